Context: an optimization exercise on an open-source flow, tuned for small area. The choices shown serve that exercise and are no tape-out recipe.
Only simulation tests tie the RTL to the original design; equivalence was not proved.
Order is by start time. A run may have started before the one above it ended, and the first run may already hold edits.
Not every run is shown, and edits may drop behaviour that the tests do not exercise.
Power is estimated from default activity; no workload was simulated. The clock port is modelled as an ideal driver; clocking choices that lean on that would not hold on a real chip.

File: flow/run.sh
#!/bin/bash
# synth_recipe.tcl (not shown) runs the flow's synth.tcl, then flattens the netlist and writes it again
# the make line also repeats each setting of config.mk as NAME=value (left out here)
make -C /OpenROAD-flow-scripts/flow DESIGN_CONFIG=/design/flow/config.mk WORK_HOME=/design/flow/orfs CLKGATE_MAP_FILE= SYNTH_SCRIPT=/design/flow/synth_recipe.tcl finish
File: flow/config.mk
export PLATFORM = sky130hd
export DESIGN_NAME = spi_slave_top
export DESIGN_NICKNAME = spi_slave_top
export VERILOG_FILES = /design/flow/design.v
export SDC_FILE = /design/flow/constraint.sdc
export NUM_CORES = 4
export LEC_CHECK = 0
export CAP_MARGIN = 20
export CORE_MARGIN = 2
export CORE_UTILIZATION = 40
export SLEW_MARGIN = 20
File: flow/constraint.sdc
create_clock -name core_clock -period 10.0 [get_ports {sclk_i}]
set_input_delay 2.0000 -clock core_clock [delete_from_list [all_inputs] [get_ports {sclk_i}]]
set_output_delay 2.0000 -clock core_clock [all_outputs]
set_load 0.01 [all_outputs]
File: flow/design.v
package spi_slave_pkg;
    localparam int unsigned byte_w         = 8;
    localparam int unsigned head_bytes     = 2;
    localparam int unsigned rd_dummy_bytes = 1;
    typedef logic [byte_w-1:0] byte_t;
    typedef logic [1:0]        bank_t;
    localparam bank_t bank_sys = 2'd0;
    localparam bank_t bank_pat = 2'd1;
    localparam bank_t bank_eep = 2'd2;
    localparam byte_t pat_last_addr   = 8'h7F;
    localparam byte_t erase_ctrl_addr = 8'h03;
    localparam byte_t led_reg_addr    = 8'h04;
    typedef struct packed {
        logic [2:0] rsvd;
        logic       rd;
        logic [3:0] bank_sel;
    } cmd_fields_t;
    typedef union packed {
        byte_t       raw;
        cmd_fields_t f;
    } cmd_u;
    typedef struct packed {
        byte_t data;
        byte_t idx;
    } rx_byte_t;
    typedef struct packed {
        logic  wr;
        logic  rd;
        bank_t bank;
        byte_t addr;
        byte_t wdata;
        logic  pat_arm;
    } reg_acc_t;
    function automatic byte_t default_rd(bank_t bank, byte_t addr);
        byte_t val;
        val = '0;
        if (bank == bank_sys && addr == 8'h00) val = 8'h94;
        if (bank == bank_sys && addr == 8'h01) val = 8'h25;
        if (bank == bank_eep && addr == 8'h04) val = 8'h0F;
        default_rd = val;
    endfunction
    function automatic logic is_writable(bank_t bank, byte_t addr);
        case (bank)
            bank_sys: is_writable = (addr == 8'h04) || (addr == 8'h05) ||
                                    (addr == 8'hF0) || (addr == 8'hF1);
            bank_pat: is_writable = 1'b1;
            bank_eep: is_writable = addr <= 8'h03;
            default:  is_writable = 1'b0;
        endcase
    endfunction
endpackage
module spi_bus_sampler (
    input  logic sclk_i,
    input  logic rst_n,
    input  logic sck_i,
    input  logic cs_n_i,
    input  logic mosi_i,
    output logic sck_rise_o,
    output logic sck_fall_o,
    output logic cs_start_o,
    output logic cs_active_o,
    output logic mosi_o
);
    typedef struct packed {
        logic sck;
        logic cs_n;
        logic mosi;
    } pins_t;
    localparam pins_t pins_idle = 3'b010;
    pins_t sync1_q;
    pins_t sync2_q;
    pins_t hist_q;
    always_ff @(posedge sclk_i or negedge rst_n) begin
        if (!rst_n) begin
            sync1_q     <= pins_idle;
            sync2_q     <= pins_idle;
            hist_q      <= pins_idle;
            sck_rise_o  <= 1'b0;
            sck_fall_o  <= 1'b0;
            cs_start_o  <= 1'b0;
            cs_active_o <= 1'b0;
            mosi_o      <= 1'b0;
        end
        else begin
            sync1_q     <= {sck_i, cs_n_i, mosi_i};
            sync2_q     <= sync1_q;
            hist_q      <= sync2_q;
            sck_rise_o  <= sync2_q.sck & ~hist_q.sck & ~sync2_q.cs_n;
            sck_fall_o  <= ~sync2_q.sck & hist_q.sck & ~sync2_q.cs_n;
            cs_start_o  <= ~sync2_q.cs_n & hist_q.cs_n;
            cs_active_o <= ~sync2_q.cs_n;
            mosi_o      <= sync2_q.mosi;
        end
    end
endmodule
module spi_byte_deserializer (
    input  logic                    sclk_i,
    input  logic                    rst_n,
    input  logic                    sck_rise_i,
    input  logic                    cs_start_i,
    input  logic                    mosi_i,
    output spi_slave_pkg::rx_byte_t rx_o,
    output logic                    rx_valid_o
);
    spi_slave_pkg::byte_t      shift_q;
    logic [2:0] bit_cnt_q;
    spi_slave_pkg::byte_t      idx_q;
    logic       byte_done;
    assign byte_done = sck_rise_i && (bit_cnt_q == 3'd7);
    always_ff @(posedge sclk_i or negedge rst_n) begin
        if (!rst_n) begin
            bit_cnt_q  <= '0;
            idx_q      <= '0;
            rx_valid_o <= 1'b0;
        end
        else if (cs_start_i) begin
            bit_cnt_q  <= '0;
            idx_q      <= '0;
            rx_valid_o <= 1'b0;
        end
        else begin
            rx_valid_o <= byte_done;
            if (sck_rise_i) begin
                bit_cnt_q <= bit_cnt_q + 3'd1;
            end
            if (byte_done && idx_q != 8'hFF) begin
                idx_q <= idx_q + 8'd1;
            end
        end
    end
    always_ff @(posedge sclk_i) begin
        if (sck_rise_i) begin
            shift_q <= {shift_q[6:0], mosi_i};
        end
        if (byte_done) begin
            rx_o <= {shift_q[6:0], mosi_i, idx_q};
        end
    end
endmodule
module spi_cmd_decoder (
    input  logic                    sclk_i,
    input  logic                    rst_n,
    input  spi_slave_pkg::rx_byte_t rx_i,
    input  logic                    rx_valid_i,
    input  logic                    cs_active_i,
    output spi_slave_pkg::reg_acc_t acc_o,
    output logic                    acc_valid_o,
    output spi_slave_pkg::byte_t    cmd_o
);
    spi_slave_pkg::cmd_u  cmd_q;
    spi_slave_pkg::byte_t addr_q;
    logic  pat_arm_q;
    spi_slave_pkg::bank_t cur_bank;
    logic  cur_rd;
    logic  is_cmd_byte;
    logic  is_addr_byte;
    logic  is_data_byte;
    logic  wr_ok;
    always_comb begin
        case (cmd_q.f.bank_sel)
            4'h8:    cur_bank = spi_slave_pkg::bank_sys;
            4'h4:    cur_bank = spi_slave_pkg::bank_pat;
            4'h2:    cur_bank = spi_slave_pkg::bank_eep;
            default: cur_bank = spi_slave_pkg::bank_sys;
        endcase
    end
    assign cur_rd       = cmd_q.f.rd;
    assign cmd_o        = cmd_q.raw;
    assign is_cmd_byte  = (rx_i.idx == 8'd0);
    assign is_addr_byte = (rx_i.idx == spi_slave_pkg::byte_t'(spi_slave_pkg::head_bytes - 1));
    assign is_data_byte = (rx_i.idx >= spi_slave_pkg::byte_t'(spi_slave_pkg::head_bytes));
    assign wr_ok        = !cur_rd && spi_slave_pkg::is_writable(cur_bank, addr_q);
    always_ff @(posedge sclk_i or negedge rst_n) begin
        if (!rst_n) begin
            cmd_q.raw   <= '0;
            addr_q      <= '0;
            pat_arm_q   <= 1'b0;
            acc_valid_o <= 1'b0;
        end
        else if (!cs_active_i) begin
            pat_arm_q   <= 1'b0;
            acc_valid_o <= 1'b0;
        end
        else begin
            acc_valid_o <= 1'b0;
            if (rx_valid_i && is_cmd_byte) begin
                cmd_q.raw <= rx_i.data;
            end
            else if (rx_valid_i && is_addr_byte) begin
                addr_q    <= rx_i.data;
                pat_arm_q <= !cur_rd && (cur_bank == spi_slave_pkg::bank_pat) && (rx_i.data == 8'h00);
                acc_valid_o <= cur_rd;
            end
            else if (rx_valid_i && is_data_byte) begin
                addr_q      <= addr_q + 8'd1;
                acc_valid_o <= cur_rd || wr_ok;
            end
        end
    end
    always_ff @(posedge sclk_i) begin
        if (rx_valid_i) begin
            acc_o.wr      <= wr_ok && is_data_byte;
            acc_o.rd      <= cur_rd && is_data_byte;
            acc_o.bank    <= cur_bank;
            acc_o.addr    <= addr_q;
            acc_o.wdata   <= rx_i.data;
            acc_o.pat_arm <= pat_arm_q;
        end
    end
endmodule
module spi_reg_bank (
    input  logic                    sclk_i,
    input  logic                    rst_n,
    input  spi_slave_pkg::reg_acc_t acc_i,
    input  logic                    acc_valid_i,
    input  logic                    cfg_rd_i,
    input  spi_slave_pkg::bank_t    cfg_bank_i,
    input  spi_slave_pkg::byte_t    cfg_addr_i,
    output spi_slave_pkg::byte_t    cfg_rdata_o,
    input  logic                    pat_done_clr_i,
    input  logic                    erase_done_clr_i,
    output spi_slave_pkg::byte_t    tx_byte_o,
    output logic                    tx_load_o,
    output logic                    pat_done_o,
    output logic                    erase_done_o,
    output spi_slave_pkg::byte_t    erase_ctrl_o,
    output logic [1:0]              led_o
);
    spi_slave_pkg::byte_t sys_q [4];
    spi_slave_pkg::byte_t eep_q [4];
    spi_slave_pkg::byte_t pat_mem [256];
    logic  wr_en;
    logic  pat_hit;
    logic  erase_hit;
    function automatic logic [1:0] sys_idx(spi_slave_pkg::byte_t addr);
        sys_idx = {addr[7], addr[0]};
    endfunction
    function automatic spi_slave_pkg::byte_t stored(spi_slave_pkg::bank_t bank, spi_slave_pkg::byte_t addr);
        spi_slave_pkg::byte_t val;
        case (bank)
            spi_slave_pkg::bank_sys: val = sys_q[sys_idx(addr)];
            spi_slave_pkg::bank_pat: val = pat_mem[addr];
            default:  val = eep_q[addr[1:0]];
        endcase
        stored = val;
    endfunction
    assign wr_en     = acc_valid_i && acc_i.wr;
    assign pat_hit   = wr_en && acc_i.pat_arm && (acc_i.bank == spi_slave_pkg::bank_pat) &&
                       (acc_i.addr == spi_slave_pkg::pat_last_addr);
    assign erase_hit = wr_en && (acc_i.bank == spi_slave_pkg::bank_eep) && (acc_i.addr == spi_slave_pkg::erase_ctrl_addr);
    assign led_o     = sys_q[sys_idx(spi_slave_pkg::led_reg_addr)][1:0];
    always_ff @(posedge sclk_i or negedge rst_n) begin
        if (!rst_n) begin
            for (int i = 0; i < 4; i++) begin
                sys_q[i] <= '0;
                eep_q[i] <= '0;
            end
        end
        else if (wr_en) begin
            case (acc_i.bank)
                spi_slave_pkg::bank_sys: sys_q[sys_idx(acc_i.addr)] <= acc_i.wdata;
                spi_slave_pkg::bank_eep: eep_q[acc_i.addr[1:0]] <= acc_i.wdata;
                default: ;
            endcase
        end
    end
    always_ff @(posedge sclk_i) begin
        if (wr_en && acc_i.bank == spi_slave_pkg::bank_pat) begin
            pat_mem[acc_i.addr] <= acc_i.wdata;
        end
    end
    always_ff @(posedge sclk_i or negedge rst_n) begin
        if (!rst_n) begin
            pat_done_o   <= 1'b0;
            erase_done_o <= 1'b0;
            erase_ctrl_o <= '0;
            cfg_rdata_o  <= '0;
            tx_load_o    <= 1'b0;
        end
        else begin
            if (pat_done_clr_i) begin
                pat_done_o <= 1'b0;
            end
            else if (pat_hit) begin
                pat_done_o <= 1'b1;
            end
            if (erase_done_clr_i) begin
                erase_done_o <= 1'b0;
            end
            else if (erase_hit) begin
                erase_done_o <= 1'b1;
            end
            if (erase_hit) begin
                erase_ctrl_o <= acc_i.wdata;
            end
            if (cfg_rd_i) begin
                cfg_rdata_o <= spi_slave_pkg::is_writable(cfg_bank_i, cfg_addr_i) ?
                               stored(cfg_bank_i, cfg_addr_i) : 8'h00;
            end
            tx_load_o <= acc_valid_i && !acc_i.wr;
        end
    end
    always_ff @(posedge sclk_i) begin
        if (acc_valid_i && acc_i.rd) begin
            tx_byte_o <= spi_slave_pkg::is_writable(acc_i.bank, acc_i.addr) ?
                         stored(acc_i.bank, acc_i.addr) : spi_slave_pkg::default_rd(acc_i.bank, acc_i.addr);
        end
        else if (acc_valid_i) begin
            tx_byte_o <= 8'h00;
        end
    end
endmodule
module spi_miso_serializer (
    input  logic                 sclk_i,
    input  logic                 rst_n,
    input  logic                 cs_start_i,
    input  logic                 cs_active_i,
    input  logic                 sck_fall_i,
    input  spi_slave_pkg::byte_t tx_byte_i,
    input  logic                 tx_load_i,
    output logic                 miso_o
);
    spi_slave_pkg::byte_t      pend_q;
    spi_slave_pkg::byte_t      shift_q;
    logic [2:0] fall_cnt_q;
    assign miso_o = shift_q[7];
    always_ff @(posedge sclk_i or negedge rst_n) begin
        if (!rst_n) begin
            pend_q     <= '0;
            shift_q    <= '0;
            fall_cnt_q <= '0;
        end
        else if (!cs_active_i || cs_start_i) begin
            pend_q     <= '0;
            shift_q    <= '0;
            fall_cnt_q <= '0;
        end
        else begin
            if (sck_fall_i) begin
                fall_cnt_q <= fall_cnt_q + 3'd1;
                if (fall_cnt_q == 3'd7) begin
                    shift_q <= pend_q;
                    pend_q  <= '0;
                end
                else begin
                    shift_q <= {shift_q[6:0], 1'b0};
                end
            end
            if (tx_load_i) begin
                pend_q <= tx_byte_i;
            end
        end
    end
endmodule
module spi_slave_top (
    input  logic                 sclk_i,
    input  logic                 rst_n,
    input  logic                 spi_sck_i,
    input  logic                 spi_cs_n_i,
    input  logic                 spi_mosi_i,
    output logic                 spi_miso_o,
    input  logic                 cfg_rd_i,
    input  spi_slave_pkg::bank_t cfg_bank_i,
    input  spi_slave_pkg::byte_t cfg_addr_i,
    output spi_slave_pkg::byte_t cfg_rdata_o,
    input  logic                 pat_done_clr_i,
    input  logic                 erase_done_clr_i,
    output logic                 pat_done_o,
    output logic                 erase_done_o,
    output spi_slave_pkg::byte_t erase_ctrl_o,
    output logic [1:0]           led_o,
    output spi_slave_pkg::byte_t cmd_o
);
    logic     sck_rise;
    logic     sck_fall;
    logic     cs_start;
    logic     cs_active;
    logic     mosi_s;
    spi_slave_pkg::rx_byte_t rx;
    logic     rx_valid;
    spi_slave_pkg::reg_acc_t acc;
    logic     acc_valid;
    spi_slave_pkg::byte_t    tx_byte;
    logic     tx_load;
    spi_bus_sampler u_sampler (
        .sclk_i      (sclk_i),
        .rst_n       (rst_n),
        .sck_i       (spi_sck_i),
        .cs_n_i      (spi_cs_n_i),
        .mosi_i      (spi_mosi_i),
        .sck_rise_o  (sck_rise),
        .sck_fall_o  (sck_fall),
        .cs_start_o  (cs_start),
        .cs_active_o (cs_active),
        .mosi_o      (mosi_s)
    );
    spi_byte_deserializer u_deser (
        .sclk_i     (sclk_i),
        .rst_n      (rst_n),
        .sck_rise_i (sck_rise),
        .cs_start_i (cs_start),
        .mosi_i     (mosi_s),
        .rx_o       (rx),
        .rx_valid_o (rx_valid)
    );
    spi_cmd_decoder u_decoder (
        .sclk_i      (sclk_i),
        .rst_n       (rst_n),
        .rx_i        (rx),
        .rx_valid_i  (rx_valid),
        .cs_active_i (cs_active),
        .acc_o       (acc),
        .acc_valid_o (acc_valid),
        .cmd_o       (cmd_o)
    );
    spi_reg_bank u_regs (
        .sclk_i           (sclk_i),
        .rst_n            (rst_n),
        .acc_i            (acc),
        .acc_valid_i      (acc_valid),
        .cfg_rd_i         (cfg_rd_i),
        .cfg_bank_i       (cfg_bank_i),
        .cfg_addr_i       (cfg_addr_i),
        .cfg_rdata_o      (cfg_rdata_o),
        .pat_done_clr_i   (pat_done_clr_i),
        .erase_done_clr_i (erase_done_clr_i),
        .tx_byte_o        (tx_byte),
        .tx_load_o        (tx_load),
        .pat_done_o       (pat_done_o),
        .erase_done_o     (erase_done_o),
        .erase_ctrl_o     (erase_ctrl_o),
        .led_o            (led_o)
    );
    spi_miso_serializer u_ser (
        .sclk_i      (sclk_i),
        .rst_n       (rst_n),
        .cs_start_i  (cs_start),
        .cs_active_i (cs_active),
        .sck_fall_i  (sck_fall),
        .tx_byte_i   (tx_byte),
        .tx_load_i   (tx_load),
        .miso_o      (spi_miso_o)
    );
endmodule
==> results of run 1 <==
-- registers in the layout (all words and copies together), names as in the netlist, 16 cells and up, named ones only --
name             flops
u_regs.sys_q        32
u_decoder.acc_o     21
u_regs.eep_q        32
u_deser.rx_o        16
u_regs.pat_mem    2048
-- worst max-delay path, cell delays in order --
cell and delay, ps:
clkbuf_8 540, buf_4 690, and2_2 1000, a22oi_1 250, a21oi_1 390, a21oi_1 80, o221a_2 290, a211oi_1 660
o31a_1 220
-- per-stage QoR --
step	instances	area [um^2]	hold slack (ps)
after CTS	9056	117300	353.5
after global routing	9061	117400	370.2
final	9068	117500	351.5
after floorplan	5257	104800	331.2
after global placement	8618	109600	335.1
after detailed placement	8621	109800	338.9
-- placed cells by master (no fill, tap or decap), types with 9 or more instances in the layout --
master,netlist,layout
mux2i_1,151,151
nand2_1,136,135
nor2b_1,59,56
clkinv_1,1,65
nor2_2,0,49
dfrtp_1,142,142
mux2_2,102,102
clkbuf_1,173,38
bufinv_16,0,17
o22ai_1,19,19
nand4_1,10,10
nor3_1,31,30
a31oi_1,21,21
inv_1,20,19
clkinv_2,0,43
buf_12,0,26
nor2_1,344,294
and3_1,9,9
clkdlybuf4s50_1,0,37
clkinvlp_4,0,11
a221oi_1,15,15
and2_1,11,10
nor4_1,16,16
buf_4,70,202
a22o_1,19,19
a211oi_1,42,42
clkbuf_16,0,237
o21ai_0,47,47
a21oi_1,67,67
nand3_1,54,51
a22oi_1,76,76
edfxtp_1,2100,2100
mux4_2,1197,1197
nand2b_1,23,23
o221ai_1,22,22
-- Yosys cell counts, types with 20 or more instances --
cell type,instances,area (um^2)
edfxtp_1,2100,63060
mux4_2,1197,26960
nor2_1,344,1291
clkbuf_1,173,649.4
mux2i_1,151,1511
dfrtp_1,142,3553
nand2_1,136,510.5
buf_2,107,535.5
mux2_2,102,1149
a22oi_1,76,570.6
buf_4,70,525.5
a21oi_1,67,335.3
nor2b_1,59,369.1
nand3_1,54,270.3
o21ai_0,47,235.2
a211oi_1,42,315.3
buf_1,34,127.6
nor3_1,31,155.2
nand2b_1,23,143.9
buf_6,22,247.7
o221ai_1,22,192.7
a31oi_1,21,131.4
inv_1,20,75.07
-- cells by family (layout without fill, tap and decap cells) --
kind of cell,after synthesis,in the layout,share of synthesized area [%]
other cells,0,8,0
compound gates,391,391,2.622
simple gates,717,717,3.064
fa+ha+maj,8,8,0.09552
xor+xnor,8,8,0.06687
mux,1450,1450,28.26
flops,2253,2253,63.80
buf+inv,430,737,2.091
-- per-layer routing --
layer | routed length, um | vias to the layer above
met5 | 45 | -
met4 | 17880 | 8
met3 | 37900 | 741
met2 | 161100 | 3941
met1 | 131700 | 32560
li1 | - | 22820
-- area by class of cell --
cell class / count / area (um^2) / area share, %
flip-flops and latches: 2253 / 66880 / 56.94
multi-input cells: 2574 / 35930 / 30.59
clock buffers: 282 / 6170 / 5.253
well taps: 3496 / 4374 / 3.724
repair buffers: 280 / 2614 / 2.225
clock inverters: 153 / 1380 / 1.175
inverters: 22 / 87.58 / 0.07457
diodes: 8 / 20.02 / 0.01704
-- power by group through the flow --
stage / registers [mW] / logic (mW) / clock network, mW
after floorplan: 10.4 / 0.457 / 0
after global placement: 10.4 / 0.725 / 0
after detailed placement: 10.4 / 0.724 / 0
after CTS: 10.2 / 0.727 / 8.74
after global routing: 10.2 / 0.753 / 9.09
final: 10.2 / 0.736 / 8.66
-- worst min-delay path by stage --
| stage | cells after the start | start | slack (ps) | end |
|---|---|---|---|---|
| after floorplan | 0 | u_sampler.sync2_q[0]$_DFF_PN0_ | 330 | u_sampler.hist_q[0]$_DFF_PN0_ |
| after global placement | 0 | u_sampler.sync2_q[0]$_DFF_PN0_ | 340 | u_sampler.hist_q[0]$_DFF_PN0_ |
| after detailed placement | 0 | u_sampler.sync1_q[0]$_DFF_PN0_ | 340 | u_sampler.sync2_q[0]$_DFF_PN0_ |
| after CTS | 0 | u_sampler.sync1_q[0]$_DFF_PN0_ | 350 | u_sampler.sync2_q[0]$_DFF_PN0_ |
| after global routing | 0 | u_sampler.sync2_q[0]$_DFF_PN0_ | 370 | u_sampler.hist_q[0]$_DFF_PN0_ |
| final | 0 | u_sampler.sync1_q[0]$_DFF_PN0_ | 350 | u_sampler.sync2_q[0]$_DFF_PN0_ |
==> impl_metrics.py, run 1 <==
metrics = {
    "global_routing": {
        "grt_remaining_overflow": 0,
        "use_met3_pct": 6.669,
        "antenna_found_initial": 15,
        "grt_max_degree": 256,
        "grt.met2_usage_pct": 39.77,
        "use_met1_pct": 35.19,
        "grt_pass1_vias": 58880,
        "grt.total_usage_pct": 26.02,
        "grt-busiest-layer": "met2",
        "grt_pass1_wl_um": 480200,
    },
    "sta": {
        "max_slew.worst_pin.slew_ps": 1299,
        "clock_skew_ps": 97.04,
        "finalHoldViolations": 0,
        "fmax_mhz": 184.6,
        "tns_ps": 0,
        "drv_slew": 0,
        "setup_viol": 0,
        "setup_slack_ps": 4582,
        "slew_headroom_pct": 13.38,
        "rsz0062_at_grt": "no",
        "period_share_pct": 54.18,
        "period_needed_ps": 5418,
    },
    "cts": {
        "cts_tree": "built",
        "h-tree-depth": 4,
        "cts_hold_buf": 0,
        "clock_latency_ps": 930,
        "cts.clk_slew.worst_paths_ps": 60,
        "clock_path_buffers": 3,
        "cts_setup_buffers": 0,
        "post_cts_resize_count": 0,
        "clock_sinks": 2253,
        "cts_buffers": 231,
        "cts_root_buf": "clkbuf_16",
    },
    "detailed_routing": {
        "drt_iter0_markers": 9219,
        "drt-total-wl_um": 348700,
        "final_antenna_net_count": 0,
        "first_pass_iters": 8,
        "viasPerCell": 6.625,
        "wl_per_cell_um": 38.45,
        "drc": 0,
        "vias": 60070,
    },
    "yosys": {
        "ys_ff_latch": 2253,
        "ys_async_sr_fraction_pct": 6.436,
        "ys_seq_area_share_pct": 63.80,
        "synth_cells": 5257,
        "ys_types": 69,
        "avgSynthCellArea_um2": 19.93,
        "yosys_most_used_dff": "edfxtp_1",
        "syn-num-nets": 5283,
        "synth_area_mm2": 0.1048,
        "synth_edf_count": 2100,
        "yosys_warnings": 7,
    },
    "critical_path": {
        "worstPathMaxFanout": 48,
        "crit_path_end": "u_regs.cfg_rdata_o[5]$_DFFE_PN0P_",
        "r2r_cells": 8,
        "critPathRequiredTime_ps": 10850,
        "startpoint_type": "primary input",
        "reg2reg_setup_slack_ps": 4730,
        "cp.arrival_ps": 6260,
        "criticalPathCategory": "in2reg",
        "worstSetupStartpoint": "cfg_addr_i[3]",
        "timing.rr.end": "u_regs.tx_byte_o[6]$_SDFFCE_PN0P_",
        "end_kind": "flop",
    },
    "floorplan": {
        "dieArea_mm2": 0.2661,
        "chipWidth_um": 515.8,
        "start_util_pct": 40.28,
        "core_area_mm2": 0.2602,
        "die_y_um": 515.8,
        "row_count": 187,
        "io_pins": 47,
    },
    "pwr": {
        "p_per_area_mw_per_mm2": 166.6,
        "power_mw": 19.57,
        "vdd.ir_drop.worst_v": 0.0001994,
        "swShare_pct": 21.86,
        "intPower_mw": 15.29,
        "p_comb_share_pct": 3.8,
        "power.net_switching_mw": 4.279,
        "clkPwrFrac_pct": 44.3,
        "pwr-share-seq_pct": 52.0,
        "power.leakage_nw": 37.90,
    },
    "run": {
        "cap_viol_max_count": 0,
    },
    "layout": {
        "drive_above_1_share_pct": 35.12,
        "fin_nets": 5388,
        "syn2layout_area_growth_pct": 12.09,
        "final_util_pct": 45.14,
        "fillers": 21950,
    },
    "place": {
        "place_ws_ps": 3875,
        "hpwl_um": 220700,
        "globalplace.congestion": 0.9335,
        "io_buffers": 46,
    },
    "status": {
        "outcome": "no timing/DRC/antenna violations",
    },
    "worst_hold_path": {
        "min_path_type": "reg2reg",
    },
}
==> run 2, diff against run 1 <==
==> flow/design.v (replaced) <==
module spi_slave_top (
    input  logic       sclk_i,
    input  logic       rst_n,
    input  logic       spi_sck_i,
    input  logic       spi_cs_n_i,
    input  logic       spi_mosi_i,
    output logic       spi_miso_o,
    input  logic       cfg_rd_i,
    input  logic [1:0] cfg_bank_i,
    input  logic [7:0] cfg_addr_i,
    output logic [7:0] cfg_rdata_o,
    input  logic       pat_done_clr_i,
    input  logic       erase_done_clr_i,
    output logic       pat_done_o,
    output logic       erase_done_o,
    output logic [7:0] erase_ctrl_o,
    output logic [1:0] led_o,
    output logic [7:0] cmd_o
);
    localparam logic [1:0] ST_CMD = 2'd0, ST_ADDR = 2'd1, ST_DUMMY = 2'd2, ST_DATA = 2'd3;
    logic sck1_q, sck2_q, sck3_q, sck4_q, sck5_q;
    logic cs1_q, cs2_q;
    logic mosi1_q, mosi2_q;
    always_ff @(posedge sclk_i or negedge rst_n) begin
        if (!rst_n) begin
            sck1_q  <= 1'b0;
            sck2_q  <= 1'b0;
            sck3_q  <= 1'b0;
            sck4_q  <= 1'b0;
            sck5_q  <= 1'b0;
            cs1_q   <= 1'b1;
            cs2_q   <= 1'b1;
            mosi1_q <= 1'b0;
            mosi2_q <= 1'b0;
        end
        else begin
            sck1_q  <= spi_sck_i;
            sck2_q  <= sck1_q;
            sck3_q  <= sck2_q;
            sck4_q  <= sck3_q;
            sck5_q  <= sck4_q;
            cs1_q   <= spi_cs_n_i;
            cs2_q   <= cs1_q;
            mosi1_q <= spi_mosi_i;
            mosi2_q <= mosi1_q;
        end
    end
    logic active, rise;
    assign active = ~cs2_q;
    assign rise   = sck4_q & ~sck5_q;
    logic [7:0] shift_q;
    logic [2:0] bit_q;
    logic [1:0] st_q;
    logic       pend_q;
    logic [7:0] cmd_q;
    logic [7:0] addr_q;
    logic       arm_q;
    logic [7:0] rot_q;
    logic [7:0] sys_q [4];
    logic [7:0] eep_q [4];
    logic       cmd_rd;
    logic [1:0] spi_bank;
    assign cmd_rd   = cmd_q[4];
    assign spi_bank = (cmd_q[3:0] == 4'h4) ? 2'd1 :
                      (cmd_q[3:0] == 4'h2) ? 2'd2 : 2'd0;
    logic [7:0] wpos;
    assign wpos = addr_q + rot_q + 8'd1;
    logic in_wr_data, pat_wr, commit, wr_commit, pat_fire, wp_q;
    assign commit      = pend_q;
    assign in_wr_data  = (st_q == ST_DATA) & ~cmd_rd;
    assign pat_wr      = in_wr_data & (spi_bank == 2'd1);
    assign wr_commit   = commit & in_wr_data;
    assign pat_fire    = ((commit & pat_wr) | wp_q) & (wpos[2:0] == 3'd0);
    always_ff @(posedge sclk_i) begin
        if (rise) shift_q <= {shift_q[6:0], mosi2_q};
        rot_q <= rot_q + 8'd1;
        if (commit & (st_q == ST_ADDR)) addr_q <= shift_q;
        else if ((commit & (st_q == ST_DATA) & ~pat_wr) | pat_fire) addr_q <= addr_q + 8'd1;
    end
    always_ff @(posedge sclk_i or negedge rst_n) begin
        if (!rst_n) begin
            bit_q  <= 3'd0;
            st_q   <= ST_CMD;
            pend_q <= 1'b0;
            wp_q   <= 1'b0;
            cmd_q  <= 8'h00;
            arm_q  <= 1'b0;
        end
        else begin
            pend_q <= rise & (bit_q == 3'd7) & active;
            if (commit & pat_wr) wp_q <= 1'b1;
            if (pat_fire) wp_q <= 1'b0;
            if (!active) begin
                bit_q <= 3'd0;
                st_q  <= ST_CMD;
                arm_q <= 1'b0;
            end
            else begin
                if (rise) bit_q <= bit_q + 3'd1;
                if (commit) begin
                    case (st_q)
                        ST_CMD: begin
                            cmd_q <= shift_q;
                            st_q  <= ST_ADDR;
                        end
                        ST_ADDR: begin
                            arm_q <= ~cmd_rd & (spi_bank == 2'd1) & (shift_q == 8'h00);
                            st_q  <= cmd_rd ? ST_DUMMY : ST_DATA;
                        end
                        ST_DUMMY: st_q <= ST_DATA;
                        default: ;
                    endcase
                end
            end
        end
    end
    always_ff @(posedge sclk_i or negedge rst_n) begin
        if (!rst_n) begin
            for (int i = 0; i < 4; i++) begin
                sys_q[i] <= 8'h00;
                eep_q[i] <= 8'h00;
            end
            pat_done_o   <= 1'b0;
            erase_done_o <= 1'b0;
        end
        else begin
            if (wr_commit && spi_bank == 2'd0) begin
                if (addr_q == 8'h04) sys_q[0] <= shift_q;
                if (addr_q == 8'h05) sys_q[1] <= shift_q;
                if (addr_q == 8'hF0) sys_q[2] <= shift_q;
                if (addr_q == 8'hF1) sys_q[3] <= shift_q;
            end
            if (wr_commit && spi_bank == 2'd2 && addr_q[7:2] == 6'd0)
                eep_q[addr_q[1:0]] <= shift_q;
            if (pat_done_clr_i) pat_done_o <= 1'b0;
            else if (commit && pat_wr && arm_q && addr_q == 8'h7F) pat_done_o <= 1'b1;
            if (erase_done_clr_i) erase_done_o <= 1'b0;
            else if (wr_commit && spi_bank == 2'd2 && addr_q == 8'h03) erase_done_o <= 1'b1;
        end
    end
    assign cmd_o        = cmd_q;
    assign led_o        = sys_q[0][1:0];
    assign erase_ctrl_o = eep_q[3];
    logic [2047:0] ring_q;
    logic [2047:0] ring_d;
    always_comb begin
        ring_d = {ring_q[2039:0], ring_q[2047:2040]};
        for (int j = 0; j < 32; j++) begin
            if (pat_fire && wpos[7:3] == 5'(j)) ring_d[64*j +: 8] = shift_q;
        end
    end
    always_ff @(posedge sclk_i) ring_q <= ring_d;
    logic       host;
    logic [1:0] pbank;
    logic [7:0] paddr;
    logic [7:0] pidx;
    logic [7:0] pat_byte;
    logic [7:0] pdata;
    assign host     = cfg_rd_i;
    assign pbank    = host ? cfg_bank_i : spi_bank;
    assign paddr    = host ? cfg_addr_i : addr_q;
    assign pidx     = paddr + rot_q;
    assign pat_byte = ring_q[{pidx, 3'b000} +: 8];
    always_comb begin
        pdata = 8'h00;
        case (pbank)
            2'd0: begin
                case (paddr)
                    8'h04: pdata = sys_q[0];
                    8'h05: pdata = sys_q[1];
                    8'hF0: pdata = sys_q[2];
                    8'hF1: pdata = sys_q[3];
                    8'h00: pdata = host ? 8'h00 : 8'h94;
                    8'h01: pdata = host ? 8'h00 : 8'h25;
                    default: pdata = 8'h00;
                endcase
            end
            2'd1: pdata = pat_byte;
            2'd2: begin
                if (paddr[7:2] == 6'd0) pdata = eep_q[paddr[1:0]];
                else if (paddr == 8'h04 && !host) pdata = 8'h0F;
            end
            default: pdata = 8'h00;
        endcase
    end
    always_ff @(posedge sclk_i or negedge rst_n) begin
        if (!rst_n) cfg_rdata_o <= 8'h00;
        else if (host) cfg_rdata_o <= pdata;
    end
    logic miso_q;
    always_ff @(posedge sclk_i) begin
        miso_q <= cmd_rd & (st_q == ST_DATA) & pdata[~bit_q];
    end
    assign spi_miso_o = miso_q;
endmodule
==> run 2 against run 1 <==
Net effect: design area is 34% lower; highest routed layer is now met4; flip-flop and latch count is 81 lower; largest cell class unchanged; utilization is 1.0 points higher; clock power is 12% lower.
==> impl_metrics.py, run 2 <==
metrics = {
    "status": {
        "outcome": "no timing/DRC/antenna violations",
    },
    "yosys": {
        "synthTopCellsByArea": "dfxtp_1 61%, mux4_2 17%, mux2_2 5.6%",
        "yosys_most_used_dff": "dfxtp_1",
        "synth_area_mm2": 0.06763,
        "yosys_warnings": 3,
        "yosys.area.top_type": "dfxtp_1",
        "ys_types": 83,
        "syn-num-nets": 4532,
        "synth_cells": 4488,
        "ys_seq_area_share_pct": 65.27,
        "ys_ff_latch": 2172,
        "avgSynthCellArea_um2": 15.07,
        "synth_common_cells": "2057 x dfxtp_1, 507 x mux4_2, 418 x nand2_1",
        "synth_edf_count": 16,
        "ys_async_sr_fraction_pct": 4.558,
        "synth_top_cell_area_share_pct": 60.89,
        "synth.most_common_cell": "dfxtp_1",
    },
    "detailed_routing": {
        "first_pass_iters": 5,
        "viasPerCell": 5.335,
        "drc": 0,
        "wl_per_cell_um": 23.94,
        "drt-total-wl_um": 166400,
        "drt_iter0_markers": 2735,
        "final_antenna_net_count": 0,
        "vias": 37070,
    },
    "layout": {
        "largest_reg_flops": 2048,
        "drive_above_1_share_pct": 27.20,
        "largest-register": "ring_q",
        "final_util_pct": 46.15,
        "fin_nets": 4625,
        "fin_cells": 6949,
        "final_common_cell": "dfxtp_1",
        "fillers": 14600,
        "syn2layout_area_growth_pct": 14.36,
        "largestRegisters": "ring_q (2048), eep_q (32), sys_q (32)",
        "final_cell_mix": "2057 x dfxtp_1, 507 x mux4_2, 417 x nand2_1",
    },
    "cts": {
        "cts_hold_buf": 0,
        "post_cts_resize_count": 0,
        "cts_root_buf": "clkbuf_16",
        "cts_buffers": 199,
        "cts.clk_slew.worst_paths_ps": 70,
        "clock_path_buffers": 3,
        "clock_sinks": 2172,
        "clock_latency_ps": 840,
        "cts_tree": "built",
        "h-tree-depth": 4,
        "cts_setup_buffers": 0,
    },
    "global_routing": {
        "grt.total_usage_pct": 19.19,
        "antenna_found_initial": 9,
        "grt_max_degree": 78,
        "grt_pass1_wl_um": 249800,
        "grt_remaining_overflow": 0,
        "grt_pass1_vias": 38080,
    },
    "place": {
        "placed_cells": 6584,
        "globalplace.congestion": 0.8896,
        "io_buffers": 46,
        "hpwl_um": 108000,
    },
    "sta": {
        "finalHoldViolations": 0,
        "clock_skew_ps": 34.43,
        "fmax_mhz": 136.2,
        "setup_viol": 0,
        "rsz0062_at_grt": "no",
        "tns_ps": 0,
        "drv_slew": 0,
        "period_needed_ps": 7344,
        "period_share_pct": 73.44,
        "whs_ps": 315.4,
        "slew_headroom_pct": 23.97,
        "max_slew.worst_pin.slew_ps": 1128,
    },
    "worst_hold_path": {
        "worstHoldStart": "ring_q[114]$_DFF_P_",
        "min_path_type": "reg2reg",
    },
    "critical_path": {
        "cp.arrival_ps": 8070,
        "worstPathMaxFanout": 21,
        "timing.rr.start": "addr_q[0]$_DFFE_PP_",
        "startpoint_type": "primary input",
        "critPathRequiredTime_ps": 10730,
        "worstSetupStartpoint": "cfg_rd_i",
        "reg2reg_setup_slack_ps": 3980,
        "criticalPathCategory": "in2reg",
        "end_kind": "flop",
    },
    "pwr": {
        "intPower_mw": 13.25,
        "pwr-share-seq_pct": 51.0,
        "vdd.ir_drop.worst_v": 0.0001534,
        "power.net_switching_mw": 3.788,
        "power.leakage_nw": 29.54,
        "swShare_pct": 22.24,
        "p_comb_share_pct": 4.4,
        "clkPwrFrac_pct": 44.6,
        "p_per_area_mw_per_mm2": 220.3,
    },
    "floorplan": {
        "dieArea_mm2": 0.1724,
        "io_pins": 47,
        "die_y_um": 415.2,
        "chipWidth_um": 415.2,
        "core_area_mm2": 0.1676,
        "start_util_pct": 40.35,
        "row_count": 150,
    },
    "run": {
        "cap_viol_max_count": 0,
    },
}
run 2: stage by stage:
step	power [mW]	cell area, um^2	worst slack, ps
2_1_floorplan	9.324	67630	3489
3_3_place_gp	9.634	70710	1900
3_5_place_dp	9.635	70720	1817
4_1_cts	17.18	77330	2690
5_1_grt	17.56	77330	2391
6_report	17.04	77340	2656
run 2: path summary, 6_finish.rpt:
path | cells after the start | endpoint
worst min register to register | 0 | ring_q[122]$_DFF_P_
min in group asynchronous | 1 | eep_q[0][2]$_DFFE_PN0P_
worst max register to register | 18 | miso_q$_DFF_P_
worst max-delay path | 19 | miso_q$_DFF_P_
worst min-delay path | 0 | ring_q[122]$_DFF_P_
max in group asynchronous | 2 | sys_q[0][4]$_DFFE_PN0P_
run 2: cell families (layout without fill, tap and decap cells):
family / count (synthesis) / after routing / share of synthesized area [%]
AO/OA/AOI/OAI: 302 / 302 / 3.234
AND/OR/NAND/NOR: 772 / 772 / 5.068
adder cells (fa/ha/maj): 26 / 26 / 0.4921
multiplexers: 913 / 913 / 23.57
XOR/XNOR: 24 / 24 / 0.3774
buffers and inverters: 279 / 533 / 1.994
other: 0 / 3 / 0
flip-flops: 2172 / 2172 / 65.27
run 2: worst max-delay path, cell delays in order:
cell and delay, ps:
clkdlybuf4s50_1 570, nand2b_1 250, and2_1 380, inv_1 180, ha_4 140, inv_1 50
fa_4 550, xnor2_4 720, buf_12 290, buf_4 320, mux4_2 530, a211oi_1 240
a311oi_1 70, a31oi_1 190, o22ai_1 160, o21ai_0 530, nand4b_1 240, mux2_2 320
o311a_1 290
run 2: routing by layer:
layer | GRT usage (%) | part of all wire (%) | vias up
met2 | 30.09 | 46 | 880
li1 | - | - | 16620
met1 | 27.30 | 47 | 19330
met5 | 0 | 0 | -
met4 | 5.134 | 2.3 | 0
met3 | 3.558 | 5.1 | 243
run 2: final cells by class:
class	count	area, um^2	area share [%]
Sequential cell	2172	44140	57.07
Multi-Input combinational cell	2037	22270	28.79
Clock buffer	299	5873	7.594
Tap cell	2204	2758	3.566
Timing Repair Buffer	148	1469	1.899
Clock inverter	63	738.2	0.9545
Inverter	23	86.33	0.1116
Antenna cell	3	7.507	0.009707
run 2: power groups by stage:
stage | clock, mW | combinational [mW] | sequential [mW]
6_report | 7.60 | 0.755 | 8.68
5_1_grt | 8.09 | 0.797 | 8.68
4_1_cts | 7.73 | 0.762 | 8.68
3_5_place_dp | 0 | 0.761 | 8.87
3_3_place_gp | 0 | 0.760 | 8.87
2_1_floorplan | 0 | 0.454 | 8.87
==> run 3, diff against run 2 <==
--- a/flow/design.v
+++ b/flow/design.v
@@ -68,2 +68,3 @@
     logic in_wr_data, pat_wr, commit, wr_commit, pat_fire, wp_q;
+    logic [7:0] wdata_q;
     assign commit      = pend_q;
@@ -72,3 +73,3 @@
     assign wr_commit   = commit & in_wr_data;
-    assign pat_fire    = ((commit & pat_wr) | wp_q) & (wpos[2:0] == 3'd0);
+    assign pat_fire    = ((commit & pat_wr) | wp_q) & (wpos[6:0] == 7'd0);
     always_ff @(posedge sclk_i) begin
@@ -76,2 +77,5 @@
         rot_q <= rot_q + 8'd1;
+        if (rise & (bit_q == 3'd7)) wdata_q <= {shift_q[6:0], mosi2_q};
+        if (commit & pat_wr) wp_q <= 1'b1;
+        if (pat_fire) wp_q <= 1'b0;
         if (commit & (st_q == ST_ADDR)) addr_q <= shift_q;
@@ -84,3 +88,2 @@
             pend_q <= 1'b0;
-            wp_q   <= 1'b0;
             cmd_q  <= 8'h00;
@@ -90,4 +93,2 @@
             pend_q <= rise & (bit_q == 3'd7) & active;
-            if (commit & pat_wr) wp_q <= 1'b1;
-            if (pat_fire) wp_q <= 1'b0;
             if (!active) begin
@@ -147,5 +148,4 @@
         ring_d = {ring_q[2039:0], ring_q[2047:2040]};
-        for (int j = 0; j < 32; j++) begin
-            if (pat_fire && wpos[7:3] == 5'(j)) ring_d[64*j +: 8] = shift_q;
-        end
+        if (pat_fire && !wpos[7]) ring_d[7:0]       = wdata_q;
+        if (pat_fire &&  wpos[7]) ring_d[1031:1024] = wdata_q;
     end
@@ -158,7 +158,47 @@
     logic [7:0] pdata;
-    assign host     = cfg_rd_i;
-    assign pbank    = host ? cfg_bank_i : spi_bank;
-    assign paddr    = host ? cfg_addr_i : addr_q;
+    logic       hreq_q;
+    logic [1:0] hbank_q;
+    logic [7:0] haddr_q;
+    always_ff @(posedge sclk_i or negedge rst_n) begin
+        if (!rst_n) hreq_q <= 1'b0;
+        else hreq_q <= cfg_rd_i;
+    end
+    always_ff @(posedge sclk_i) begin
+        hbank_q <= cfg_bank_i;
+        haddr_q <= cfg_addr_i;
+    end
+    assign host     = hreq_q;
+    assign pbank    = host ? hbank_q : spi_bank;
+    assign paddr    = host ? haddr_q : addr_q;
     assign pidx     = paddr + rot_q;
-    assign pat_byte = ring_q[{pidx, 3'b000} +: 8];
+    logic [15:0]  hi_n, lo_n;
+    logic [255:0] psel;
+    logic [7:0]   ring_rd;
+    always_comb begin
+        for (int i = 0; i < 16; i++) begin
+            hi_n[i] = ~(pidx[7:4] == 4'(i));
+            lo_n[i] = ~(pidx[3:0] == 4'(i));
+        end
+    end
+    for (genvar i = 0; i < 256; i++) begin : g_sel
+        spi_rd_nor2 u_sel (.a(hi_n[i / 16]), .b(lo_n[i % 16]), .y(psel[i]));
+    end
+    for (genvar b = 0; b < 8; b++) begin : g_rd
+        logic [255:0] lane;
+        logic [85:0]  grp_n;
+        for (genvar i = 0; i < 256; i++) begin : g_lane
+            assign lane[i] = ring_q[8*i + b];
+        end
+        for (genvar k = 0; k < 85; k++) begin : g_aoi
+            spi_rd_aoi3 u_aoi (
+                .s0(psel[3*k]),     .d0(lane[3*k]),
+                .s1(psel[3*k + 1]), .d1(lane[3*k + 1]),
+                .s2(psel[3*k + 2]), .d2(lane[3*k + 2]),
+                .y (grp_n[k])
+            );
+        end
+        spi_rd_nand2 u_last (.a(psel[255]), .b(lane[255]), .y(grp_n[85]));
+        spi_rd_nand86 u_and (.a(grp_n), .y(ring_rd[b]));
+    end
+    assign pat_byte = (wp_q && paddr == addr_q) ? wdata_q : ring_rd;
     always_comb begin
@@ -195 +235,25 @@
 endmodule
+module spi_rd_aoi3 (
+    input  logic s0, d0, s1, d1, s2, d2,
+    output logic y
+);
+    assign y = ~((s0 & d0) | (s1 & d1) | (s2 & d2));
+endmodule
+module spi_rd_nor2 (
+    input  logic a, b,
+    output logic y
+);
+    assign y = ~(a | b);
+endmodule
+module spi_rd_nand2 (
+    input  logic a, b,
+    output logic y
+);
+    assign y = ~(a & b);
+endmodule
+module spi_rd_nand86 (
+    input  logic [85:0] a,
+    output logic        y
+);
+    assign y = ~&a;
+endmodule
--- a/flow/config.mk
+++ b/flow/config.mk
@@ -9,3 +9,6 @@
 export CORE_MARGIN = 2
-export CORE_UTILIZATION = 40
+export CORE_UTILIZATION = 72
+export CTS_CLUSTER_DIAMETER = 100
+export CTS_CLUSTER_SIZE = 30
 export SLEW_MARGIN = 20
+export SYNTH_HIERARCHICAL = 1
==> run 3 against run 2 <==
Net effect: critical path type is now reg2reg; via count rose by 1.2%; still clean on timing, DRC and antenna; sequential power rose by 0.9%; synthesized area fell by 14%; clock power fell by 46%; largest power group unchanged; first-iteration DRC count rose to 3.2 times the previous value; hold slack improved by 6.8 ps; maximum frequency fell by 12%; cell count fell by 27%; sequential share of layout area rose by 15 points.
==> impl_metrics.py, run 3 <==
metrics = {
    "detailed_routing": {
        "first_pass_iters": 13,
        "drt-total-wl_um": 164900,
        "final_antenna_net_count": 0,
        "drt_iter0_markers": 8840,
        "vias": 37530,
        "wl_per_cell_um": 32.34,
        "viasPerCell": 7.362,
        "drc": 0,
    },
    "global_routing": {
        "antenna_found_initial": 12,
        "grt_max_degree": 57,
        "grt.met2_usage_pct": 59.45,
        "grt_remaining_overflow": 0,
        "use_met3_pct": 7.092,
        "grt-busiest-layer": "met2",
        "use_met1_pct": 55.02,
        "grt_pass1_wl_um": 238700,
        "grt.total_usage_pct": 39.05,
        "grt_pass1_vias": 35870,
    },
    "critical_path": {
        "cp_common_cell": "nor2_1",
        "startpoint_type": "flop",
        "crit_path_end": "miso_q$_DFF_P_",
        "cp_slowest_stage_delay_ps": 770,
        "critPathRequiredTime_ps": 10580,
        "timing.rr.end": "miso_q$_DFF_P_",
        "timing.rr.start": "addr_q[0]$_DFFE_PP_",
        "critical_path.slowest_cell": "nor4_1",
        "criticalPathCategory": "reg2reg",
        "r2r_cells": 23,
        "worstSetupStartpoint": "addr_q[0]$_DFFE_PP_",
        "end_kind": "flop",
        "cp.arrival_ps": 8910,
        "reg2reg_setup_slack_ps": 1670,
        "worstPathMaxFanout": 16,
        "cp_cell_sequence": "mux2_2 > ha_1 > fa_1 > a21oi_1 > nor2_1 > nor2_1 > o21bai_1 > a21oi_1 > xor2_1 > nor2_1 > nand2_1 > nor2_1 > a222oi_1 > nand4_1 > nor4_1 > nand4_1 > or4_1 > a31oi_1 > nand3_1 > a221o_1 > mux4_2 > nand4b_1 > o211ai_1",
    },
    "cts": {
        "cts_tree": "built",
        "cts_setup_buffers": 0,
        "clock_path_buffers": 3,
        "cts_root_buf": "clkbuf_16",
        "post_cts_resize_count": 0,
        "cts_buffers": 83,
        "cts_hold_buf": 0,
        "clock_latency_ps": 690,
        "clock_sinks": 2191,
        "cts.clk_slew.worst_paths_ps": 110,
        "h-tree-depth": 3,
    },
    "sta": {
        "rsz0062_at_grt": "no",
        "finalHoldViolations": 0,
        "period_needed_ps": 8328,
        "fmax_mhz": 120.1,
        "drv_slew": 0,
        "clock_skew_ps": 25.02,
        "slew_headroom_pct": 20.19,
        "setup_viol": 0,
        "max_slew.worst_pin.slew_ps": 1186,
        "tns_ps": 0,
        "period_share_pct": 83.28,
    },
    "place": {
        "placed_cells": 4993,
        "globalplace.congestion": 1.011,
        "dpl_cell_area_mm2": 0.05978,
        "io_buffers": 46,
        "hpwl_um": 116400,
    },
    "status": {
        "outcome": "no timing/DRC/antenna violations",
    },
    "pwr": {
        "power.leakage_nw": 22.90,
        "power.net_switching_mw": 2.623,
        "swShare_pct": 20.21,
        "p_per_area_mw_per_mm2": 209.0,
        "intPower_mw": 10.36,
        "clkPwrFrac_pct": 31.6,
        "p_comb_share_pct": 0.8,
        "pwr-share-seq_pct": 67.5,
        "vdd.ir_drop.worst_v": 0.0001876,
    },
    "worst_hold_path": {
        "min_path_type": "reg2reg",
        "worstHoldStart": "ring_q[1112]$_DFF_P_",
    },
    "layout": {
        "fin_nets": 4072,
        "fillers": 4509,
        "finalInstanceArea_mm2": 0.06209,
        "largestRegisters": "ring_q (2048), eep_q (32), sys_q (32)",
        "syn2layout_area_growth_pct": 7.290,
        "final_common_cell": "dfxtp_1",
        "regArea_mm2": 0.04460,
        "final_cell_mix": "2068 x dfxtp_1, 680 x a222oi_1, 297 x nor2_1",
        "multi_input_area_mm2": 0.01307,
        "fin_cells": 5098,
        "largest_reg_flops": 2048,
        "largest-register": "ring_q",
        "drive_above_1_share_pct": 6.503,
    },
    "floorplan": {
        "dieArea_mm2": 0.08267,
        "start_util_pct": 73.02,
        "io_pins": 47,
        "chipWidth_um": 287.5,
        "core_area_mm2": 0.07926,
        "row_count": 103,
        "die_y_um": 287.5,
    },
    "yosys": {
        "synth_edf_count": 24,
        "ys_seq_area_share_pct": 77.06,
        "synth_top_cell_area_share_pct": 71.53,
        "yosys_warnings": 9,
        "synth_common_cells": "2068 x dfxtp_1, 680 x a222oi_1, 297 x nor2_1",
        "ys_async_sr_fraction_pct": 4.518,
        "synth.most_common_cell": "dfxtp_1",
        "yosys_most_used_dff": "dfxtp_1",
        "syn-num-nets": 3938,
        "synth_area_mm2": 0.05788,
        "synthTopCellsByArea": "dfxtp_1 72%, a222oi_1 12%, dfrtp_1 4.2%",
        "synth_cells": 3894,
        "avgSynthCellArea_um2": 14.86,
        "ys_types": 74,
        "ys_ff_latch": 2191,
        "yosys.area.top_type": "dfxtp_1",
    },
    "run": {
        "cap_viol_max_count": 0,
    },
}
[run 3: cell type report]
| type | count | area share, % |
|---|---|---|
| clock buffer | 94 | 3.480 |
| sequential | 2191 | 71.83 |
| timing repair buffer | 82 | 1.193 |
| multi-input combinational | 1654 | 21.04 |
| inverter | 16 | 0.09672 |
| tap | 1050 | 2.116 |
| clock inverter | 7 | 0.2277 |
| antenna | 4 | 0.01612 |
[run 3: cell families after synthesis]
| group | after synthesis | share of synthesized area (%) |
|---|---|---|
| compound gates | 780 | 13.02 |
| xor+xnor | 38 | 0.5751 |
| fa+ha+maj | 26 | 0.5751 |
| buf+inv | 49 | 0.3934 |
| flops | 2191 | 77.06 |
| mux | 122 | 2.460 |
| simple gates | 688 | 5.915 |
[run 3: worst min path at each step]
stage / endpoint / cells after the start
global placement: ring_q[451]$_DFF_P_ / 0
finish: ring_q[1120]$_DFF_P_ / 0
global route: ring_q[1120]$_DFF_P_ / 0
CTS: ring_q[1120]$_DFF_P_ / 0
detailed placement: ring_q[1912]$_DFF_P_ / 0
floorplan: ring_q[1016]$_DFF_P_ / 0
[run 3: critical path: cells and delay by family (launching register included)]
| family | cells | cell delay [ps] |
|---|---|---|
| and+or+nand+nor | 11 | 3950 |
| xor gates and xnor gates | 1 | 220 |
| DFF | 1 | 540 |
| AOI/OAI and AO/OA | 7 | 1810 |
| muxes | 2 | 940 |
| adders and majority gates | 2 | 740 |
[run 3: metal layers]
layer / up-vias / share of wire [%]
met3: 492 / 12
met2: 2749 / 44
met4: 10 / 5.5
met1: 18560 / 39
li1: 15720 / -
met5: - / 0.036
[run 3: metrics by stage]
| step | hold WS [ps] | util (%) | worst slack (ps) | power [mW] |
|---|---|---|---|---|
| after global placement | 331.4 | 75.40 | 1633 | 9.064 |
| after global routing | 313.3 | 78.33 | 1537 | 13.28 |
| after CTS | 322.2 | 78.33 | 1934 | 12.97 |
| after detailed placement | 334.8 | 75.42 | 1929 | 9.067 |
| final | 322.2 | 78.35 | 1672 | 12.98 |
| after floorplan | 329.8 | - | 3563 | 9.003 |
[run 3: modules after synthesis, one instance, submodules excluded]
module	cells inside	flip-flops and latches	cell area, um^2	times used
spi_rd_aoi3	1	0	10.01	680
spi_rd_nand2	1	0	3.754	8
spi_rd_nand86	29	0	181.4	8
spi_rd_nor2	1	0	3.754	256
spi_slave_top	2718	2191	48630	1
[run 3: power groups by stage]
stage	clock [mW]	sequential [mW]	combinational (mW)
global placement	0	8.96	0.103
detailed placement	0	8.96	0.105
global route	4.40	8.77	0.113
floorplan	0	8.95	0.0504
CTS	4.10	8.76	0.106
finish	4.11	8.76	0.110
==> run 4, diff against run 3 <==
==> flow/flow/run.sh (new file) <==
#!/bin/bash
set -euo pipefail
export BUFFER_PORTS_ARGS="-buffer_cell sky130_fd_sc_hd__buf_1"
export CTS_ARGS="-sink_clustering_enable -repair_clock_nets -sink_clustering_size 30 -sink_clustering_max_diameter 100 -dont_use_dummy_load"
bash standard.sh > standard.log 2>&1
==> flow/standard.sh (new file) <==
#!/bin/bash
# synth_recipe.tcl (not shown) runs the flow's synth.tcl, then flattens the netlist and writes it again
# the make line also repeats each setting of config.mk as NAME=value (left out here)
make -C /OpenROAD-flow-scripts/flow DESIGN_CONFIG=/design/flow/config.mk WORK_HOME=/design/flow/orfs CLKGATE_MAP_FILE= SYNTH_SCRIPT=/design/flow/synth_recipe.tcl "${@:-finish}"
removed: flow/run.sh
==> run 4 against run 3 <==
Net effect: clock power decreased by 4%; critical endpoint unchanged; die area unchanged; sequential power about the same; critical path depth unchanged; critical path type unchanged; total power decreased by 1.4%; design area decreased by 0.78%; clock-buffer cell count decreased by 11; largest cell class unchanged; sequential share of layout area increased by 0.56 points.
==> impl_metrics.py, run 4 <==
metrics = {
    "yosys": {
        "syn-num-nets": 3938,
        "synth_common_cells": "2068 x dfxtp_1, 680 x a222oi_1, 297 x nor2_1",
        "synthTopCellsByArea": "dfxtp_1 72%, a222oi_1 12%, dfrtp_1 4.2%",
        "ys_async_sr_fraction_pct": 4.518,
        "synth_top_cell_area_share_pct": 71.53,
        "synth_cells": 3894,
        "yosys.area.top_type": "dfxtp_1",
        "ys_types": 74,
        "avgSynthCellArea_um2": 14.86,
        "yosys_most_used_dff": "dfxtp_1",
        "synth.most_common_cell": "dfxtp_1",
        "yosys_warnings": 9,
        "synth_edf_count": 24,
        "ys_seq_area_share_pct": 77.06,
        "ys_ff_latch": 2191,
        "synth_area_mm2": 0.05788,
    },
    "layout": {
        "finalInstanceArea_mm2": 0.06161,
        "fillers": 4621,
        "final_cell_mix": "2068 x dfxtp_1, 680 x a222oi_1, 297 x nor2_1",
        "final_common_cell": "dfxtp_1",
        "largest-register": "ring_q",
        "largest_reg_flops": 2048,
        "largestRegisters": "ring_q (2048), eep_q (32), sys_q (32)",
        "regArea_mm2": 0.04460,
        "multi_input_area_mm2": 0.01307,
        "drive_above_1_share_pct": 6.380,
        "fin_nets": 4074,
        "syn2layout_area_growth_pct": 6.457,
    },
    "cts": {
        "h-tree-depth": 3,
        "cts_root_buf": "clkbuf_16",
        "cts_buffers": 83,
        "clock_path_buffers": 3,
        "clock_latency_ps": 690,
        "cts_tree": "built",
        "cts_setup_buffers": 0,
        "cts.clk_slew.worst_paths_ps": 120,
        "post_cts_resize_count": 0,
        "cts_hold_buf": 0,
        "clock_sinks": 2191,
    },
    "place": {
        "dpl_cell_area_mm2": 0.05953,
        "hpwl_um": 116700,
        "io_buffers": 46,
        "globalplace.congestion": 1.044,
    },
    "sta": {
        "period_needed_ps": 8356,
        "drv_slew": 0,
        "tns_ps": 0,
        "clock_skew_ps": 66.97,
        "setup_viol": 0,
        "max_slew.worst_pin.slew_ps": 1182,
        "slew_headroom_pct": 21.00,
        "rsz0062_at_grt": "no",
        "period_share_pct": 83.56,
        "finalHoldViolations": 0,
        "fmax_mhz": 119.7,
    },
    "detailed_routing": {
        "final_antenna_net_count": 0,
        "viasPerCell": 7.357,
        "drt_iter0_markers": 8289,
        "drt-total-wl_um": 162300,
        "vias": 37380,
        "wl_per_cell_um": 31.94,
        "first_pass_iters": 13,
        "drc": 0,
    },
    "pwr": {
        "p_per_area_mw_per_mm2": 207.7,
        "power.leakage_nw": 22.71,
        "vdd.ir_drop.worst_v": 0.0001684,
    },
    "critical_path": {
        "end_kind": "flop",
        "cp_slowest_stage_delay_ps": 840,
        "critPathRequiredTime_ps": 10530,
        "cp_common_cell": "nor2_1",
        "cp.arrival_ps": 8880,
        "worstPathMaxFanout": 18,
        "cp_cell_sequence": "mux2_2 > ha_1 > fa_1 > a21oi_1 > nor2_1 > nor2_1 > o21bai_1 > a21oi_1 > xor2_1 > nor2_1 > nand2_1 > nor2_1 > a222oi_1 > nand4_1 > nor4_2 > nand4_1 > or4_1 > a31oi_1 > nand3_1 > a221o_1 > mux4_2 > nand4b_1 > o211ai_1",
        "startpoint_type": "flop",
        "r2r_cells": 23,
        "criticalPathCategory": "reg2reg",
        "critical_path.slowest_cell": "nor4_2",
    },
    "global_routing": {
        "grt_max_degree": 62,
        "grt_remaining_overflow": 0,
        "grt_pass1_wl_um": 235700,
        "grt_pass1_vias": 35750,
        "antenna_found_initial": 9,
        "grt.total_usage_pct": 38.51,
    },
    "run": {
        "cap_viol_max_count": 0,
    },
    "floorplan": {
        "io_pins": 47,
        "die_y_um": 287.5,
        "start_util_pct": 73.02,
        "row_count": 103,
        "chipWidth_um": 287.5,
        "core_area_mm2": 0.07926,
        "dieArea_mm2": 0.08267,
    },
    "worst_hold_path": {
        "hold_depth": 0,
        "min_path_type": "reg2reg",
    },
    "status": {
        "outcome": "no timing/DRC/antenna violations",
    },
}
run 4: per-stage QoR:
stage / setup WS, ps / std cells / hold slack, ps / util [%] / power (mW)
final: 1644 / 5081 / 289.4 / 77.74 / 12.80
after CTS: 1827 / 5078 / 287.5 / 77.73 / 12.80
after detailed placement: 1996 / 4995 / 334.8 / 75.10 / 9.063
after floorplan: 3563 / 3894 / 329.8 / - / 9.003
after global routing: 1452 / 5078 / 275.8 / 77.73 / 13.11
after global placement: 1681 / 4995 / 331.8 / 75.09 / 9.061
run 4: area by class of cell:
type                    instances  area share [%]
flip-flops and latches       2191           72.39
multi-input cells            1654           21.21
clock buffers                  83           3.371
well taps                    1050           2.132
repair buffers                 84          0.7900
inverters                      16         0.09748
diodes                          3         0.01218
run 4: path summary, 6_finish.rpt:
check,end,start,slack (ps)
setup / recovery,miso_q$_DFF_P_,hreq_q$_DFF_PN0_,1640
max in group asynchronous,hreq_q$_DFF_PN0_,rst_n,7480
hold reg to reg,ring_q[1117]$_DFF_P_,ring_q[1109]$_DFF_P_,290
min in group asynchronous,cmd_q[5]$_DFFE_PN0P_,rst_n,1340
hold / removal,ring_q[1117]$_DFF_P_,ring_q[1109]$_DFF_P_,290
setup reg to reg,miso_q$_DFF_P_,hreq_q$_DFF_PN0_,1640
run 4: cell families (layout without fill, tap and decap cells):
group | count (synthesis) | count (layout) | synth area share (%)
buffers and inverters | 49 | 183 | 0.3934
other | 0 | 3 | 0
AO/OA/AOI/OAI | 780 | 780 | 13.02
AND/OR/NAND/NOR | 688 | 688 | 5.915
multiplexers | 122 | 122 | 2.460
adder cells (fa/ha/maj) | 26 | 26 | 0.5751
XOR/XNOR | 38 | 38 | 0.5751
flip-flops | 2191 | 2191 | 77.06
run 4: power breakdown:
| group | leakage (nW) | internal (mW) | switching [mW] |
|---|---|---|---|
| clock | 1.02 | 1.50 | 2.43 |
| combinational | 3.49 | 0.0229 | 0.0828 |
| sequential | 18.2 | 8.75 | 0.0153 |
| total | 22.7 | 10.3 | 2.53 |
run 4: Yosys stat by module, one instance, submodules excluded:
module	cells	times used	area, um^2
spi_slave_top	2718	1	48630
spi_rd_nand86	29	8	181.4
spi_rd_aoi3	1	680	10.01
spi_rd_nand2	1	8	3.754
spi_rd_nor2	1	256	3.754
run 4: per-layer routing:
layer | vias up | track usage (%) | wire, um
li1 | 15760 | - | -
met1 | 18330 | 53.70 | 62980
met2 | 2747 | 57.79 | 70300
met3 | 542 | 7.964 | 18700
met4 | 8 | 19.13 | 10260
met5 | - | 0 | 54
run 4: worst max-delay path: cells and delay by family, from the launching register on:
family	cells	cell delay (ps)
mux	2	990
simple gates	11	3850
xor+xnor	1	220
compound gates	7	1810
fa+ha+maj	2	730
flops	1	590
==> run 5, diff against run 4 <==
--- a/flow/design.v
+++ b/flow/design.v
@@ -25,23 +25,18 @@
         if (!rst_n) begin
-            sck1_q  <= 1'b0;
-            sck2_q  <= 1'b0;
-            sck3_q  <= 1'b0;
-            sck4_q  <= 1'b0;
-            sck5_q  <= 1'b0;
-            cs1_q   <= 1'b1;
-            cs2_q   <= 1'b1;
-            mosi1_q <= 1'b0;
-            mosi2_q <= 1'b0;
-        end
-        else begin
-            sck1_q  <= spi_sck_i;
-            sck2_q  <= sck1_q;
-            sck3_q  <= sck2_q;
-            sck4_q  <= sck3_q;
-            sck5_q  <= sck4_q;
-            cs1_q   <= spi_cs_n_i;
-            cs2_q   <= cs1_q;
-            mosi1_q <= spi_mosi_i;
-            mosi2_q <= mosi1_q;
-        end
+            cs1_q <= 1'b1;
+            cs2_q <= 1'b1;
+        end
+        else begin
+            cs1_q <= spi_cs_n_i;
+            cs2_q <= cs1_q;
+        end
+    end
+    always_ff @(posedge sclk_i) begin
+        sck1_q  <= spi_sck_i;
+        sck2_q  <= sck1_q;
+        sck3_q  <= sck2_q;
+        sck4_q  <= sck3_q;
+        sck5_q  <= sck4_q;
+        mosi1_q <= spi_mosi_i;
+        mosi2_q <= mosi1_q;
     end
@@ -83,5 +78,15 @@
     end
+    always_ff @(posedge sclk_i) begin
+        if (!active) begin
+            bit_q <= 3'd0;
+            arm_q <= 1'b0;
+        end
+        else begin
+            if (rise) bit_q <= bit_q + 3'd1;
+            if (commit & (st_q == ST_ADDR))
+                arm_q <= ~cmd_rd & (spi_bank == 2'd1) & (shift_q == 8'h00);
+        end
+    end
     always_ff @(posedge sclk_i or negedge rst_n) begin
         if (!rst_n) begin
-            bit_q  <= 3'd0;
             st_q   <= ST_CMD;
@@ -89,3 +94,2 @@
             cmd_q  <= 8'h00;
-            arm_q  <= 1'b0;
         end
@@ -94,22 +98,14 @@
             if (!active) begin
-                bit_q <= 3'd0;
-                st_q  <= ST_CMD;
-                arm_q <= 1'b0;
-            end
-            else begin
-                if (rise) bit_q <= bit_q + 3'd1;
-                if (commit) begin
-                    case (st_q)
-                        ST_CMD: begin
-                            cmd_q <= shift_q;
-                            st_q  <= ST_ADDR;
-                        end
-                        ST_ADDR: begin
-                            arm_q <= ~cmd_rd & (spi_bank == 2'd1) & (shift_q == 8'h00);
-                            st_q  <= cmd_rd ? ST_DUMMY : ST_DATA;
-                        end
-                        ST_DUMMY: st_q <= ST_DATA;
-                        default: ;
-                    endcase
-                end
+                st_q <= ST_CMD;
+            end
+            else if (commit) begin
+                case (st_q)
+                    ST_CMD: begin
+                        cmd_q <= shift_q;
+                        st_q  <= ST_ADDR;
+                    end
+                    ST_ADDR:  st_q <= cmd_rd ? ST_DUMMY : ST_DATA;
+                    ST_DUMMY: st_q <= ST_DATA;
+                    default: ;
+                endcase
             end
==> run 5 against run 4 <==
Net effect: clock-buffer cell count did not move; sequential power barely moved; clock power barely moved; total power rose by 0.13%; largest cell class unchanged; design area fell by 0.12%.
==> impl_metrics.py, run 5 <==
metrics = {
    "detailed_routing": {
        "vias": 37450,
        "wl_per_cell_um": 32.38,
        "final_antenna_net_count": 0,
        "drc": 0,
        "drt-total-wl_um": 165100,
        "drt_iter0_markers": 8348,
        "viasPerCell": 7.345,
        "first_pass_iters": 13,
    },
    "critical_path": {
        "end_kind": "flop",
        "crit_buf_inv": 2,
        "cp.arrival_ps": 9430,
        "cp_common_cell": "nor2_1",
        "worstPathMaxFanout": 38,
        "criticalPathCategory": "reg2reg",
        "critPathRequiredTime_ps": 10530,
        "startpoint_type": "flop",
        "critPathTopFamily": "simple AND/OR/NAND/NOR gates",
        "cp_slowest_stage_delay_ps": 1130,
        "critical_path.slowest_cell": "nor4_1",
    },
    "layout": {
        "final_cell_mix": "2079 x dfxtp_1, 681 x a222oi_1, 305 x nor2_1",
        "largest_reg_flops": 2048,
        "final_common_cell": "dfxtp_1",
        "regArea_mm2": 0.04455,
        "fillers": 4622,
        "fin_nets": 4092,
        "drive_above_1_share_pct": 6.303,
        "largest-register": "ring_q",
        "syn2layout_area_growth_pct": 6.523,
        "largestRegisters": "ring_q (2048), eep_q (32), sys_q (32)",
        "multi_input_area_mm2": 0.01310,
    },
    "cts": {
        "cts_buffers": 83,
        "post_cts_resize_count": 0,
        "h-tree-depth": 3,
        "clock_latency_ps": 680,
        "clock_path_buffers": 3,
        "cts.clk_slew.worst_paths_ps": 120,
        "cts_root_buf": "clkbuf_16",
        "cts_setup_buffers": 0,
        "clock_sinks": 2191,
        "cts_hold_buf": 0,
        "cts_tree": "built",
    },
    "yosys": {
        "synth_area_mm2": 0.05777,
        "synth_cells": 3913,
        "synthTopCellsByArea": "dfxtp_1 72%, a222oi_1 12%, dfrtp_1 3.7%",
        "ys_async_sr_fraction_pct": 4.016,
        "yosys.area.top_type": "dfxtp_1",
        "ys_ff_latch": 2191,
        "synth_top_cell_area_share_pct": 72.04,
        "synth_common_cells": "2079 x dfxtp_1, 681 x a222oi_1, 305 x nor2_1",
        "ys_seq_area_share_pct": 77.11,
        "synth_edf_count": 24,
        "ys_types": 77,
        "synth.most_common_cell": "dfxtp_1",
        "yosys_warnings": 9,
        "avgSynthCellArea_um2": 14.76,
        "yosys_most_used_dff": "dfxtp_1",
        "syn-num-nets": 3957,
    },
    "sta": {
        "finalHoldViolations": 0,
        "fmax_mhz": 112.3,
        "slew_headroom_pct": 15.82,
        "setup_slack_ps": 1098,
        "tns_ps": 0,
        "setup_viol": 0,
        "period_share_pct": 89.02,
        "drv_slew": 0,
        "rsz0062_at_grt": "no",
        "period_needed_ps": 8902,
        "max_slew.worst_pin.slew_ps": 1251,
        "whs_ps": 280.7,
        "clock_skew_ps": 64.24,
    },
    "global_routing": {
        "grt_max_degree": 89,
        "antenna_found_initial": 13,
        "grt.total_usage_pct": 39.23,
        "grt_remaining_overflow": 0,
        "grt_pass1_wl_um": 238800,
        "grt_pass1_vias": 35920,
    },
    "floorplan": {
        "core_area_mm2": 0.07926,
        "die_y_um": 287.3,
        "row_count": 103,
        "start_util_pct": 72.89,
        "dieArea_mm2": 0.08252,
        "io_pins": 47,
        "chipWidth_um": 287.3,
    },
    "pwr": {
        "vdd.ir_drop.worst_v": 0.0001717,
        "swShare_pct": 19.84,
        "power.net_switching_mw": 2.543,
        "intPower_mw": 10.27,
        "power_mw": 12.82,
        "clkPwrFrac_pct": 30.8,
        "power.leakage_nw": 22.64,
        "p_per_area_mw_per_mm2": 208.3,
        "p_comb_share_pct": 0.8,
        "pwr-share-seq_pct": 68.4,
    },
    "run": {
        "cap_viol_max_count": 0,
    },
    "place": {
        "globalplace.congestion": 1.032,
        "io_buffers": 46,
        "place_ws_ps": 1530,
        "hpwl_um": 117900,
    },
    "worst_hold_path": {
        "min_path_type": "reg2reg",
    },
    "status": {
        "outcome": "no timing/DRC/antenna violations",
    },
}
==> run 5: final cells by class <==
type	count	area share, %
sequential	2191	72.39
antenna	3	0.01220
tap	1050	2.135
clock buffer	83	3.375
multi-input combinational	1676	21.29
inverter	17	0.1037
timing repair buffer	79	0.6953
==> run 5: worst paths after layout <==
check | from | end | slack, ps | cells after the start
max | hreq_q$_DFF_PN0_ | miso_q$_DFF_P_ | 1100 | 26
min | ring_q[1114]$_DFF_P_ | ring_q[1122]$_DFF_P_ | 280 | 0
min reg2reg | ring_q[1114]$_DFF_P_ | ring_q[1122]$_DFF_P_ | 280 | 0
max reg2reg | hreq_q$_DFF_PN0_ | miso_q$_DFF_P_ | 1100 | 26
min in group asynchronous | rst_n | sys_q[0][4]$_DFFE_PN0P_ | 1490 | 2
max in group asynchronous | rst_n | eep_q[1][1]$_DFFE_PN0P_ | 7930 | 2
==> run 5: per-module statistics from Yosys, one instance, submodules excluded <==
module | times used | flip-flops and latches
spi_slave_top | 1 | 2191
spi_rd_nand86 | 8 | 0
spi_rd_aoi3 | 680 | 0
spi_rd_nand2 | 8 | 0
spi_rd_nor2 | 256 | 0
==> run 5: cell families after synthesis <==
kind of cell,share of synthesized area (%)
buffers and inverters,0.3487
AO/OA/AOI/OAI,13.04
flip-flops,77.11
multiplexers,2.209
AND/OR/NAND/NOR,6.114
adder cells (fa/ha/maj),0.5761
XOR/XNOR,0.6064
==> run 5: per-layer routing <==
| metal | track usage, % | wire length [um] | vias to the layer above |
|---|---|---|---|
| li1 | - | - | 15780 |
| met1 | 54.21 | 63600 | 18530 |
| met2 | 59.14 | 72000 | 2624 |
| met3 | 7.190 | 18310 | 517 |
| met4 | 21.50 | 11150 | 6 |
| met5 | 0 | 44 | - |
==> run 5: per-stage QoR <==
step | util [%] | instances | area (um^2)
6_report | 77.64 | 5099 | 61540
5_1_grt | 77.64 | 5097 | 61530
4_1_cts | 77.62 | 5096 | 61520
3_5_place_dp | 75.00 | 5013 | 59440
3_3_place_gp | 74.89 | 5009 | 59350
2_1_floorplan | - | 3913 | 57770
==> run 5: worst register-to-register path: stages (launching register included) <==
cell,delay (ps)
dfrtp_1,400
buf_4,270
nand2_1,180
a21boi_2,470
inv_1,270
ha_1,290
fa_1,470
a21oi_1,170
nor2_1,60
nor2_1,250
o21bai_1,110
a21oi_1,290
xnor2_1,180
nor2_1,120
nand2_1,630
nor2_1,410
a222oi_1,560
nand4_1,340
nor4_1,1130
nand4_1,350
or4_1,800
nor3b_1,220
a41oi_1,240
o2111ai_1,150
o32ai_1,150
a2111oi_1,130
o221a_1,140
==> run 5: power groups by stage <==
| stage | Combinational, mW | Clock, mW | Sequential [mW] |
|---|---|---|---|
| global placement | 0.101 | 0 | 8.96 |
| global route | 0.111 | 4.23 | 8.77 |
| floorplan | 0.0489 | 0 | 8.95 |
| detailed placement | 0.103 | 0 | 8.96 |
| CTS | 0.103 | 3.94 | 8.76 |
| finish | 0.108 | 3.94 | 8.76 |
==> run 6, diff against run 5 <==
==> flow/flow/run.sh (replaced) <==
#!/bin/bash
set -euo pipefail
export BUFFER_PORTS_ARGS="-buffer_cell sky130_fd_sc_hd__buf_1"
export CTS_ARGS="-sink_clustering_enable -repair_clock_nets -sink_clustering_size 33 -sink_clustering_max_diameter 100 -dont_use_dummy_load"
bash standard.sh > standard.log 2>&1
--- a/flow/config.mk
+++ b/flow/config.mk
@@ -9,5 +9,5 @@
 export CORE_MARGIN = 2
-export CORE_UTILIZATION = 72
+export CORE_UTILIZATION = 76
 export CTS_CLUSTER_DIAMETER = 100
-export CTS_CLUSTER_SIZE = 30
+export CTS_CLUSTER_SIZE = 33
 export SLEW_MARGIN = 20
==> run 6 against run 5 <==
Net effect: highest routed layer unchanged; critical path depth is 2 lower; via count is 0.11% higher; hold slack better by 31 ps; synthesized cell count stayed put; design area is 0.54% lower; cell count is 1.7% lower; synthesized area stayed put; non-clock buffer count is 7 lower; sequential power hardly changed; utilization is 3.4 points higher; critical endpoint unchanged; routed wire length is 3.4% lower.
==> impl_metrics.py, run 6 <==
metrics = {
    "layout": {
        "largest-register": "ring_q",
        "largestRegisters": "ring_q (2048), eep_q (32), sys_q (32)",
        "largest_reg_flops": 2048,
        "syn2layout_area_growth_pct": 5.952,
        "final_common_cell": "dfxtp_1",
        "drive_above_1_share_pct": 5.878,
        "final_cell_mix": "2079 x dfxtp_1, 681 x a222oi_1, 305 x nor2_1",
        "fillers": 4137,
        "fin_nets": 4078,
        "fin_cells": 5014,
    },
    "cts": {
        "clock_latency_ps": 680,
        "cts_setup_buffers": 0,
        "clock_path_buffers": 3,
        "cts_root_buf": "clkbuf_16",
        "h-tree-depth": 3,
        "cts.clk_slew.worst_paths_ps": 110,
        "cts_hold_buf": 0,
        "cts_buffers": 76,
        "post_cts_resize_count": 0,
        "clock_sinks": 2191,
        "cts_tree": "built",
    },
    "floorplan": {
        "core_area_mm2": 0.07557,
        "chipWidth_um": 279.7,
        "io_pins": 47,
        "start_util_pct": 76.45,
        "row_count": 101,
        "dieArea_mm2": 0.07823,
        "die_y_um": 279.7,
    },
    "pwr": {
        "vdd.ir_drop.worst_v": 0.0001850,
        "p_per_area_mw_per_mm2": 207.0,
        "power.leakage_nw": 22.53,
    },
    "place": {
        "hpwl_um": 113600,
        "globalplace.congestion": 0.9971,
        "io_buffers": 46,
        "placed_cells": 4934,
        "place_ws_ps": 1303,
    },
    "detailed_routing": {
        "viasPerCell": 7.478,
        "drt-total-wl_um": 159600,
        "vias": 37490,
        "drc": 0,
        "drt_iter0_markers": 8440,
        "first_pass_iters": 13,
        "wl_per_cell_um": 31.83,
        "final_antenna_net_count": 0,
    },
    "global_routing": {
        "grt_pass1_vias": 35590,
        "grt_pass1_wl_um": 231200,
        "antenna_found_initial": 8,
        "grt_remaining_overflow": 0,
        "grt.total_usage_pct": 39.83,
        "grt_max_degree": 89,
    },
    "sta": {
        "max_slew.worst_pin.slew_ps": 1284,
        "period_share_pct": 92.04,
        "setup_viol": 0,
        "drv_slew": 0,
        "finalHoldViolations": 0,
        "period_needed_ps": 9204,
        "tns_ps": 0,
        "setup_slack_ps": 795.8,
        "rsz0062_at_grt": "no",
        "clock_skew_ps": 51.37,
        "fmax_mhz": 108.6,
        "slew_headroom_pct": 13.61,
    },
    "yosys": {
        "synth_area_mm2": 0.05777,
        "yosys.area.top_type": "dfxtp_1",
        "ys_types": 77,
        "synth_top_cell_area_share_pct": 72.04,
        "synthTopCellsByArea": "dfxtp_1 72%, a222oi_1 12%, dfrtp_1 3.7%",
        "yosys_warnings": 9,
        "synth_common_cells": "2079 x dfxtp_1, 681 x a222oi_1, 305 x nor2_1",
        "yosys_most_used_dff": "dfxtp_1",
        "synth_edf_count": 24,
        "avgSynthCellArea_um2": 14.76,
        "synth_cells": 3913,
        "synth.most_common_cell": "dfxtp_1",
        "ys_async_sr_fraction_pct": 4.016,
        "ys_ff_latch": 2191,
        "syn-num-nets": 3957,
        "ys_seq_area_share_pct": 77.11,
    },
    "worst_hold_path": {
        "min_path_type": "reg2reg",
    },
    "critical_path": {
        "worstPathMaxFanout": 39,
        "timing.rr.start": "hreq_q$_DFF_PN0_",
        "worstSetupStartpoint": "hreq_q$_DFF_PN0_",
        "criticalPathCategory": "reg2reg",
        "timing.rr.end": "miso_q$_DFF_P_",
        "reg2reg_setup_slack_ps": 800,
        "end_kind": "flop",
        "r2r_cells": 24,
        "critPathRequiredTime_ps": 10550,
        "crit_path_end": "miso_q$_DFF_P_",
        "cp.arrival_ps": 9760,
        "startpoint_type": "flop",
    },
    "run": {
        "cap_viol_max_count": 0,
    },
    "status": {
        "outcome": "no timing/DRC/antenna violations",
    },
}
## run 6: kinds of logic (layout without fill, tap and decap cells)
kind of cell | after synthesis | count (layout) | share of synthesized area, %
AO/OA/AOI/OAI | 781 | 781 | 13.04
XOR/XNOR | 40 | 40 | 0.6064
adder cells (fa/ha/maj) | 26 | 26 | 0.5761
buffers and inverters | 46 | 165 | 0.3487
flip-flops | 2191 | 2191 | 77.11
multiplexers | 110 | 110 | 2.209
other | 0 | 4 | 0
AND/OR/NAND/NOR | 719 | 719 | 6.114
## run 6: worst min path at each step
stage                         start                    to  cells after the start
2_1_floorplan       mosi1_q$_DFF_P_       mosi2_q$_DFF_P_                      0
3_3_place_gp         sck3_q$_DFF_P_        sck4_q$_DFF_P_                      0
3_5_place_dp         sck1_q$_DFF_P_        sck2_q$_DFF_P_                      0
4_1_cts        ring_q[1213]$_DFF_P_  ring_q[1221]$_DFF_P_                      0
5_1_grt        ring_q[1213]$_DFF_P_  ring_q[1221]$_DFF_P_                      0
6_report       ring_q[1213]$_DFF_P_  ring_q[1221]$_DFF_P_                      0
## run 6: layout make-up
type / instances / area [um^2] / share of cell area [%]
Tap cell: 978 / 1224 / 1.999
Sequential cell: 2191 / 44550 / 72.78
Multi-Input combinational cell: 1676 / 13080 / 21.36
Timing Repair Buffer: 72 / 387.9 / 0.6337
Inverter: 17 / 63.81 / 0.1043
Clock buffer: 76 / 1902 / 3.107
Antenna cell: 4 / 10.01 / 0.01635
## run 6: layer usage
| metal | part of all wire, % | global-route usage (%) |
|---|---|---|
| met1 | 38 | 55.75 |
| met3 | 12 | 7.223 |
| met4 | 6.3 | 20.84 |
| met5 | 0.044 | 0 |
| met2 | 44 | 59.97 |
## run 6: through the flow
| stage | hold slack (ps) | util, % | power (mW) | instance area, um^2 |
|---|---|---|---|---|
| after floorplan | 309.6 | - | 9.003 | 57770 |
| after CTS | 316.3 | 80.97 | 12.65 | 61190 |
| after global placement | 312.2 | 78.39 | 9.060 | 59240 |
| final | 311.5 | 81.00 | 12.67 | 61210 |
| after detailed placement | 313.2 | 78.45 | 9.062 | 59290 |
| after global routing | 312.8 | 80.98 | 12.95 | 61200 |
## run 6: where the power goes
part	internal, mW	switching, mW	total [mW]
sequential	8.75	0.0150	8.77
clock	1.39	2.41	3.80
combinational	0.0202	0.0852	0.105
## run 6: worst max-delay path: stages, from the launching register on
cell,delay [ps]
dfrtp_1,350
buf_4,370
inv_1,320
a21boi_2,550
inv_1,310
ha_1,300
fa_1,460
a21oi_1,180
nor2_1,60
nor2_1,240
o21bai_1,100
a21oi_1,280
xnor2_1,220
nor2_1,140
nand2_1,630
nor2_1,380
a222oi_1,660
nand4_1,440
nor4_1,1140
nand4_1,360
or4_1,600
mux2_2,290
a2111oi_0,420
a2111oi_1,120
o221a_1,140
## run 6: per-module statistics from Yosys (local to each module, per instance)
module,flip-flops and latches,cell area (um^2),times used
spi_slave_top,2191,48520,1
spi_rd_nand2,0,3.754,8
spi_rd_nand86,0,181.4,8
spi_rd_nor2,0,3.754,256
spi_rd_aoi3,0,10.01,680

-- port drivers added, routing unchanged --
The flow's constraints put no driver on any port. The routed layouts listed below were extracted and timed again, unchanged, in two steps. Step 1 sets driving cells, clkbuf_16 on the clock port and buf_2 on the other inputs (assumed; they add their load-dependent delay and slew). Step 2, shift: input delay + t, output delay - t, t = (earliest + latest rising clock arrival at the registers) / 2. This alone moves slack from input paths to output paths. Slacks: ideal ports / drivers / drivers and shift; pairs: ideal ports / drivers.
run	t (ns)	setup WS [ns]	hold slack, ns	slew at the worst register clock pin (ns)	worst slew at a driven data input, ns
run 1	0.991	4.582 / 4.649 / 3.658	0.351 / 0.351 / 0.351	0.07 / 0.07	0.06
run 2	0.897	2.656 / 2.710 / 1.813	0.315 / 0.315 / 0.315	0.07 / 0.07	0.04
run 3	0.756	1.672 / 1.672 / 1.672	0.322 / 0.322 / 0.322	0.12 / 0.12	0.05
run 4	0.736	1.644 / 1.644 / 1.644	0.289 / 0.289 / 0.289	0.12 / 0.12	0.04
run 5	0.718	1.098 / 1.098 / 1.098	0.281 / 0.281 / 0.281	0.12 / 0.12	0.04
run 6	0.731	0.796 / 0.796 / 0.796	0.311 / 0.312 / 0.312	0.12 / 0.12	0.03
After both steps setup and hold are still met in every run listed. For run 1, which loses most, drivers alone change the setup slack by +0.067 ns; drivers and shift together by -0.924 ns.
